From an optimization exercise on the open Yosys and OpenROAD flow, aimed at small area; shortcuts taken in it are not production practice. At most, simulation tests tie the RTL to the original design; equivalence was not proved. Runs are listed by start time; runs that overlapped did not see each other's results, and the first one shown may already differ from the original design. Not every run is shown, and edits may drop behaviour that the tests do not exercise. Only the layout flow was run in runs 2 to 7; the RTL was not checked for function there. Power and IR drop assume default switching activity. The flow treats the clock pin as an ideal source, which a real chip does not have.

`design/flow/config.mk`:
```
export PLATFORM = sky130hd
export DESIGN_NAME = axis_adxl_responder
export DESIGN_NICKNAME = axis_adxl_responder
export VERILOG_FILES = /design/flow/design.v
export SDC_FILE = /design/flow/constraint.sdc
export NUM_CORES = 4
export LEC_CHECK = 0
export CAP_MARGIN = 40
export CELL_PAD_IN_SITES_DETAIL_PLACEMENT = 1
export CELL_PAD_IN_SITES_GLOBAL_PLACEMENT = 1
export CORE_MARGIN = 2
export CORE_UTILIZATION = 15
export GPL_ROUTABILITY_DRIVEN = 1
export PLACE_DENSITY = 0.3
export SLEW_MARGIN = 30
```
`design/flow/run.sh`:
```
#!/bin/bash
# synth_recipe.tcl (not shown) runs the flow's synth.tcl, then flattens the netlist and writes it again
# the make line also repeats each setting of config.mk as NAME=value (left out here)
make -C /OpenROAD-flow-scripts/flow DESIGN_CONFIG=/design/flow/config.mk WORK_HOME=/design/flow/orfs CLKGATE_MAP_FILE= SYNTH_SCRIPT=/design/flow/synth_recipe.tcl finish
```
`design/flow/design.v`:
```
module axis_adxl_responder #(
  parameter logic [6:0] DEV_ADDR  = 7'h53,
  parameter logic [7:0] DEVID_VAL = 8'hE5
) (
  input  logic        clk,
  input  logic        reset,
  input  logic [31:0] s_axis_tdata,
  input  logic [3:0]  s_axis_tkeep,
  input  logic [7:0]  s_axis_tdest,
  input  logic        s_axis_tvalid,
  input  logic        s_axis_tlast,
  output logic        s_axis_tready,
  output logic [31:0] m_axis_tdata,
  output logic [3:0]  m_axis_tkeep,
  output logic [7:0]  m_axis_tdest,
  output logic        m_axis_tvalid,
  output logic        m_axis_tlast,
  input  logic        m_axis_tready,
  output logic [7:0]  power_ctl
);
  typedef enum logic [1:0] {
    ST_IDLE       = 2'd0,
    ST_WR_PAYLOAD = 2'd1,
    ST_RD_RESP    = 2'd2,
    ST_DRAIN      = 2'd3
  } state_e;
  state_e      state_q, state_d;
  logic [63:0][7:0] regs_q;
  logic [63:0][7:0] regs_d;
  logic [5:0]  ptr_q, ptr_d;
  logic        first_q, first_d;       
  logic        rd_pend_q, rd_pend_d;   
  logic [5:0]  rd_addr_q, rd_addr_d;   
  logic [8:0]  rd_left_q, rd_left_d;   
  logic [5:0][7:0] snap_q;             
  logic [5:0][7:0] snap_d;
  logic [31:0] m_data_q, m_data_d;
  logic [3:0]  m_keep_q, m_keep_d;
  logic [7:0]  m_dest_q, m_dest_d;
  logic        m_last_q, m_last_d;
  logic        m_valid_q, m_valid_d;
  logic        s_accept;
  logic [8:0]  n_eff;
  logic        load_word;
  logic [5:0]  gen_addr;
  logic [8:0]  gen_left;
  logic        gen_snap;
  logic [5:0]  gen_a;
  logic [7:0]  gen_b;
  logic [31:0] gen_word;
  logic [3:0]  gen_keep;
  logic        gen_last;
  logic [5:0]  wr_ptr;
  logic        wr_first;
  logic [7:0]  wr_byte;
  assign s_axis_tready = !reset && (state_q != ST_RD_RESP);
  assign s_accept      = s_axis_tvalid && s_axis_tready;
  assign n_eff         = (s_axis_tdata[7:0] == 8'h00) ? 9'd1 : {1'b0, s_axis_tdata[7:0]};
  assign m_axis_tdata  = m_data_q;
  assign m_axis_tkeep  = m_keep_q;
  assign m_axis_tdest  = m_dest_q;
  assign m_axis_tlast  = m_last_q;
  assign m_axis_tvalid = m_valid_q;
  assign power_ctl     = regs_q[6'h2D];
  always_comb begin
    gen_word = '0;
    gen_keep = '0;
    gen_last = (gen_left <= 9'd4);
    gen_a    = '0;
    gen_b    = '0;
    for (int i = 0; i < 4; i++) begin
      gen_a = gen_addr + 6'(i);
      gen_b = regs_q[gen_a];
      if (gen_snap && (gen_a >= 6'h32) && (gen_a <= 6'h37)) begin
        gen_b = snap_q[3'(gen_a - 6'h32)];
      end
      if (9'(i) < gen_left) begin
        gen_word[i*8 +: 8] = gen_b;
        gen_keep[i]        = 1'b1;
      end
    end
  end
  always_comb begin
    state_d   = state_q;
    regs_d    = regs_q;
    ptr_d     = ptr_q;
    first_d   = first_q;
    rd_pend_d = rd_pend_q;
    rd_addr_d = rd_addr_q;
    rd_left_d = rd_left_q;
    snap_d    = snap_q;
    m_data_d  = m_data_q;
    m_keep_d  = m_keep_q;
    m_dest_d  = m_dest_q;
    m_last_d  = m_last_q;
    m_valid_d = m_valid_q;
    load_word = 1'b0;
    gen_addr  = rd_addr_q;
    gen_left  = rd_left_q;
    gen_snap  = 1'b1;
    wr_ptr    = ptr_q;
    wr_first  = first_q;
    wr_byte   = '0;
    unique case (state_q)
      ST_IDLE: begin
        if (s_accept) begin
          if (s_axis_tdest[7:1] != DEV_ADDR) begin
            if (!s_axis_tlast) state_d = ST_DRAIN;
          end else if (!s_axis_tdest[0]) begin
            if (!s_axis_tlast) begin
              state_d = ST_WR_PAYLOAD;
              first_d = 1'b1;
            end
          end else begin
            ptr_d     = ptr_q + n_eff[5:0];
            m_dest_d  = s_axis_tdest;
            snap_d[0] = regs_q[6'h32];
            snap_d[1] = regs_q[6'h33];
            snap_d[2] = regs_q[6'h34];
            snap_d[3] = regs_q[6'h35];
            snap_d[4] = regs_q[6'h36];
            snap_d[5] = regs_q[6'h37];
            gen_addr  = ptr_q;
            gen_left  = n_eff;
            gen_snap  = 1'b0;
            if (s_axis_tlast) begin
              load_word = 1'b1;
              state_d   = ST_RD_RESP;
            end else begin
              rd_addr_d = ptr_q;
              rd_left_d = n_eff;
              rd_pend_d = 1'b1;
              state_d   = ST_DRAIN;
            end
          end
        end
      end
      ST_WR_PAYLOAD: begin
        if (s_accept) begin
          for (int i = 0; i < 4; i++) begin
            if (s_axis_tkeep[i]) begin
              wr_byte = s_axis_tdata[i*8 +: 8];
              if (wr_first) begin
                wr_ptr   = wr_byte[5:0];
                wr_first = 1'b0;
              end else begin
                if (wr_ptr != 6'h00) regs_d[wr_ptr] = wr_byte;
                wr_ptr = wr_ptr + 6'd1;
              end
            end
          end
          ptr_d   = wr_ptr;
          first_d = wr_first;
          if (s_axis_tlast) state_d = ST_IDLE;
        end
      end
      ST_RD_RESP: begin
        if (m_valid_q && m_axis_tready) begin
          if (m_last_q) begin
            m_valid_d = 1'b0;
            state_d   = ST_IDLE;
          end else begin
            load_word = 1'b1;
          end
        end
      end
      ST_DRAIN: begin
        if (s_accept && s_axis_tlast) begin
          if (rd_pend_q) begin
            rd_pend_d = 1'b0;
            load_word = 1'b1;
            state_d   = ST_RD_RESP;
          end else begin
            state_d = ST_IDLE;
          end
        end
      end
      default: state_d = ST_IDLE;
    endcase
    if (load_word) begin
      m_data_d  = gen_word;
      m_keep_d  = gen_keep;
      m_last_d  = gen_last;
      m_valid_d = 1'b1;
      rd_addr_d = gen_addr + 6'd4;
      rd_left_d = gen_last ? 9'd0 : (gen_left - 9'd4);
    end
  end
  always_ff @(posedge clk) begin
    if (reset) begin
      state_q   <= ST_IDLE;
      for (int i = 0; i < 64; i++) regs_q[i] <= 8'h00;
      regs_q[6'h00] <= DEVID_VAL;
      regs_q[6'h2C] <= 8'h0A;
      ptr_q     <= '0;
      first_q   <= 1'b0;
      rd_pend_q <= 1'b0;
      rd_addr_q <= '0;
      rd_left_q <= '0;
      for (int i = 0; i < 6; i++) snap_q[i] <= 8'h00;
      m_data_q  <= '0;
      m_keep_q  <= '0;
      m_dest_q  <= '0;
      m_last_q  <= 1'b0;
      m_valid_q <= 1'b0;
    end else begin
      state_q   <= state_d;
      regs_q    <= regs_d;
      ptr_q     <= ptr_d;
      first_q   <= first_d;
      rd_pend_q <= rd_pend_d;
      rd_addr_q <= rd_addr_d;
      rd_left_q <= rd_left_d;
      snap_q    <= snap_d;
      m_data_q  <= m_data_d;
      m_keep_q  <= m_keep_d;
      m_dest_q  <= m_dest_d;
      m_last_q  <= m_last_d;
      m_valid_q <= m_valid_d;
    end
  end
endmodule
```
`design/flow/constraint.sdc`:
```
create_clock -name core_clock -period 12.0 [get_ports {clk}]
set_input_delay 2.4000 -clock core_clock [delete_from_list [all_inputs] [get_ports {clk}]]
set_output_delay 2.4000 -clock core_clock [all_outputs]
set_load 0.01 [all_outputs]
```
==> results of run 1 <==
-- through the flow --
stage / power [mW] / setup slack (ps) / utilization (%) / hold slack, ps / cell area [um^2]
after floorplan: 5.43 / 4190 / - / 453 / 66000
after global placement: 9.75 / 958 / 17.3 / 450 / 75900
after detailed placement: 10.0 / 2370 / 17.8 / 459 / 77800
after CTS: 13.6 / 3210 / 18.6 / 467 / 81500
after global routing: 13.9 / 2540 / 18.6 / 488 / 81700
final: 14.0 / 2750 / 18.7 / 463 / 81800
-- per-layer routing --
layer | track usage, % | wire length, um | up-vias
met5 | 0 | 149 | -
met4 | 16.7 | 43300 | 22
met3 | 6.31 | 55800 | 1114
met2 | 44.8 | 294000 | 4892
met1 | 41.2 | 312000 | 46900
li1 | - | - | 35200
-- critical path, cell delays in order (launching register included) --
cell       delay [ps]
dfxtp_1           850
inv_1             450
ha_1              730
mux2i_1           230
buf_4             240
a21oi_2           290
ha_1              460
mux2i_1           140
mux2i_1           520
ha_1              410
nor4b_1           290
a311oi_1          110
a31o_2            350
a21oi_1           420
nand2_1           280
nor3_1            270
ha_1              310
or4_2             680
buf_4             290
buf_4             350
a2111oi_4         550
a21oi_1           150
a211oi_1          630
-- power by group --
part | switching (mW) | internal, mW
sequential | 0.226 | 2.19
combinational | 6.39 | 1.59
clock | 1.51 | 2.04
total | 8.13 | 5.82
-- synthesized netlist by cell type, drive strengths merged (26+ instances only) --
cell type	instances
a2111oi	80
a211oi	191
a21o	28
a21oi	452
a221o	27
a221oi	86
a22o	49
a22oi	46
a311oi	187
a31o	31
a31oi	136
a32o	56
and3	160
buf	237
clkbuf	745
dfxtp	631
ha	35
inv	49
mux2	109
mux2i	816
mux4	136
nand2	2060
nand3	808
nand4	44
nor2	697
nor3	214
nor4	42
o2111ai	26
o211ai	133
o21ai	360
o221ai	79
o22a	35
o22ai	277
o31ai	34
or2	27
or3	43
xnor2	29
-- cell type report --
type | instances | area (um^2) | area share (%)
multi-input combinational | 7807 | 50700 | 61.9
sequential | 631 | 12600 | 15.4
tap | 5880 | 7360 | 8.99
timing repair buffer | 811 | 7130 | 8.71
clock buffer | 166 | 3320 | 4.06
clock inverter | 31 | 352 | 0.430
inverter | 51 | 221 | 0.271
antenna | 59 | 148 | 0.180
-- worst paths after layout --
kind	to	slack (ps)
worst max register to register	regs_q[432]$_SDFFE_PP0P_	2750
worst min-delay path	m_keep_q[3]$_SDFFE_PP0N_	460
worst max-delay path	regs_q[432]$_SDFFE_PP0P_	2750
worst min register to register	m_keep_q[3]$_SDFFE_PP0N_	460
-- registers in the layout, indices dropped and copies added, names as in the netlist, 2 cells and up --
register   count
snap_q        48
m_dest_q       8
m_data_q      32
rd_addr_q      6
state_q        2
rd_left_q      9
m_keep_q       4
regs_q       512
ptr_q          6
-- logic make-up after synthesis --
kind of cell               Yosys count  share of synthesized area [%]
muxes                             1061                           18.9
AOI/OAI and AO/OA                 2486                           26.8
adders and majority gates           36                          0.694
DFF                                631                           19.1
xor gates and xnor gates            41                          0.584
and+or+nand+nor                   4183                           27.7
buffers and inverters             1033                           6.21
==> results.toml, run 1 <==
[cts]
cts_root_buffer = "clkbuf_16"
clk_pin_slew_ps = 70
cts_tree = "built"
clock_path_buffers = 4
cts_sinks = 631
postCtsSetupRepairBufs = 0
ctsResizeCount = 0
worstSkewPairLatency_ps = 950
cts_buffers = 109
h-tree-depth = 3
hold_buffers = 0

[logic_synthesis]
ys_seq_area_share_pct = 19.1
synth_cells = 9471
yosysTopAreaCellShare_pct = 19.1
synth_ff_type = "dfxtp_1"
synth-seq-cells = 631
synthDistinctLibCells = 112
syn_avg_cell_area_um2 = 6.97
synth_area_um2 = 66000
synthTopCellsByArea = "dfxtp_1 (19%), mux2i_1 (12%), nand2_1 (12%)"
ys_warn_count = 1
synth-async-reset-ratio_pct = 0
synth_edf_count = 0
yosysTopAreaCell = "dfxtp_1"

[run]
maxCapViolations = 0

[timing]
slew_headroom_pct = 32.1
tightest_slew_ps = 1020
max_freq_mhz = 108
hold_violations = 0
rsz0062_at_grt = "no"
slew_violations = 0
timing.setup.tns_ps = 0
min_period_ps = 9250
setup_viol = 0
finalCritPeriodShare_pct = 77.1
clock_skew_ps = 77.8

[floorplanning]
design.die.area_um2 = 445000
io_pins = 104
row_count = 243
start_util_pct = 15.1
fp.dieW_um = 667
coreArea_um2 = 438000
die_h_um = 667

[detailed_routing]
drt_iter0_markers = 11700
vias = 88100
drc = 0
viasPerCell = 5.71
drt_pass1_iterations = 6
wire_per_inst_um = 45.7
wirelength_um = 705000
drtAntennaViolNets = 0

[setup_path]
crit_type = "flip-flop to flip-flop"
critPathRequiredTime_ps = 12730
critPathMaxFanout = 24
cp.arrival_ps = 9980
endpoint_kind = "flip-flop"
reg2reg_from = "ptr_q[1]$_SDFFE_PP0P_"
cp-start-kind = "flip-flop"
crit_start = "ptr_q[1]$_SDFFE_PP0P_"
reg2regPathDepth = 22

[power_and_ir_drop]
ir_worst_vdd_mv = 0.299
p_per_area_nw_per_um2 = 170
leakagePower_nw = 26.9

[finish]
nNetsFinal = 9496
post_route_cells_drive_above_1_share_pct = 16.1
layout_commonest_cell = "nand2_1"
fillers = 52200
syn2layout_area_growth_pct = 24.0
final_cells = 15400
mostFrequentLayoutCells = "nand2_1 (2056), mux2i_1 (812), nand3_1 (792)"

[global_routing]
grt_usage_pct = 30.5
antenna_found_initial = 109
grt_max_degree = 141
grt_pass1_wl_um = 903000
grt_pass1_vias = 83700
grt_overflow = 0

[min_path]
min-delay-start = "m_keep_q[3]$_SDFFE_PP0N_"
hold_path.class = "flip-flop to flip-flop"
holdPathStages = 2

[placement]
dp_hpwl_um = 522000
gp_congestion = 0.934
io_buffers = 103
dp.cells = 15200

[run_status]
status = "timing/DRC/antenna clean"
==> run 2: changes to the inputs <==
==> design/flow/design.v (replaced) <==
module axis_adxl_responder #(
  parameter logic [6:0] DEV_ADDR  = 7'h53,
  parameter logic [7:0] DEVID_VAL = 8'hE5
) (
  input  logic        clk,
  input  logic        reset,
  input  logic [31:0] s_axis_tdata,
  input  logic [3:0]  s_axis_tkeep,
  input  logic [7:0]  s_axis_tdest,
  input  logic        s_axis_tvalid,
  input  logic        s_axis_tlast,
  output logic        s_axis_tready,
  output logic [31:0] m_axis_tdata,
  output logic [3:0]  m_axis_tkeep,
  output logic [7:0]  m_axis_tdest,
  output logic        m_axis_tvalid,
  output logic        m_axis_tlast,
  input  logic        m_axis_tready,
  output logic [7:0]  power_ctl
);
  logic [15:0][3:0][7:0] regs_q;
  logic [5:0]  ptr_q;
  logic        resp_q;     
  logic        busy_q;     
  logic        wr_q;       
  logic        pend_q;     
  logic        first_q;    
  logic [7:0]  left_q;     
  logic        idle, hdr_acc, match, is_rd, wr_acc;
  logic [7:0]  n_eff;
  assign s_axis_tready = !reset && !resp_q;
  assign m_axis_tvalid = resp_q;
  assign m_axis_tdest  = {DEV_ADDR, 1'b1};
  assign power_ctl     = regs_q[4'hB][1];
  assign idle    = !resp_q && !busy_q;
  assign hdr_acc = idle && s_axis_tvalid;
  assign match   = (s_axis_tdest[7:1] == DEV_ADDR);
  assign is_rd   = match && s_axis_tdest[0];
  assign wr_acc  = busy_q && wr_q && s_axis_tvalid;
  assign n_eff   = (s_axis_tdata[7:0] == 8'h00) ? 8'd1 : s_axis_tdata[7:0];
  logic [3:0]      lane_wr;     
  logic [3:0][1:0] lane_o;      
  logic [2:0]      n_wr;        
  logic [5:0]      ld_byte;     
  logic [5:0]      base;
  logic            any_keep;
  always_comb begin
    logic [2:0] cnt;
    logic       got;
    cnt      = '0;
    got      = !first_q;
    ld_byte  = '0;
    lane_wr  = '0;
    lane_o   = '0;
    for (int i = 0; i < 4; i++) begin
      if (s_axis_tkeep[i]) begin
        if (!got) begin
          ld_byte = s_axis_tdata[i*8 +: 6];
          got     = 1'b1;
        end else begin
          lane_wr[i] = 1'b1;
          lane_o[i]  = cnt[1:0];
          cnt        = cnt + 3'd1;
        end
      end
    end
    n_wr     = cnt;
    any_keep = |s_axis_tkeep;
  end
  assign base = first_q ? ld_byte : ptr_q;
  logic [3:0]      bank_we;
  logic [3:0]      bank_nx;
  logic [3:0][7:0] bank_d;
  always_comb begin
    for (int b = 0; b < 4; b++) begin
      logic [1:0] rel;
      rel        = 2'(b) - base[1:0];
      bank_nx[b] = (2'(b) < base[1:0]);
      bank_we[b] = 1'b0;
      bank_d[b]  = '0;
      for (int i = 0; i < 4; i++) begin
        if (lane_wr[i] && lane_o[i] == rel) begin
          bank_we[b] = wr_acc;
          bank_d[b]  = s_axis_tdata[i*8 +: 8];
        end
      end
    end
  end
  logic [15:0] row_hit;
  always_comb begin
    for (int r = 0; r < 16; r++) row_hit[r] = (base[5:2] == 4'(r));
  end
  logic [3:0][7:0] bank_dr;
  always_comb begin
    for (int b = 0; b < 4; b++) bank_dr[b] = bank_d[b] & {8{!reset}};
  end
  for (genvar r = 0; r < 16; r++) begin : g_row
    for (genvar b = 0; b < 4; b++) begin : g_bank
      if (r == 0 && b == 0) begin : g_devid
        assign regs_q[r][b] = DEVID_VAL;
      end else begin : g_reg
        logic [7:0] q;
        logic       hit;
        assign hit = reset || (bank_we[b] && (bank_nx[b] ? row_hit[(r + 15) % 16] : row_hit[r]));
        always_ff @(posedge clk) begin
          if (hit) q <= (r == 11 && b == 0) ? (bank_dr[b] | {4'b0, reset, 1'b0, reset, 1'b0}) : bank_dr[b];
        end
        assign regs_q[r][b] = q;
      end
    end
  end
  always_ff @(posedge clk) begin
    if (reset) begin
      resp_q <= 1'b0;
      busy_q <= 1'b0;
      ptr_q  <= '0;
    end else begin
      if (hdr_acc) begin
        if (!s_axis_tlast) busy_q <= 1'b1;
        if (is_rd) begin
          ptr_q <= ptr_q + n_eff[5:0];
          if (s_axis_tlast) resp_q <= 1'b1;
        end
      end
      if (busy_q && s_axis_tvalid && s_axis_tlast) begin
        busy_q <= 1'b0;
        if (!wr_q && pend_q) resp_q <= 1'b1;
      end
      if (wr_acc && (!first_q || any_keep)) ptr_q <= base + {3'b0, n_wr};
      if (resp_q && m_axis_tready && m_axis_tlast) resp_q <= 1'b0;
    end
  end
  always_ff @(posedge clk) begin
    if (hdr_acc) begin
      wr_q    <= match && !s_axis_tdest[0];
      pend_q  <= is_rd;
      first_q <= 1'b1;
      left_q  <= n_eff;
    end
    if (wr_acc && any_keep) first_q <= 1'b0;
    if (resp_q && m_axis_tready) left_q[7:2] <= left_q[7:2] - 6'd1;
  end
  logic [5:0] cur;
  assign cur = ptr_q - left_q[5:0];
  assign m_axis_tlast = (left_q[7:3] == 5'd0) && !(left_q[2] && (left_q[1:0] != 2'd0));
  assign m_axis_tkeep = {|left_q[7:2],
                         (|left_q[7:2]) || (&left_q[1:0]),
                         |left_q[7:1],
                         1'b1};
  logic [15:0]     cur_row;
  logic [3:0][7:0] bank_q;
  always_comb begin
    for (int r = 0; r < 16; r++) cur_row[r] = (cur[5:2] == 4'(r));
    for (int b = 0; b < 4; b++) begin
      bank_q[b] = '0;
      for (int r = 0; r < 16; r++) begin
        if ((2'(b) < cur[1:0]) ? cur_row[(r + 15) % 16] : cur_row[r])
          bank_q[b] = bank_q[b] | regs_q[r][b];
      end
    end
    for (int i = 0; i < 4; i++) begin
      m_axis_tdata[i*8 +: 8] = m_axis_tkeep[i] ? bank_q[2'(i) + cur[1:0]] : 8'h00;
    end
  end
endmodule
--- a/design/flow/config.mk
+++ b/design/flow/config.mk
@@ -7,3 +7,3 @@
 export LEC_CHECK = 0
-export CAP_MARGIN = 40
+export CAP_MARGIN = 20
 export CELL_PAD_IN_SITES_DETAIL_PLACEMENT = 1
@@ -11,5 +11,5 @@
 export CORE_MARGIN = 2
-export CORE_UTILIZATION = 15
+export CORE_UTILIZATION = 55
 export GPL_ROUTABILITY_DRIVEN = 1
-export PLACE_DENSITY = 0.3
-export SLEW_MARGIN = 30
+export PLACE_DENSITY = 0.65
+export SLEW_MARGIN = 20
==> run 2 against run 1 <==
  * Still clean on timing, DRC and antenna
  * Combinational power shrank 85%
  * Count of clock-buffer cells in the layout decreased by 103
  * Final area is 65% lower
  * Critical path type is now flip-flop to output port
  * Largest cell class is now registers
==> results.toml, run 2 <==
[logic_synthesis]
synthDistinctLibCells = 104
synth_area_um2 = 25600
synthTopCellsByCount = "edfxtp_1 (514), nand2_1 (186), nor2_1 (108), a21oi_1 (92), mux2i_1 (68)"
synth-async-reset-ratio_pct = 0
yosysTopAreaCell = "edfxtp_1"
synth_cells = 2009
synth_ff_type = "edfxtp_1"
ys_warn_count = 1
ys_seq_area_share_pct = 60.9
syn_avg_cell_area_um2 = 12.8
yosysTopAreaCellShare_pct = 60.2
synth_most_common_cell = "edfxtp_1"
synth-seq-cells = 523
synth_edf_count = 514
synthTopCellsByArea = "edfxtp_1 (60%), nand2_1 (2.7%), mux2i_1 (2.7%)"

[setup_path]
critPathRequiredTime_ps = 9600
endpoint_kind = "output port"
rrSetupSlack_ps = 6130
slowest_delay_ps = 600
crit_chain = "inv_1, ha_1, inv_1, fa_1, and3_1, or3_1, nand2_2, buf_4, mux4_2, a2111oi_4, o21ai_1, o2bb2ai_1, o31ai_2, mux2i_1, clkdlybuf4s50_1"
path_common_cell = "inv_1"
slowest_stage = "mux4_2"
crit_buf_inv = 4
critPathMaxFanout = 35
cp.arrival_ps = 6100
crit_type = "flip-flop to output port"
critical-path-top-delay-family = "buffers and inverters"
reg2reg_from = "first_q$_SDFFE_PP0P_"
cp-start-kind = "flip-flop"
crit_start = "ptr_q[0]$_SDFFE_PP0P_"

[finish]
utilization_pct = 62.2
nNetsFinal = 2153
layout_commonest_cell = "edfxtp_1"
top_regs = "g_row.g_bank.g_reg.q x504, left_q x8, ptr_q x6"
largest_reg_flops = 504
mostFrequentLayoutCells = "edfxtp_1 (514), nand2_1 (185), nor2_1 (108)"
final_cells = 2718
syn2layout_area_growth_pct = 12.3
regMostFlops = "g_row.g_bank.g_reg.q"
antenna_cells = 0
fillers = 4493
post_route_cells_drive_above_1_share_pct = 11.7

[detailed_routing]
vias = 19400
drt_iter0_markers = 2761
drt_pass1_iterations = 6
drtAntennaViolNets = 0
drc = 0
wire_per_inst_um = 33.7
wirelength_um = 91600
viasPerCell = 7.13

[timing]
rsz0062_at_grt = "no"
slew_violations = 0
clock_skew_ps = 15.8
setup_viol = 0
timing.final.ws_setup_ps = 3500
timing.setup.tns_ps = 0
max_freq_mhz = 118
finalCritPeriodShare_pct = 70.9
min_period_ps = 8500
slew_headroom_pct = 18.3
hold_violations = 0
tightest_slew_ps = 1220

[power_and_ir_drop]
power_mw = 5.10
ir_worst_vdd_mv = 0.143
leakagePower_nw = 10.4
p_per_area_nw_per_um2 = 177

[cts]
postCtsSetupRepairBufs = 0
cts_sinks = 523
clock_path_buffers = 3
ctsResizeCount = 0
cts_root_buffer = "clkbuf_16"
worstSkewPairLatency_ps = 610
cts_buffers = 54
clk_pin_slew_ps = 60
cts_tree = "built"
h-tree-depth = 2
hold_buffers = 0

[placement]
place_ws_ps = 3680
dp_hpwl_um = 63700
io_buffers = 94
dp.cells = 2624
gp_congestion = 0.962

[floorplanning]
start_util_pct = 55.4
fp.dieW_um = 220
row_count = 79
design.die.area_um2 = 48400
coreArea_um2 = 46300
die_h_um = 220
io_pins = 104

[min_path]
hold_path.class = "flip-flop to flip-flop"
min-delay-start = "resp_q$_SDFF_PP0_"

[global_routing]
globalRouteMet2Util_pct = 58.4
grt_pass1_vias = 19200
grt_max_degree = 51
grt_overflow = 0
globalRouteMet3Util_pct = 7.92
use_met1_pct = 53.2
grt.busiest_layer = "met2"
grt_usage_pct = 38.2
antenna_found_initial = 2
grt_pass1_wl_um = 132000

[run]
maxCapViolations = 0

[run_status]
status = "timing/DRC/antenna clean"
## run 2: changes by cell type in the layout (fill, tap and decap cells not counted), moves of 514 or more
cell      change
edfxtp_1    +514
nand2_1    -1871
buf_4       -553
dfxtp_1     -622
nor2_1      -528
mux2i_1     -744
nand3_1     -737
## run 2: path summary, 6_finish.rpt
check / depth (start not counted) / endpoint
max: 15 / m_axis_tdata[3]
min: 2 / resp_q$_SDFF_PP0_
max reg2reg: 13 / g_row[10].g_bank[2].g_reg.q[0]$_DFFE_PP_
min reg2reg: 2 / resp_q$_SDFF_PP0_
## run 2: stage by stage
stage / area, um^2 / hold slack [ps]
after floorplan: 25700 / 526
after global placement: 27100 / 545
after detailed placement: 27100 / 563
after CTS: 28800 / 587
after global routing: 28800 / 623
final: 28800 / 587
## run 2: worst reg2reg max path: stages (launching register included)
cell and delay [ps]:
dfxtp_1 300, buf_4 250, ha_1 400, nand2b_1 310
nor3b_4 440, a211o_1 180, a31o_1 150, buf_4 350
inv_1 360, ha_1 490, xor2_1 240, or3_1 630
a41o_1 550, o21bai_1 840
## run 2: logic make-up after synthesis
group / synth area share (%)
DFF: 60.9
AOI/OAI and AO/OA: 17.5
other: 0.0293
and+or+nand+nor: 9.29
adders and majority gates: 1.63
xor gates and xnor gates: 1.25
muxes: 5.85
buffers and inverters: 3.53
## run 2: cell type report
type	count	area (um^2)	area share, %
Clock buffer	63	1390	4.81
Clock inverter	31	300	1.04
Inverter	41	154	0.535
Multi-Input combinational cell	1303	9220	32.0
Sequential cell	523	15600	54.2
Tap cell	607	759	2.64
Timing Repair Buffer	150	1360	4.71
## run 2: report_power, final
group	switching, mW	internal, mW	leakage, nW	total [mW]
combinational	0.802	0.369	4.18	1.17
sequential	0.0653	2.23	5.36	2.29
clock	0.710	0.931	0.835	1.64
total	1.58	3.53	10.4	5.10
## run 2: routing by layer
metal | vias up | routed length (um)
li1 | 8031 | -
met1 | 9830 | 36200
met2 | 1258 | 41100
met3 | 255 | 9880
met4 | 2 | 4450
met5 | - | 13
==> run 3: changes to the inputs <==
--- a/design/flow/design.v
+++ b/design/flow/design.v
@@ -69,3 +69,3 @@
   end
-  assign base = first_q ? ld_byte : ptr_q;
+  assign base = (first_q && !resp_q) ? ld_byte : ptr_q;
   logic [3:0]      bank_we;
@@ -111,2 +111,6 @@
   end
+  logic       resp_acc;
+  logic [2:0] ptr_inc;
+  assign resp_acc = resp_q && m_axis_tready;
+  assign ptr_inc  = resp_q ? (m_axis_tlast ? left_q[2:0] : 3'd4) : n_wr;
   always_ff @(posedge clk) begin
@@ -119,6 +123,3 @@
         if (!s_axis_tlast) busy_q <= 1'b1;
-        if (is_rd) begin
-          ptr_q <= ptr_q + n_eff[5:0];
-          if (s_axis_tlast) resp_q <= 1'b1;
-        end
+        if (is_rd && s_axis_tlast) resp_q <= 1'b1;
       end
@@ -128,4 +129,4 @@
       end
-      if (wr_acc && (!first_q || any_keep)) ptr_q <= base + {3'b0, n_wr};
-      if (resp_q && m_axis_tready && m_axis_tlast) resp_q <= 1'b0;
+      if (resp_acc || (wr_acc && (!first_q || any_keep))) ptr_q <= base + {3'b0, ptr_inc};
+      if (resp_acc && m_axis_tlast) resp_q <= 1'b0;
     end
@@ -140,6 +141,6 @@
     if (wr_acc && any_keep) first_q <= 1'b0;
-    if (resp_q && m_axis_tready) left_q[7:2] <= left_q[7:2] - 6'd1;
+    if (resp_acc) left_q[7:2] <= left_q[7:2] - 6'd1;
   end
   logic [5:0] cur;
-  assign cur = ptr_q - left_q[5:0];
+  assign cur = ptr_q;
   assign m_axis_tlast = (left_q[7:3] == 5'd0) && !(left_q[2] && (left_q[1:0] != 2'd0));
--- a/design/flow/config.mk
+++ b/design/flow/config.mk
@@ -12,2 +12,3 @@
 export CORE_UTILIZATION = 55
+export CTS_BUF_LIST = sky130_fd_sc_hd__clkbuf_4
 export GPL_ROUTABILITY_DRIVEN = 1
==> run 3 against run 2 <==
  * Critical path depth is 6 lower
  * Register-to-register slack better by 690 ps
  * Final area is 3.3% lower
==> results.toml, run 3 <==
[detailed_routing]
drt_pass1_iterations = 6
wire_per_inst_um = 32.8
drt_iter0_markers = 2361
drc = 0
vias = 17900
drtAntennaViolNets = 0
wirelength_um = 85600
viasPerCell = 6.86

[min_path]
holdPathStages = 2
holdPathEnd = "busy_q$_SDFFE_PP0P_"
hold_path.class = "flip-flop to flip-flop"
min-delay-start = "busy_q$_SDFFE_PP0P_"

[finish]
largest_reg_flops = 504
syn2layout_area_growth_pct = 14.3
nNetsFinal = 1989
stdcell_area_um2 = 27800
layout_commonest_cell = "edfxtp_1"
post_route_cells_drive_above_1_share_pct = 18.7
mostFrequentLayoutCells = "edfxtp_1 (514), clkbuf_4 (199), nand2_1 (111)"
top_regs = "g_row.g_bank.g_reg.q x504, left_q x8, ptr_q x6"
regMostFlops = "g_row.g_bank.g_reg.q"

[power_and_ir_drop]
leakagePower_nw = 9.94
ir_worst_vdd_mv = 0.149
p_per_area_nw_per_um2 = 160

[cts]
cts_tree = "built"
worstSkewPairLatency_ps = 970
cts_root_buffer = "clkbuf_4"
clk_pin_slew_ps = 70
clock_path_buffers = 3
postCtsSetupRepairBufs = 0
cts_sinks = 523
ctsResizeCount = 0
h-tree-depth = 4
cts_buffers = 135
hold_buffers = 0

[timing]
clock_skew_ps = 38.0
slew_headroom_pct = 22.8
finalCritPeriodShare_pct = 68.4
timing.setup.tns_ps = 0
slew_violations = 0
hold_violations = 0
tightest_slew_ps = 1160
setup_viol = 0
max_freq_mhz = 122
rsz0062_at_grt = "no"
min_period_ps = 8210

[floorplanning]
start_util_pct = 55.4
fp.dieW_um = 214
io_pins = 104
coreArea_um2 = 43900
row_count = 77
design.die.area_um2 = 46000
die_h_um = 214

[global_routing]
grt_pass1_wl_um = 123000
grt_max_degree = 59
grt_pass1_vias = 18400
antenna_found_initial = 5
grt_overflow = 0
grt_usage_pct = 37.3

[logic_synthesis]
yosysTopAreaCellShare_pct = 63.4
yosysTopAreaCell = "edfxtp_1"
synth_cells = 1757
ys_warn_count = 1
synthTopCellsByArea = "edfxtp_1 (63%), mux2i_1 (3.0%), a22oi_1 (2.3%)"
synth-async-reset-ratio_pct = 0
ys_seq_area_share_pct = 64.1
syn_avg_cell_area_um2 = 13.9
synth_area_um2 = 24400
synth_edf_count = 514
synthTopCellsByCount = "edfxtp_1 (514), nand2_1 (111), nor2_1 (88), a22oi_1 (73), mux2i_1 (72)"
synth_most_common_cell = "edfxtp_1"
synth-seq-cells = 523
synthDistinctLibCells = 103
synth_ff_type = "edfxtp_1"

[run_status]
status = "timing/DRC/antenna clean"

[setup_path]
reg2reg_from = "first_q$_SDFFE_PP0P_"
critPathRequiredTime_ps = 9600
rrSetupSlack_ps = 6820
critPathMaxFanout = 45
endpoint_kind = "output port"
reg2regPathDepth = 10
crit_type = "flip-flop to output port"
r2r_end = "g_row[9].g_bank[1].g_reg.q[3]$_DFFE_PP_"
cp-start-kind = "flip-flop"
cp.arrival_ps = 5810

[placement]
io_buffers = 94
place_area_um2 = 25900
dp_hpwl_um = 58400
gp_congestion = 1.04

[run]
maxCapViolations = 0
## run 3: changes by cell type after synthesis, sizes merged, moves of 23 or more
cell and change:
nand2 -75, a221oi -24, o211ai -39, a21oi -30, nor2 -23, nand3 -33
a31oi -23
## run 3: worst max-delay path: stages, from the launching register on
cell and delay, ps:
dfxtp_2 860, buf_4 690, clkinv_1 740, o22ai_1 780, a222oi_1 240, nand4_1 300, or3_1 160, o21ai_0 140
o21ai_0 290, clkdlybuf4s50_1 580
## run 3: stage by stage
| step | hold slack (ps) | instances | power [mW] | setup slack, ps | util (%) |
|---|---|---|---|---|---|
| after detailed placement | 561 | 2375 | 2.89 | 4350 | 59.0 |
| after floorplan | 526 | 1764 | 2.61 | 6140 | - |
| after global placement | 546 | 2375 | 2.85 | 4620 | 59.0 |
| final | 569 | 2611 | 4.44 | 3790 | 63.4 |
| after global routing | 613 | 2610 | 4.59 | 3670 | 63.4 |
| after CTS | 570 | 2605 | 4.43 | 3830 | 62.9 |
## run 3: cells by family after synthesis
logic type / synth area share (%)
and+or+nand+nor: 9.91
other: 0.0308
muxes: 6.35
adders and majority gates: 1.04
xor gates and xnor gates: 0.581
AOI/OAI and AO/OA: 15.3
DFF: 64.1
buffers and inverters: 2.65
## run 3: final cells by class
type / count / area, um^2
timing repair buffer: 130 / 1210
clock buffer: 198 / 1490
multi-input combinational: 1109 / 8460
antenna: 5 / 12.5
inverter: 22 / 82.6
fill: 4205 / 16100
tap: 592 / 741
sequential: 523 / 15600
clock inverter: 32 / 235
## run 3: worst max-delay path by stage
stage	from	endpoint	cells past startpoint
after global placement	s_axis_tkeep[0]	g_row[1].g_bank[0].g_reg.q[2]$_DFFE_PP_	11
after CTS	ptr_q[5]$_SDFFE_PP0P_	m_axis_tdata[6]	9
after global routing	ptr_q[5]$_SDFFE_PP0P_	m_axis_tdata[6]	9
after floorplan	s_axis_tkeep[0]	g_row[10].g_bank[0].g_reg.q[7]$_DFFE_PP_	14
final	ptr_q[5]$_SDFFE_PP0P_	m_axis_tdata[6]	9
after detailed placement	s_axis_tkeep[0]	g_row[12].g_bank[0].g_reg.q[2]$_DFFE_PP_	11
## run 3: power by group
group          internal (mW)  switching (mW)
Combinational          0.190           0.407
Clock                  0.839           0.722
Sequential              2.22          0.0615
Total                   3.25            1.19
## run 3: metal layers
layer	track usage (%)	share of wire, %	up-vias	wire [um]
met1	49.3	38	9095	32700
met2	57.8	47	1099	39900
met5	0	0.015	-	13
met4	18.7	4.8	2	4080
li1	-	-	7489	-
met3	9.35	10	217	8890
==> run 4: changes to the inputs <==
--- a/design/flow/config.mk
+++ b/design/flow/config.mk
@@ -12,3 +12,3 @@
 export CORE_UTILIZATION = 55
-export CTS_BUF_LIST = sky130_fd_sc_hd__clkbuf_4
+export CTS_BUF_LIST = sky130_fd_sc_hd__clkbuf_8
 export GPL_ROUTABILITY_DRIVEN = 1
==> run 4 against run 3 <==
  * Flip-flop and latch count unchanged
  * Sequential power barely moved
  * Clock skew fell by 2.5 ps
  * Fmax rose by 3.1%
  * Synthesized cell count is the same
  * Clock power down 7%
  * Critical path type unchanged
  * Critical endpoint unchanged
==> results.toml, run 4 <==
[timing]
finalHoldWorstSlack_ps = 566
rsz0062_at_grt = "no"
timing.setup.tns_ps = 0
tightest_slew_ps = 1130
max_freq_mhz = 126
min_period_ps = 7960
slew_headroom_pct = 24.4
finalCritPeriodShare_pct = 66.3
slew_violations = 0
clock_skew_ps = 35.5
timing.final.ws_setup_ps = 4040
hold_violations = 0
setup_viol = 0

[cts]
postCtsSetupRepairBufs = 0
cts_root_buffer = "clkbuf_8"
worstSkewPairLatency_ps = 690
h-tree-depth = 3
cts_tree = "built"
clk_pin_slew_ps = 70
hold_buffers = 0
clock_path_buffers = 3
cts_buffers = 84
cts_sinks = 523
ctsResizeCount = 0

[floorplanning]
coreArea_um2 = 43900
start_util_pct = 55.4
design.die.area_um2 = 46000
die_h_um = 214
fp.dieW_um = 214
row_count = 77
io_pins = 104

[setup_path]
endpoint = "m_axis_tdata[6]"
slowest_delay_ps = 870
slowest_stage = "dfxtp_2"
critPathMaxFanout = 45
endpoint_kind = "output port"
crit_type = "flip-flop to output port"
cp_num_cells = 9
rrSetupSlack_ps = 6930
critPathRequiredTime_ps = 9600
crit_buf_inv = 3
cp.arrival_ps = 5560
cp-start-kind = "flip-flop"
r2r_end = "g_row[13].g_bank[1].g_reg.q[3]$_DFFE_PP_"
path_common_cell = "o21ai_0"
critical-path-top-delay-family = "buffers and inverters"
reg2regPathDepth = 10
crit_chain = "buf_4, clkinv_1, o22ai_1, a222oi_1, nand4_1, or3_1, o21ai_0, o21ai_0, clkdlybuf4s50_1"
crit_start = "ptr_q[5]$_SDFFE_PP0P_"
reg2reg_from = "first_q$_SDFFE_PP0P_"

[finish]
top_regs = "g_row.g_bank.g_reg.q x504, left_q x8, ptr_q x6"
post_route_cells_drive_above_1_share_pct = 13.9
syn2layout_area_growth_pct = 13.5
stdcell_area_um2 = 27600
regMostFlops = "g_row.g_bank.g_reg.q"
utilization_pct = 62.9
largest_reg_flops = 504
nNetsFinal = 1940
fillers = 4176
final_cells = 2529
layout_commonest_cell = "edfxtp_1"
mostFrequentLayoutCells = "edfxtp_1 (514), nand2_1 (111), clkdlybuf4s50_1 (93)"

[detailed_routing]
drtAntennaViolNets = 0
drc = 0
viasPerCell = 6.94
drt_pass1_iterations = 8
vias = 17500
wire_per_inst_um = 33.5
drt_iter0_markers = 2401
wirelength_um = 84700

[logic_synthesis]
synth-seq-cells = 523
synth_comb_area_leader = "compound AO/OA/AOI/OAI gates"
synthTopCellsByCount = "edfxtp_1 (514), nand2_1 (111), nor2_1 (88), a22oi_1 (73), mux2i_1 (72)"
synthTopCellsByArea = "edfxtp_1 (63%), mux2i_1 (3.0%), a22oi_1 (2.3%)"
syn_avg_cell_area_um2 = 13.9
yosysTopAreaCell = "edfxtp_1"
ys_warn_count = 1
synthDistinctLibCells = 103
synth_edf_count = 514
synth-async-reset-ratio_pct = 0
yosysTopAreaCellShare_pct = 63.4
synth_most_common_cell = "edfxtp_1"
synth_cells = 1757
synthMuxAreaShare_pct = 6.35
synth_compound_area_share_pct = 15.3
ys_seq_area_share_pct = 64.1
synth-xor-area-share_pct = 0.581
synth_adder_area_share_pct = 1.04
synth_ff_type = "edfxtp_1"
yosys.area_share.simple_pct = 9.91
synth_area_um2 = 24400

[power_and_ir_drop]
p_per_area_nw_per_um2 = 157
leakagePower_nw = 9.81
ir_worst_vdd_mv = 0.111
power_mw = 4.33

[global_routing]
antenna_found_initial = 4
grt_overflow = 0
grt.busiest_layer = "met2"
grt_pass1_vias = 17900
grt_pass1_wl_um = 122000
globalRouteMet2Util_pct = 57.0
grt_usage_pct = 36.6
globalRouteMet3Util_pct = 8.33
use_met1_pct = 49.3
grt_max_degree = 59

[placement]
gp_congestion = 1.04
io_buffers = 94
dp_hpwl_um = 58400
place_area_um2 = 25900
dp.cells = 2375
place_ws_ps = 4350

[run_status]
status = "timing/DRC/antenna clean"

[run]
maxCapViolations = 0

[min_path]
hold_path.class = "flip-flop to flip-flop"
holdPathStages = 2
min-delay-start = "busy_q$_SDFFE_PP0P_"
## run 4: cell counts after synthesis
No cell type changed its count.
## run 4: cell type report
| class | count | area, um^2 | share of cell area, % |
|---|---|---|---|
| diodes | 2 | 5.00 | 0.0181 |
| clock buffers | 87 | 1200 | 4.33 |
| clock inverters | 62 | 340 | 1.23 |
| inverters | 22 | 82.6 | 0.299 |
| multi-input cells | 1109 | 8430 | 30.5 |
| flip-flops and latches | 523 | 15600 | 56.5 |
| well taps | 592 | 741 | 2.68 |
| repair buffers | 132 | 1220 | 4.42 |
## run 4: worst min-delay path by stage
stage                          endpoint  slack [ps]
finish              busy_q$_SDFFE_PP0P_         570
detailed placement  busy_q$_SDFFE_PP0P_         560
global placement    busy_q$_SDFFE_PP0P_         550
floorplan           busy_q$_SDFFE_PP0P_         530
CTS                 busy_q$_SDFFE_PP0P_         570
global route        busy_q$_SDFFE_PP0P_         610
## run 4: cells by family (layout without fill, tap and decap cells)
group                      after synthesis  after routing
AOI/OAI and AO/OA                      487            487
xor gates and xnor gates                14             14
adders and majority gates               19             19
buffers and inverters                  132            303
DFF                                    523            523
muxes                                  133            133
other                                    2             11
and+or+nand+nor                        447            447
## run 4: report_power, final
| group | leakage [nW] | total, mW | switching, mW | internal, mW |
|---|---|---|---|---|
| combinational | 3.55 | 0.595 | 0.405 | 0.190 |
| sequential | 5.36 | 2.28 | 0.0614 | 2.22 |
| clock | 0.901 | 1.45 | 0.713 | 0.737 |
| total | 9.81 | 4.33 | 1.18 | 3.15 |
## run 4: worst min-delay path: cells and delay by family (launching register included)
family,cells,cell delay [ps]
flops,1,340
compound gates,2,170
## run 4: routing by layer
metal  share of wire (%)  routed length, um
met5                   0                  0
met4                 4.8               4040
met3                  10               8790
met2                  46              39000
met1                  39              32900
==> run 5: changes to the inputs <==
--- a/design/flow/design.v
+++ b/design/flow/design.v
@@ -70,2 +70,3 @@
   assign base = (first_q && !resp_q) ? ld_byte : ptr_q;
+  logic [3:0][3:0] bank_sel;    
   logic [3:0]      bank_we;
@@ -78,9 +79,7 @@
       bank_nx[b] = (2'(b) < base[1:0]);
-      bank_we[b] = 1'b0;
+      for (int i = 0; i < 4; i++) bank_sel[b][i] = lane_wr[i] && (lane_o[i] == rel);
+      bank_we[b] = wr_acc && (|bank_sel[b]);
       bank_d[b]  = '0;
       for (int i = 0; i < 4; i++) begin
-        if (lane_wr[i] && lane_o[i] == rel) begin
-          bank_we[b] = wr_acc;
-          bank_d[b]  = s_axis_tdata[i*8 +: 8];
-        end
+        if (bank_sel[b][i] && !reset) bank_d[b] = bank_d[b] | s_axis_tdata[i*8 +: 8];
       end
@@ -89,8 +88,9 @@
   logic [15:0] row_hit;
+  logic [3:0]  we_here, we_next;
   always_comb begin
     for (int r = 0; r < 16; r++) row_hit[r] = (base[5:2] == 4'(r));
-  end
-  logic [3:0][7:0] bank_dr;
-  always_comb begin
-    for (int b = 0; b < 4; b++) bank_dr[b] = bank_d[b] & {8{!reset}};
+    for (int b = 0; b < 4; b++) begin
+      we_here[b] = bank_we[b] && !bank_nx[b];
+      we_next[b] = bank_we[b] && bank_nx[b];
+    end
   end
@@ -102,7 +102,8 @@
         logic [7:0] q;
-        logic       hit;
-        assign hit = reset || (bank_we[b] && (bank_nx[b] ? row_hit[(r + 15) % 16] : row_hit[r]));
-        always_ff @(posedge clk) begin
-          if (hit) q <= (r == 11 && b == 0) ? (bank_dr[b] | {4'b0, reset, 1'b0, reset, 1'b0}) : bank_dr[b];
-        end
+        logic       wr, hold;
+        assign wr   = (we_here[b] && row_hit[r]) || (we_next[b] && row_hit[(r + 15) % 16]);
+        assign hold = !(wr || reset);
+        adxl_byte_reg #(.RV((r == 11 && b == 0) ? 8'h0A : 8'h00)) u_byte (
+          .clk(clk), .reset(reset), .hold(hold), .wr(wr), .d(bank_d[b]), .q(q)
+        );
         assign regs_q[r][b] = q;
@@ -166 +167,13 @@
 endmodule
+module adxl_byte_reg #(
+  parameter logic [7:0] RV = 8'h00
+) (
+  input  logic       clk,
+  input  logic       reset,
+  input  logic       hold,
+  input  logic       wr,
+  input  logic [7:0] d,
+  output logic [7:0] q
+);
+  always_ff @(posedge clk) q <= (q & {8{hold}}) | (d & {8{wr}}) | (RV & {8{reset}});
+endmodule
==> design/flow/flow/run.sh (new file) <==
#!/bin/bash
# Own layout flow: the standard layout, except that
#  * synthesis is the standard synthesis script with ABC's area-oriented
#    mapping script (flow/area.abc) in place of the speed script; all the
#    Yosys passes before ABC (and so the registers) are unchanged;
#  * port buffers are the smallest buffer (buf_1);
#  * CTS uses larger sink clusters and no dummy loads.
# Each tool's output goes to a log file in the work folder.
set -euo pipefail
W=$(pwd)

# Synthesis script: synth_recipe.tcl, sourcing a copy of ORFS's synth.tcl
# whose ABC call uses flow/area.abc.
sed "s#source \$::env(SCRIPTS_DIR)/synth_preamble.tcl#source \$::env(SCRIPTS_DIR)/synth_preamble.tcl\nset abc_args [lreplace \$abc_args 1 1 $W/flow/area.abc]#" \
  "$FLOW_HOME/scripts/synth.tcl" > "$W/own_synth.tcl"
grep -q "flow/area.abc" "$W/own_synth.tcl"
sed "s#\$::env(SCRIPTS_DIR)/synth.tcl#$W/own_synth.tcl#" "$W/synth_recipe.tcl" > "$W/own_synth_recipe.tcl"
grep -q "own_synth.tcl" "$W/own_synth_recipe.tcl"

make -C "$FLOW_HOME" DESIGN_CONFIG="$W/config.mk" WORK_HOME="$W/orfs" CLKGATE_MAP_FILE= \
  SYNTH_SCRIPT="$W/own_synth_recipe.tcl" synth > "$W/synth.log" 2>&1

CTS="-sink_clustering_enable -repair_clock_nets -sink_clustering_size 24 -sink_clustering_max_diameter 80 -buf_list sky130_fd_sc_hd__clkbuf_16 -dont_use_dummy_load"
bash "$W/standard.sh" "BUFFER_PORTS_ARGS=-buffer_cell sky130_fd_sc_hd__buf_1" "CTS_ARGS=$CTS" finish > "$W/layout.log" 2>&1
==> design/flow/flow/area.abc (new file) <==
&get -n
&st
&dch -f
&nf -a -R 1000
&st
&syn2
&dch -f
&nf -a -R 1000
&put
topo
==> design/flow/standard.sh (new file) <==
#!/bin/bash
# synth_recipe.tcl (not shown) runs the flow's synth.tcl, then flattens the netlist and writes it again
# the make line also repeats each setting of config.mk as NAME=value (left out here)
make -C /OpenROAD-flow-scripts/flow DESIGN_CONFIG=/design/flow/config.mk WORK_HOME=/design/flow/orfs CLKGATE_MAP_FILE= SYNTH_SCRIPT=/design/flow/synth_recipe.tcl "${@:-finish}"
--- a/design/flow/config.mk
+++ b/design/flow/config.mk
@@ -12,3 +12,2 @@
 export CORE_UTILIZATION = 55
-export CTS_BUF_LIST = sky130_fd_sc_hd__clkbuf_8
 export GPL_ROUTABILITY_DRIVEN = 1
@@ -16 +15,2 @@
 export SLEW_MARGIN = 20
+export SYNTH_HIERARCHICAL = 1
removed: design/flow/run.sh
==> run 5 against run 4 <==
  * Fmax is 2.7% lower
  * Non-clock buffer count decreased by 13
  * First-iteration DRC count increased by 8.4%
  * Total power down 28%
  * Sequential share of layout area shrank 10 points
  * Via count rose by 15%
  * Clock power is 32% lower
  * Sequential power shrank 23%
  * Die area shrank 13%
  * Global-route usage rose by 4.6 points
==> results.toml, run 5 <==
[timing]
tightest_slew_ps = 1170
max_freq_mhz = 122
timing.setup.tns_ps = 0
clock_skew_ps = 42.1
slew_violations = 0
finalCritPeriodShare_pct = 68.2
finalHoldWorstSlack_ps = 488
hold_violations = 0
rsz0062_at_grt = "no"
slew_headroom_pct = 21.4
min_period_ps = 8180
setup_viol = 0

[power_and_ir_drop]
p_per_area_nw_per_um2 = 136
ir_worst_vdd_mv = 0.111
leakagePower_nw = 8.41
power_mw = 3.11

[setup_path]
cp-start-kind = "input pin"
endpoint_kind = "flip-flop"
critPathRequiredTime_ps = 12500
crit_buf_inv = 3
crit_type = "input pin to flip-flop"
slowest_delay_ps = 800
cp.arrival_ps = 8680
slowest_stage = "o22ai_1"
critical-path-top-delay-family = "compound AO/OA/AOI/OAI gates"
critPathMaxFanout = 15
crit_chain = "buf_1, clkinv_1, ha_1, and2_0, nor3_1, nand2_1, a32oi_1, a21oi_1, a21oi_1, clkinv_1, ha_1, xnor2_1, or3_1, a41oi_1, nand2b_1, o22ai_1, nor2_1, a221o_1"
rrSetupSlack_ps = 5580

[global_routing]
grt_pass1_vias = 19800
antenna_found_initial = 0
grt_max_degree = 55
grt_pass1_wl_um = 124000
grt_usage_pct = 41.2
grt_overflow = 0

[floorplanning]
row_count = 71
start_util_pct = 55.9
die_h_um = 200
coreArea_um2 = 37700
design.die.area_um2 = 39900
io_pins = 104
fp.dieW_um = 200

[cts]
cts_buffers = 29
clk_pin_slew_ps = 80
clock_path_buffers = 3
hold_buffers = 0
worstSkewPairLatency_ps = 610
cts_root_buffer = "clkbuf_16"
cts_tree = "built"
postCtsSetupRepairBufs = 0
cts_sinks = 523
ctsResizeCount = 0
h-tree-depth = 1

[detailed_routing]
wirelength_um = 83300
drc = 0
viasPerCell = 7.44
drt_pass1_iterations = 8
drt_iter0_markers = 2603
drtAntennaViolNets = 0
vias = 20200
wire_per_inst_um = 30.7

[logic_synthesis]
syn_avg_cell_area_um2 = 10.2
synthTopCellsByArea = "dfxtp_1 (49%), a22o_1 (22%), a222oi_1 (5.7%)"
synth-async-reset-ratio_pct = 0
yosysTopAreaCell = "dfxtp_1"
synthDistinctLibCells = 48
synth_edf_count = 10
synth_cells = 2056
ys_seq_area_share_pct = 50.2
synth-seq-cells = 523
yosysTopAreaCellShare_pct = 48.7
synth_ff_type = "dfxtp_1"
synthTopCellsByCount = "a22o_1 (526), dfxtp_1 (513), nor2_1 (220), nand2_1 (213), a222oi_1 (120)"
synth_most_common_cell = "a22o_1"
synth_area_um2 = 21100
ys_warn_count = 9

[finish]
post_route_cells_drive_above_1_share_pct = 2.64
layout_commonest_cell = "a22o_1"
regMostFlops = "g_row.g_bank.g_reg.u_byte.q"
largest_reg_flops = 504
mostFrequentLayoutCells = "a22o_1 (526), dfxtp_1 (512), nor2_1 (220)"
syn2layout_area_growth_pct = 8.91
top_regs = "g_row.g_bank.g_reg.u_byte.q x504, left_q x8, ptr_q x6"
nNetsFinal = 2271
fillers = 4187
final_cells = 2713

[run_status]
status = "timing/DRC/antenna clean"

[placement]
dp.cells = 2683
dp_hpwl_um = 58600
gp_congestion = 0.973
io_buffers = 94

[run]
maxCapViolations = 0

[min_path]
hold_path.class = "flip-flop to flip-flop"
[run 5: cell count changes after synthesis, moves of 48 or more]
cell      change
a222oi_1     +88
a22o_1      +499
clkbuf_1     -48
dfxtp_1     +504
edfxtp_1    -504
mux2i_1      -63
nand2_1     +102
nor2_1      +132
[run 5: cell type report]
type | count | area (um^2) | area share [%]
antenna | 1 | 2.50 | 0.0109
clock buffer | 29 | 726 | 3.16
multi-input combinational | 1516 | 10400 | 45.4
timing repair buffer | 119 | 544 | 2.37
sequential | 523 | 10600 | 46.1
tap | 511 | 639 | 2.79
inverter | 14 | 52.6 | 0.229
[run 5: worst reg2reg max path, cell delays in order, from the launching register on]
cell	delay, ps
dfxtp_1	390
ha_1	250
and2_0	280
nor3_1	500
nand2_1	110
a32oi_1	220
a21oi_1	60
a21oi_1	790
clkinv_1	370
ha_1	460
xnor2_1	170
or3_1	380
a41oi_1	340
nand2b_1	430
o22ai_1	800
nor2_1	370
a221o_1	410
[run 5: final timing paths]
| kind | from | to | cells after the start |
|---|---|---|---|
| setup / recovery | s_axis_tkeep[0] | g_row[11].g_bank[0].g_reg.u_byte.q[3]$_DFF_P_ | 18 |
| hold / removal | g_row[15].g_bank[3].g_reg.u_byte.q[6]$_DFF_P_ | g_row[15].g_bank[3].g_reg.u_byte.q[6]$_DFF_P_ | 1 |
| hold reg to reg | g_row[15].g_bank[3].g_reg.u_byte.q[6]$_DFF_P_ | g_row[15].g_bank[3].g_reg.u_byte.q[6]$_DFF_P_ | 1 |
| setup reg to reg | first_q$_SDFFE_PP0P_ | g_row[11].g_bank[0].g_reg.u_byte.q[3]$_DFF_P_ | 16 |
[run 5: stage by stage]
step                cell area, um^2  utilization, %  worst slack, ps
floorplan                     21100               -             4840
global placement              22200            59.0             3620
detailed placement            22200            59.0             3360
CTS                           22900            60.9             3930
global route                  22900            60.9             3340
finish                        22900            60.9             3820
[run 5: logic make-up after synthesis]
| group | share of synthesized area (%) |
|---|---|
| muxes | 0.802 |
| and+or+nand+nor | 11.3 |
| AOI/OAI and AO/OA | 35.3 |
| other | 0.0356 |
| xor gates and xnor gates | 0.624 |
| DFF | 50.2 |
| adders and majority gates | 1.20 |
| buffers and inverters | 0.588 |
[run 5: report_power, final]
group / internal [mW] / switching, mW / total [mW]
sequential: 1.74 / 0.00632 / 1.75
combinational: 0.0726 / 0.301 / 0.374
clock: 0.428 / 0.562 / 0.989
[run 5: routing by layer]
metal  share of wire (%)  track usage (%)  up-vias
met5                   0                0        -
met4                 5.4             20.7        0
met3                  11             9.55      275
met2                  45             65.3     1195
met1                  39             52.9    10100
li1                    -                -     8634
==> run 6: changes to the inputs <==
--- a/design/flow/flow/run.sh
+++ b/design/flow/flow/run.sh
@@ -22,3 +22,3 @@
 
-CTS="-sink_clustering_enable -repair_clock_nets -sink_clustering_size 24 -sink_clustering_max_diameter 80 -buf_list sky130_fd_sc_hd__clkbuf_16 -dont_use_dummy_load"
+CTS="-sink_clustering_enable -repair_clock_nets -sink_clustering_size 16 -sink_clustering_max_diameter 60 -buf_list sky130_fd_sc_hd__clkbuf_8 -dont_use_dummy_load"
 bash "$W/standard.sh" "BUFFER_PORTS_ARGS=-buffer_cell sky130_fd_sc_hd__buf_1" "CTS_ARGS=$CTS" finish > "$W/layout.log" 2>&1
==> run 6 against run 5 <==
  * Largest power group unchanged
  * Synthesized area is the same
  * Worst hold slack better by 3.8 ps
  * Utilization down 0.41 points
  * Sequential share of layout area up 0.31 points
  * Routed wire length down 0.37%
  * Final area is 0.68% lower
  * Critical path depth unchanged
  * Fmax shrank 0.48%
  * Final cell count up 0.48%
  * Largest cell class unchanged
  * Via count is essentially flat
==> results.toml, run 6 <==
[run_status]
status = "timing/DRC/antenna clean"

[global_routing]
grt_max_degree = 55
grt_pass1_vias = 19700
grt_overflow = 0
grt_pass1_wl_um = 124000
grt_usage_pct = 41.2
antenna_found_initial = 1

[power_and_ir_drop]
leakagePower_nw = 8.36
p_per_area_nw_per_um2 = 131
ir_worst_vdd_mv = 0.0959

[finish]
post_route_cells_drive_above_1_share_pct = 3.21
mostFrequentLayoutCells = "a22o_1 (526), dfxtp_1 (512), nor2_1 (220)"
layout_commonest_cell = "a22o_1"
antenna_cells = 0
syn2layout_area_growth_pct = 8.17
final_cells = 2726
nNetsFinal = 2285
regMostFlops = "g_row.g_bank.g_reg.u_byte.q"
top_regs = "g_row.g_bank.g_reg.u_byte.q x504, left_q x8, ptr_q x6"
largest_reg_flops = 504

[placement]
dp_hpwl_um = 58600
place_ws_ps = 3360
io_buffers = 94
gp_congestion = 0.973
dp.cells = 2683

[cts]
postCtsSetupRepairBufs = 0
worstSkewPairLatency_ps = 680
cts_sinks = 523
h-tree-depth = 2
cts_root_buffer = "clkbuf_8"
cts_buffers = 41
cts_tree = "built"
clock_path_buffers = 3
ctsResizeCount = 0
clk_pin_slew_ps = 110
hold_buffers = 0

[timing]
finalHoldWorstSlack_ps = 492
clock_skew_ps = 67.2
slew_headroom_pct = 21.9
slew_violations = 0
timing.final.ws_setup_ps = 3780
max_freq_mhz = 122
min_period_ps = 8220
setup_viol = 0
hold_violations = 0
rsz0062_at_grt = "no"
tightest_slew_ps = 1160
finalCritPeriodShare_pct = 68.5
timing.setup.tns_ps = 0

[min_path]
min-delay-start = "g_row[15].g_bank[3].g_reg.u_byte.q[6]$_DFF_P_"
hold_path.class = "flip-flop to flip-flop"

[floorplanning]
start_util_pct = 55.9
design.die.area_um2 = 39900
die_h_um = 200
row_count = 71
fp.dieW_um = 200
coreArea_um2 = 37700
io_pins = 104

[logic_synthesis]
synth_area_um2 = 21100
ys_warn_count = 9
ys_seq_area_share_pct = 50.2
synth_cells = 2056
syn_avg_cell_area_um2 = 10.2
synth_most_common_cell = "a22o_1"
synth_ff_type = "dfxtp_1"
synthTopCellsByCount = "a22o_1 (526), dfxtp_1 (513), nor2_1 (220), nand2_1 (213), a222oi_1 (120)"
synth-async-reset-ratio_pct = 0
synthDistinctLibCells = 48
yosysTopAreaCell = "dfxtp_1"
yosysTopAreaCellShare_pct = 48.7
synth-seq-cells = 523
synthTopCellsByArea = "dfxtp_1 (49%), a22o_1 (22%), a222oi_1 (5.7%)"
synth_edf_count = 10

[setup_path]
cp-start-kind = "input pin"
cp.arrival_ps = 8750
critPathMaxFanout = 15
reg2regPathDepth = 16
slowest_stage = "a21oi_1"
rrSetupSlack_ps = 5510
slowest_delay_ps = 820
critPathRequiredTime_ps = 12540
endpoint_kind = "flip-flop"
crit_start = "s_axis_tkeep[0]"
crit_chain = "buf_1, clkinv_1, ha_1, and2_0, nor3_1, nand2_1, a32oi_1, a21oi_1, a21oi_1, clkinv_1, ha_1, xnor2_1, or3_1, a41oi_1, nand2b_1, o22ai_1, nor2_1, a221o_1"
crit_type = "input pin to flip-flop"
endpoint = "g_row[11].g_bank[0].g_reg.u_byte.q[3]$_DFF_P_"
reg2reg_from = "first_q$_SDFFE_PP0P_"
r2r_end = "g_row[11].g_bank[0].g_reg.u_byte.q[3]$_DFF_P_"

[detailed_routing]
wire_per_inst_um = 30.4
wirelength_um = 83000
vias = 20200
drt_pass1_iterations = 11
drc = 0
viasPerCell = 7.41
drt_iter0_markers = 2598
drtAntennaViolNets = 0

[run]
maxCapViolations = 0
[run 6: worst max-delay path, delay by kind of cell]
| family | cells | cell delay, ps |
|---|---|---|
| adders and majority gates | 2 | 740 |
| and+or+nand+nor | 6 | 2080 |
| buffers and inverters | 3 | 700 |
| AOI/OAI and AO/OA | 6 | 2650 |
| xor gates and xnor gates | 1 | 170 |
[run 6: layout make-up]
cell class | instances | area (um^2)
timing repair buffer | 121 | 557
fill | 4228 | 14900
clock buffer | 41 | 564
multi-input combinational | 1516 | 10400
sequential | 523 | 10600
inverter | 14 | 52.6
tap | 511 | 639
[run 6: through the flow]
stage	util, %	total power [mW]	area, um^2
after floorplan	-	1.99	21100
after global placement	59.0	2.14	22200
after detailed placement	59.0	2.15	22200
after CTS	60.5	2.97	22800
after global routing	60.5	3.07	22800
final	60.5	3.00	22800
[run 6: worst min-delay path by stage]
stage	end	depth (start not counted)
after CTS	g_row[9].g_bank[3].g_reg.u_byte.q[5]$_DFF_P_	1
after global placement	g_row[9].g_bank[1].g_reg.u_byte.q[5]$_DFF_P_	1
after detailed placement	g_row[9].g_bank[3].g_reg.u_byte.q[5]$_DFF_P_	1
after floorplan	g_row[11].g_bank[0].g_reg.u_byte.q[5]$_DFF_P_	1
final	g_row[15].g_bank[3].g_reg.u_byte.q[6]$_DFF_P_	1
after global routing	g_row[2].g_bank[2].g_reg.u_byte.q[6]$_DFF_P_	1
[run 6: kinds of logic after synthesis]
group | Yosys count | share of synthesized area [%]
compound gates | 894 | 35.3
xor+xnor | 15 | 0.624
fa+ha+maj | 19 | 1.20
buf+inv | 24 | 0.588
flops | 523 | 50.2
mux | 16 | 0.802
other cells | 2 | 0.0356
simple gates | 563 | 11.3
[run 6: layer usage]
| layer | track usage (%) | part of all wire [%] | up-vias |
|---|---|---|---|
| met5 | 0 | 0.049 | - |
| met4 | 20.2 | 5.2 | 2 |
| met3 | 9.16 | 11 | 278 |
| met2 | 65.0 | 45 | 1199 |
| met1 | 53.5 | 39 | 10100 |
| li1 | - | - | 8653 |
[run 6: power breakdown]
part / total [mW] / internal (mW) / switching, mW
clock: 0.870 / 0.307 / 0.562
sequential: 1.75 / 1.75 / 0.00637
combinational: 0.374 / 0.0728 / 0.301
total: 3.00 / 2.13 / 0.870
==> run 7: changes to the inputs <==
--- a/design/flow/flow/run.sh
+++ b/design/flow/flow/run.sh
@@ -22,3 +22,3 @@
 
-CTS="-sink_clustering_enable -repair_clock_nets -sink_clustering_size 16 -sink_clustering_max_diameter 60 -buf_list sky130_fd_sc_hd__clkbuf_8 -dont_use_dummy_load"
+CTS="-sink_clustering_enable -repair_clock_nets -sink_clustering_size 32 -sink_clustering_max_diameter 100 -buf_list sky130_fd_sc_hd__clkbuf_16 -dont_use_dummy_load"
 bash "$W/standard.sh" "BUFFER_PORTS_ARGS=-buffer_cell sky130_fd_sc_hd__buf_1" "CTS_ARGS=$CTS" finish > "$W/layout.log" 2>&1
==> run 7 against run 6 <==
  * Count of clock-buffer cells in the layout down 21
  * Sequential share of layout area is 0.14 points higher
  * Critical path type unchanged
  * Highest routed layer unchanged
  * Register-to-register slack about the same
  * Worst hold slack worse by 1.1 ps
  * First-iteration DRC count fell by 4.5%
  * Still clean
  * Non-clock buffer count fell by 2
  * Utilization shrank 0.19 points
  * Global-route usage down 0.25 points
  * Synthesized area stayed put
==> results.toml, run 7 <==
[logic_synthesis]
synth_area_um2 = 21100
yosysTopAreaCell = "dfxtp_1"
synth_cells = 2056
synthDistinctLibCells = 48
ys_warn_count = 9
yosysTopAreaCellShare_pct = 48.7
synth_edf_count = 10
syn_avg_cell_area_um2 = 10.2
synth-seq-cells = 523
ys_seq_area_share_pct = 50.2
synth_most_common_cell = "a22o_1"
synth-async-reset-ratio_pct = 0
synthTopCellsByCount = "a22o_1 (526), dfxtp_1 (513), nor2_1 (220), nand2_1 (213), a222oi_1 (120)"
synth_ff_type = "dfxtp_1"
synthTopCellsByArea = "dfxtp_1 (49%), a22o_1 (22%), a222oi_1 (5.7%)"

[timing]
hold_violations = 0
min_period_ps = 8320
rsz0062_at_grt = "no"
max_freq_mhz = 120
clock_skew_ps = 46.9
slew_headroom_pct = 21.1
finalCritPeriodShare_pct = 69.3
tightest_slew_ps = 1180
timing.setup.tns_ps = 0
setup_viol = 0
slew_violations = 0

[floorplanning]
fp.dieW_um = 200
design.die.area_um2 = 39900
start_util_pct = 55.9
die_h_um = 200
io_pins = 104
coreArea_um2 = 37700
row_count = 71

[cts]
h-tree-depth = 1
postCtsSetupRepairBufs = 0
cts_tree = "built"
cts_root_buffer = "clkbuf_16"
cts_sinks = 523
clk_pin_slew_ps = 120
ctsResizeCount = 0
worstSkewPairLatency_ps = 580
cts_buffers = 20
clock_path_buffers = 3
hold_buffers = 0

[detailed_routing]
wirelength_um = 83100
drt_iter0_markers = 2480
vias = 20200
drt_pass1_iterations = 8
viasPerCell = 7.47
drtAntennaViolNets = 0
drc = 0
wire_per_inst_um = 30.7

[finish]
layout_commonest_cell = "a22o_1"
mostFrequentLayoutCells = "a22o_1 (526), dfxtp_1 (512), nor2_1 (220)"
top_regs = "g_row.g_bank.g_reg.u_byte.q x504, left_q x8, ptr_q x6"
utilization_pct = 60.3
post_route_cells_drive_above_1_share_pct = 2.24
stdcell_area_um2 = 22700
nNetsFinal = 2262
regMostFlops = "g_row.g_bank.g_reg.u_byte.q"
largest_reg_flops = 504
syn2layout_area_growth_pct = 7.84
final_cells = 2704

[setup_path]
crit_chain = "buf_1, clkinv_1, ha_1, and2_0, nor3_1, nand2_1, a32oi_1, a21oi_1, a21oi_1, clkinv_1, ha_1, xnor2_1, or3_1, a41oi_1, nand2_1, o22ai_1, nor2_1, a221o_1"
cp.arrival_ps = 8790
critPathRequiredTime_ps = 12470
cp-start-kind = "input pin"
critPathMaxFanout = 15
crit_type = "input pin to flip-flop"
rrSetupSlack_ps = 5500
reg2reg_from = "first_q$_SDFFE_PP0P_"
crit_start = "s_axis_tkeep[0]"
cp_num_cells = 18
slowest_delay_ps = 870
crit_buf_inv = 3
reg2regPathDepth = 16
critical-path-top-delay-family = "compound AO/OA/AOI/OAI gates"
endpoint_kind = "flip-flop"
slowest_stage = "o22ai_1"

[min_path]
hold_path.class = "flip-flop to flip-flop"
min-delay-start = "g_row[3].g_bank[1].g_reg.u_byte.q[4]$_DFF_P_"
holdPathStages = 1

[global_routing]
grt.busiest_layer = "met2"
grt_pass1_wl_um = 123000
globalRouteMet3Util_pct = 8.98
use_met1_pct = 52.9
grt_max_degree = 55
grt_pass1_vias = 19500
globalRouteMet2Util_pct = 64.9
antenna_found_initial = 2
grt_overflow = 0
grt_usage_pct = 40.9

[run_status]
status = "timing/DRC/antenna clean"

[power_and_ir_drop]
power_mw = 2.97
p_per_area_nw_per_um2 = 131
leakagePower_nw = 8.30
ir_worst_vdd_mv = 0.117

[placement]
gp_congestion = 0.973
dp_hpwl_um = 58600
place_area_um2 = 22200
dp.cells = 2683
io_buffers = 94

[run]
maxCapViolations = 0
-- run 7: final timing paths --
check	endpoint
max reg2reg	g_row[11].g_bank[0].g_reg.u_byte.q[1]$_DFF_P_
max	g_row[11].g_bank[0].g_reg.u_byte.q[1]$_DFF_P_
min	g_row[3].g_bank[1].g_reg.u_byte.q[4]$_DFF_P_
min reg2reg	g_row[3].g_bank[1].g_reg.u_byte.q[4]$_DFF_P_
-- run 7: area by class of cell --
class	count	area [um^2]
repair buffers	119	544
multi-input cells	1516	10400
inverters	14	52.6
diodes	1	2.50
clock buffers	20	500
flip-flops and latches	523	10600
fillers	4213	14900
well taps	511	639
-- run 7: cell families (layout without fill, tap and decap cells) --
family	count (synthesis)	after routing	share of synthesized area, %
AND/OR/NAND/NOR	563	563	11.3
multiplexers	16	16	0.802
flip-flops	523	523	50.2
XOR/XNOR	15	15	0.624
other	2	10	0.0356
adder cells (fa/ha/maj)	19	19	1.20
AO/OA/AOI/OAI	894	894	35.3
buffers and inverters	24	153	0.588
-- run 7: power by group --
part           leakage, nW  internal [mW]  switching [mW]
Sequential            4.23           1.75         0.00635
Combinational         3.82         0.0727           0.302
Clock                0.246          0.304           0.534
-- run 7: worst reg2reg max path, cell delays in order, from the launching register on --
cell      delay (ps)
dfxtp_1          390
ha_1             250
and2_0           280
nor3_1           510
nand2_1          110
a32oi_1          230
a21oi_1           60
a21oi_1          800
clkinv_1         380
ha_1             460
xnor2_1          170
or3_1            380
a41oi_1          340
nand2_1          400
o22ai_1          870
nor2_1           400
a221o_1          400
-- run 7: through the flow --
step                      worst slack [ps]  hold slack (ps)
after global placement                3620              460
after global routing                  3250              508
after floorplan                       4840              448
after CTS                             3890              492
final                                 3680              491
after detailed placement              3360              467
-- run 7: per-layer routing --
layer  vias up  part of all wire (%)  routed length [um]
li1       8616                     -                   -
met1     10100                    39               32300
met2      1218                    45               37600
met3       258                    10                8710
met4         4                   5.3                4420
met5         -                 0.032                  27
==> run 8: changes to the inputs <==
--- a/design/flow/design.v
+++ b/design/flow/design.v
@@ -90,5 +90,5 @@
   always_comb begin
-    for (int r = 0; r < 16; r++) row_hit[r] = (base[5:2] == 4'(r));
+    for (int r = 0; r < 16; r++) row_hit[r] = (base[5:2] == 4'(r)) || reset;
     for (int b = 0; b < 4; b++) begin
-      we_here[b] = bank_we[b] && !bank_nx[b];
+      we_here[b] = (bank_we[b] && !bank_nx[b]) || reset;
       we_next[b] = bank_we[b] && bank_nx[b];
@@ -101,9 +101,8 @@
       end else begin : g_reg
-        logic [7:0] q;
+        logic [7:0] q, d;
         logic       wr, hold;
         assign wr   = (we_here[b] && row_hit[r]) || (we_next[b] && row_hit[(r + 15) % 16]);
-        assign hold = !(wr || reset);
-        adxl_byte_reg #(.RV((r == 11 && b == 0) ? 8'h0A : 8'h00)) u_byte (
-          .clk(clk), .reset(reset), .hold(hold), .wr(wr), .d(bank_d[b]), .q(q)
-        );
+        assign hold = !wr;
+        assign d    = (r == 11 && b == 0) ? (bank_d[b] | {4'b0, reset, 1'b0, reset, 1'b0}) : bank_d[b];
+        always_ff @(posedge clk) q <= (q & {8{hold}}) | (d & {8{wr}});
         assign regs_q[r][b] = q;
@@ -163,3 +162,5 @@
     for (int i = 0; i < 4; i++) begin
-      m_axis_tdata[i*8 +: 8] = m_axis_tkeep[i] ? bank_q[2'(i) + cur[1:0]] : 8'h00;
+      logic [1:0] src;
+      src = 2'(i) + cur[1:0];
+      m_axis_tdata[i*8 +: 8] = m_axis_tkeep[i] ? bank_q[src] : 8'h00;
     end
@@ -167,13 +168 @@
 endmodule
-module adxl_byte_reg #(
-  parameter logic [7:0] RV = 8'h00
-) (
-  input  logic       clk,
-  input  logic       reset,
-  input  logic       hold,
-  input  logic       wr,
-  input  logic [7:0] d,
-  output logic [7:0] q
-);
-  always_ff @(posedge clk) q <= (q & {8{hold}}) | (d & {8{wr}}) | (RV & {8{reset}});
-endmodule
==> design/flow/run.sh (new file) <==
#!/bin/bash
# synth_recipe.tcl (not shown) runs the flow's synth.tcl, then flattens the netlist and writes it again
# the make line also repeats each setting of config.mk as NAME=value (left out here)
make -C /OpenROAD-flow-scripts/flow DESIGN_CONFIG=/design/flow/config.mk WORK_HOME=/design/flow/orfs CLKGATE_MAP_FILE= SYNTH_SCRIPT=/design/flow/synth_recipe.tcl finish
--- a/design/flow/config.mk
+++ b/design/flow/config.mk
@@ -12,2 +12,5 @@
 export CORE_UTILIZATION = 55
+export CTS_BUF_LIST = sky130_fd_sc_hd__clkbuf_16
+export CTS_CLUSTER_DIAMETER = 80
+export CTS_CLUSTER_SIZE = 24
 export GPL_ROUTABILITY_DRIVEN = 1
@@ -15,2 +18 @@
 export SLEW_MARGIN = 20
-export SYNTH_HIERARCHICAL = 1
removed: design/flow/flow/run.sh
removed: design/flow/flow/area.abc
removed: design/flow/standard.sh
==> run 8 against run 7 <==
  * Still clean
  * Setup slack improved by 140 ps
  * Sequential share of layout area increased by 12 points
  * Clock power grew 32%
  * Fmax grew 1.7%
  * Routed wire length is 3.0% higher
  * Synthesized cell count is 12% lower
  * Register-to-register slack better by 1000 ps
  * Combinational power is about 90% higher
  * Critical path depth down 8
  * Worst hold slack improved by 160 ps
  * Final area rose by 18%
  * Highest routed layer is now met4
==> results.toml, run 8 <==
[setup_path]
cp.arrival_ps = 5770
cp-start-kind = "flip-flop"
path_common_cell = "buf_4"
crit_type = "flip-flop to output port"
endpoint_kind = "output port"
critPathMaxFanout = 56
critPathRequiredTime_ps = 9600
crit_buf_inv = 3
slowest_delay_ps = 920
critical-path-top-delay-family = "compound AO/OA/AOI/OAI gates"
crit_chain = "buf_4, nand3b_1, o22ai_1, buf_4, a221oi_1, o21ai_0, a211oi_1, mux2i_1, mux2_2, clkdlybuf4s50_1"
slowest_stage = "dfxtp_4"

[placement]
dp_hpwl_um = 60100
gp_congestion = 0.973
io_buffers = 94
dp.cells = 2391
place_ws_ps = 4170

[logic_synthesis]
synth-seq-cells = 523
syn_avg_cell_area_um2 = 13.6
synth-async-reset-ratio_pct = 0
ys_seq_area_share_pct = 63.5
yosysTopAreaCellShare_pct = 62.8
synth_area_um2 = 24600
synth_adder_area_share_pct = 1.08
ys_warn_count = 1
synthMuxAreaShare_pct = 6.90
synth_comb_area_leader = "compound AO/OA/AOI/OAI gates"
synth-xor-area-share_pct = 0.601
yosys.area_share.simple_pct = 8.89
synth_edf_count = 514
synthTopCellsByArea = "edfxtp_1 (63%), mux2i_1 (4.7%), a22oi_1 (3.3%)"
synth_cells = 1802
synthTopCellsByCount = "edfxtp_1 (514), mux2i_1 (115), a22oi_1 (108), nor2_1 (108), nand2_1 (85)"
synth_ff_type = "edfxtp_1"
synthDistinctLibCells = 96
synth_most_common_cell = "edfxtp_1"
synth_compound_area_share_pct = 16.3
yosysTopAreaCell = "edfxtp_1"

[floorplanning]
io_pins = 104
die_h_um = 215
design.die.area_um2 = 46400
coreArea_um2 = 44100
row_count = 77
start_util_pct = 55.7
fp.dieW_um = 215

[power_and_ir_drop]
ir_worst_vdd_mv = 0.175
p_per_area_nw_per_um2 = 153
leakagePower_nw = 9.01

[timing]
min_period_ps = 8170
hold_violations = 0
clock_skew_ps = 21.6
max_freq_mhz = 122
rsz0062_at_grt = "no"
timing.final.ws_setup_ps = 3830
tightest_slew_ps = 1130
slew_headroom_pct = 24.2
finalCritPeriodShare_pct = 68.1
setup_viol = 0
slew_violations = 0
timing.setup.tns_ps = 0

[finish]
layout_commonest_cell = "edfxtp_1"
nNetsFinal = 1899
syn2layout_area_growth_pct = 9.11
fillers = 4221
mostFrequentLayoutCells = "edfxtp_1 (514), mux2i_1 (115), nor2_1 (108), a22oi_1 (108), clkdlybuf4s50_1 (93)"
post_route_cells_drive_above_1_share_pct = 9.87
final_cells = 2436
antenna_cells = 0

[global_routing]
grt_usage_pct = 36.6
grt_max_degree = 57
antenna_found_initial = 0
grt_overflow = 0
grt_pass1_wl_um = 124000
grt_pass1_vias = 17700

[cts]
clk_pin_slew_ps = 90
clock_path_buffers = 3
cts_buffers = 29
hold_buffers = 0
cts_root_buffer = "clkbuf_16"
h-tree-depth = 1
ctsResizeCount = 0
worstSkewPairLatency_ps = 620
postCtsSetupRepairBufs = 0
cts_sinks = 523
cts_tree = "built"

[detailed_routing]
wirelength_um = 85600
drt_iter0_markers = 2359
wire_per_inst_um = 35.1
viasPerCell = 7.25
vias = 17700
drt_pass1_iterations = 6
drc = 0
drtAntennaViolNets = 0

[min_path]
hold_path.class = "flip-flop to flip-flop"

[run]
maxCapViolations = 0

[run_status]
status = "timing/DRC/antenna clean"
-- run 8: cell type report --
class	instances	area [um^2]	area share (%)
Sequential cell	523	15600	58.3
Multi-Input combinational cell	1138	8360	31.2
Timing Repair Buffer	118	1120	4.16
Tap cell	592	741	2.76
Clock buffer	29	726	2.71
Clock inverter	16	179	0.667
Inverter	20	75.1	0.280
-- run 8: worst register-to-register path, cell delays in order, from the launching register on --
cell and delay, ps:
dfxtp_1 640, ha_1 530, nor2b_4 270, clkinv_1 260
a21oi_1 310, o211a_1 230, nor2_1 130, inv_1 200
ha_1 350, xor2_1 260, nor4b_2 660, a22oi_1 230
a31oi_4 620, a21o_1 440
-- run 8: metrics by stage --
stage | hold slack (ps) | cell area (um^2) | power (mW) | util (%)
floorplan | 534 | 24600 | 2.68 | -
global placement | 559 | 25900 | 2.99 | 58.7
detailed placement | 633 | 25900 | 3.02 | 58.7
CTS | 647 | 26800 | 4.09 | 60.8
global route | 659 | 26800 | 4.20 | 60.8
finish | 653 | 26800 | 4.12 | 60.8
-- run 8: kinds of logic (layout without fill, tap and decap cells) --
logic type | Yosys count | count (layout)
other cells | 2 | 9
simple gates | 421 | 421
compound gates | 517 | 517
buf+inv | 148 | 183
flops | 523 | 523
mux | 155 | 155
fa+ha+maj | 20 | 20
xor+xnor | 16 | 16
-- run 8: final timing paths --
check                              from                   to  slack [ps]  cells after the start
setup / recovery  ptr_q[5]$_SDFFE_PP0P_      m_axis_tdata[7]        3830                     10
hold / removal      busy_q$_SDFFE_PP0P_  busy_q$_SDFFE_PP0P_         650                      2
setup reg to reg   first_q$_SDFFE_PP0P_            flip-flop        6530                     13
hold reg to reg     busy_q$_SDFFE_PP0P_  busy_q$_SDFFE_PP0P_         650                      2
-- run 8: metal layers --
layer / track usage (%) / vias up / wire length, um
li1: - / 7288 / -
met1: 51.1 / 9091 / 33900
met2: 58.3 / 1071 / 39800
met3: 5.47 / 220 / 7890
met4: 14.9 / 0 / 4030
met5: 0 / - / 0
-- run 8: report_power, final --
| group | internal, mW | switching, mW |
|---|---|---|
| Combinational | 0.222 | 0.490 |
| Sequential | 2.22 | 0.0707 |
| Clock | 0.480 | 0.630 |
==> run 9: changes to the inputs <==
--- a/design/flow/design.v
+++ b/design/flow/design.v
@@ -90,5 +90,5 @@
   always_comb begin
-    for (int r = 0; r < 16; r++) row_hit[r] = (base[5:2] == 4'(r)) || reset;
+    for (int r = 0; r < 16; r++) row_hit[r] = (base[5:2] == 4'(r));
     for (int b = 0; b < 4; b++) begin
-      we_here[b] = (bank_we[b] && !bank_nx[b]) || reset;
+      we_here[b] = bank_we[b] && !bank_nx[b];
       we_next[b] = bank_we[b] && bank_nx[b];
@@ -101,8 +101,15 @@
       end else begin : g_reg
-        logic [7:0] q, d;
+        logic [7:0] q;
         logic       wr, hold;
         assign wr   = (we_here[b] && row_hit[r]) || (we_next[b] && row_hit[(r + 15) % 16]);
-        assign hold = !wr;
-        assign d    = (r == 11 && b == 0) ? (bank_d[b] | {4'b0, reset, 1'b0, reset, 1'b0}) : bank_d[b];
-        always_ff @(posedge clk) q <= (q & {8{hold}}) | (d & {8{wr}});
+        assign hold = !(wr || reset);
+        if (r == 11 && b == 0) begin : g_2c
+          adxl_byte_reg_0a u_byte (
+            .clk(clk), .reset(reset), .hold(hold), .wr(wr), .d(bank_d[b]), .q(q)
+          );
+        end else begin : g_00
+          adxl_byte_reg u_byte (
+            .clk(clk), .hold(hold), .wr(wr), .d(bank_d[b]), .q(q)
+          );
+        end
         assign regs_q[r][b] = q;
@@ -168 +175,20 @@
 endmodule
+module adxl_byte_reg (
+  input  logic       clk,
+  input  logic       hold,
+  input  logic       wr,
+  input  logic [7:0] d,
+  output logic [7:0] q
+);
+  always_ff @(posedge clk) q <= (q & {8{hold}}) | (d & {8{wr}});
+endmodule
+module adxl_byte_reg_0a (
+  input  logic       clk,
+  input  logic       reset,
+  input  logic       hold,
+  input  logic       wr,
+  input  logic [7:0] d,
+  output logic [7:0] q
+);
+  always_ff @(posedge clk) q <= (q & {8{hold}}) | (d & {8{wr}}) | (8'h0A & {8{reset}});
+endmodule
==> design/flow/flow/run.sh (new file) <==
#!/bin/bash
# Own layout flow: the standard layout, except that
#  * synthesis is the standard synthesis script with ABC's area-oriented
#    mapping script (flow/area.abc) in place of the speed script; all the
#    Yosys passes before ABC (and so the registers) are unchanged;
#  * port buffers are the smallest buffer (buf_1);
#  * CTS uses larger sink clusters and no dummy loads.
# Each tool's output goes to a log file in the work folder.
set -euo pipefail
W=$(pwd)

# Synthesis script: synth_recipe.tcl, sourcing a copy of ORFS's synth.tcl
# whose ABC call uses flow/area.abc.
sed "s#source \$::env(SCRIPTS_DIR)/synth_preamble.tcl#source \$::env(SCRIPTS_DIR)/synth_preamble.tcl\nset abc_args [lreplace \$abc_args 1 1 $W/flow/area.abc]#" \
  "$FLOW_HOME/scripts/synth.tcl" > "$W/own_synth.tcl"
grep -q "flow/area.abc" "$W/own_synth.tcl"
sed "s#\$::env(SCRIPTS_DIR)/synth.tcl#$W/own_synth.tcl#" "$W/synth_recipe.tcl" > "$W/own_synth_recipe.tcl"
grep -q "own_synth.tcl" "$W/own_synth_recipe.tcl"

make -C "$FLOW_HOME" DESIGN_CONFIG="$W/config.mk" WORK_HOME="$W/orfs" CLKGATE_MAP_FILE= \
  SYNTH_SCRIPT="$W/own_synth_recipe.tcl" synth > "$W/synth.log" 2>&1

CTS="-sink_clustering_enable -repair_clock_nets -sink_clustering_size 16 -sink_clustering_max_diameter 60 -buf_list sky130_fd_sc_hd__clkbuf_8 -dont_use_dummy_load"
bash "$W/standard.sh" "BUFFER_PORTS_ARGS=-buffer_cell sky130_fd_sc_hd__buf_1" "CTS_ARGS=$CTS" finish > "$W/layout.log" 2>&1
==> design/flow/flow/area.abc (new file) <==
&get -n
&st
&dch -f
&nf -a -R 1000
&st
&syn2
&dch -f
&nf -a -R 1000
&put
topo
==> design/flow/standard.sh (new file) <==
#!/bin/bash
# synth_recipe.tcl (not shown) runs the flow's synth.tcl, then flattens the netlist and writes it again
# the make line also repeats each setting of config.mk as NAME=value (left out here)
make -C /OpenROAD-flow-scripts/flow DESIGN_CONFIG=/design/flow/config.mk WORK_HOME=/design/flow/orfs CLKGATE_MAP_FILE= SYNTH_SCRIPT=/design/flow/synth_recipe.tcl "${@:-finish}"
--- a/design/flow/config.mk
+++ b/design/flow/config.mk
@@ -12,5 +12,2 @@
 export CORE_UTILIZATION = 55
-export CTS_BUF_LIST = sky130_fd_sc_hd__clkbuf_16
-export CTS_CLUSTER_DIAMETER = 80
-export CTS_CLUSTER_SIZE = 24
 export GPL_ROUTABILITY_DRIVEN = 1
@@ -18 +15,2 @@
 export SLEW_MARGIN = 20
+export SYNTH_HIERARCHICAL = 1
removed: design/flow/run.sh
==> run 9 against run 8 <==
  * Highest routed layer is now met5
  * Global-route usage up 4.7 points
  * Non-clock buffer count down 1
  * Still clean
  * Total power down 27%
  * Worst hold slack worse by 160 ps
  * Flip-flop and latch count unchanged
  * Die area down 13%
  * Final cell count up 12%
  * Fmax up 5.2%
  * First-iteration DRC count up 3.9%
  * Largest cell class is now multi-input combinational cells
  * Via count up 15%
==> results.toml, run 9 <==
[logic_synthesis]
syn_avg_cell_area_um2 = 10.4
yosysTopAreaCellShare_pct = 48.2
synthTopCellsByCount = "a22o_1 (536), dfxtp_1 (513), nor2_1 (203), nand2_1 (147), a22oi_1 (107)"
synth_ff_type = "dfxtp_1"
synth_most_common_cell = "a22o_1"
synth_area_um2 = 21300
yosysTopAreaCell = "dfxtp_1"
synth-async-reset-ratio_pct = 0
ys_seq_area_share_pct = 49.6
synth-seq-cells = 523
synthTopCellsByArea = "dfxtp_1 (48%), a22o_1 (22%), a22oi_1 (3.8%)"
synthDistinctLibCells = 51
ys_warn_count = 9
synth_edf_count = 10
synth_cells = 2050

[setup_path]
crit_type = "flip-flop to output port"
slowest_stage = "dfxtp_1"
slowest_delay_ps = 900
cp-start-kind = "flip-flop"
critPathRequiredTime_ps = 9600
crit_chain = "nand2b_1, nor3_1, a22oi_1, nand2_1, a221oi_1, nand3_1, a211oi_1, mux2i_1, o21ai_0, a21oi_1, buf_1"
critPathMaxFanout = 17
cp.arrival_ps = 5370
endpoint_kind = "output port"

[power_and_ir_drop]
p_per_area_nw_per_um2 = 131
ir_worst_vdd_mv = 0.0988
leakagePower_nw = 8.45

[timing]
slew_violations = 0
setup_viol = 0
max_freq_mhz = 129
clock_skew_ps = 72.3
rsz0062_at_grt = "no"
slew_headroom_pct = 25.2
timing.final.ws_setup_ps = 4230
hold_violations = 0
timing.setup.tns_ps = 0
tightest_slew_ps = 1110
finalCritPeriodShare_pct = 64.7
min_period_ps = 7770

[global_routing]
grt_overflow = 0
grt_max_degree = 52
grt_pass1_wl_um = 128000
grt_usage_pct = 41.3
antenna_found_initial = 11
grt_pass1_vias = 20200

[finish]
syn2layout_area_growth_pct = 8.06
mostFrequentLayoutCells = "a22o_1 (536), dfxtp_1 (513), nor2_1 (203)"
regMostFlops = "g_row.g_bank.g_reg.g_00.u_byte.q"
fillers = 4258
top_regs = "g_row.g_bank.g_reg.g_00.u_byte.q x496, g_row.g_bank.g_reg.g_2c.u_byte.q x8, left_q x8"
post_route_cells_drive_above_1_share_pct = 2.99
largest_reg_flops = 496
nNetsFinal = 2277
layout_commonest_cell = "a22o_1"

[detailed_routing]
drc = 0
viasPerCell = 7.46
drtAntennaViolNets = 0
wirelength_um = 85300
drt_pass1_iterations = 9
drt_iter0_markers = 2450
wire_per_inst_um = 31.3
vias = 20400

[cts]
cts_root_buffer = "clkbuf_8"
clock_path_buffers = 3
cts_buffers = 41
cts_sinks = 523
clk_pin_slew_ps = 110
worstSkewPairLatency_ps = 670
ctsResizeCount = 0
postCtsSetupRepairBufs = 0
h-tree-depth = 2
cts_tree = "built"
hold_buffers = 0

[min_path]
hold_path.class = "flip-flop to flip-flop"

[placement]
place_ws_ps = 4180
io_buffers = 94
gp_congestion = 1.01
dp_hpwl_um = 59300

[run]
maxCapViolations = 0

[floorplanning]
io_pins = 104
coreArea_um2 = 38500
fp.dieW_um = 201
die_h_um = 201
design.die.area_um2 = 40300
start_util_pct = 55.4
row_count = 72

[run_status]
status = "timing/DRC/antenna clean"
## run 9: changes by cell type after synthesis, sizes merged, moves of 62 or more
cell / change
edfxtp: -504
a22o: +512
mux2i: -83
buf: -65
nand2: +62
dfxtp: +504
nor2: +95
## run 9: where the power goes
group / internal [mW] / switching [mW]
logic: 0.0810 / 0.311
clock network: 0.307 / 0.559
registers: 1.75 / 0.00622
total: 2.13 / 0.877
## run 9: layout make-up
type	count	area, um^2	area share [%]
repair buffers	117	529	2.30
multi-input cells	1507	10600	46.2
inverters	17	63.8	0.277
clock buffers	41	564	2.45
well taps	518	648	2.82
flip-flops and latches	523	10600	45.9
diodes	6	15.0	0.0652
## run 9: logic make-up after synthesis
family                   synth area share (%)
AND/OR/NAND/NOR                          9.64
buffers and inverters                   0.634
adder cells (fa/ha/maj)                  1.30
flip-flops                               49.6
other                                  0.0353
AO/OA/AOI/OAI                            36.5
XOR/XNOR                                0.699
multiplexers                             1.56
## run 9: layer usage
layer | vias to the layer above | track usage (%) | part of all wire, %
met5 | - | 0 | 0.080
met4 | 12 | 26.0 | 6.8
met3 | 323 | 8.91 | 9.5
met2 | 1129 | 64.2 | 44
met1 | 10200 | 52.5 | 39
li1 | 8673 | - | -
## run 9: final timing paths
check,startpoint,endpoint,slack [ps],cells past startpoint
max,ptr_q[5]$_SDFFE_PP0P_,m_axis_tdata[26],4230,11
min,g_row[14].g_bank[0].g_reg.g_00.u_byte.q[1]$_DFF_P_,g_row[14].g_bank[0].g_reg.g_00.u_byte.q[1]$_DFF_P_,490,1
max reg2reg,first_q$_SDFFE_PP0P_,g_row[1].g_bank[0].g_reg.g_00.u_byte.q[5]$_DFF_P_,6410,16
min reg2reg,g_row[14].g_bank[0].g_reg.g_00.u_byte.q[1]$_DFF_P_,g_row[14].g_bank[0].g_reg.g_00.u_byte.q[1]$_DFF_P_,490,1
## run 9: worst max-delay path, delay by kind of cell (launching register included)
family	cells	cell delay (ps)
compound gates	5	1990
buf+inv	1	170
flops	1	900
mux	1	210
simple gates	4	1410
## run 9: modules after synthesis, one instance, submodules excluded
module | area [um^2] | flip-flops and latches
axis_adxl_responder | 6790 | 19
adxl_byte_reg_0a | 233 | 8
adxl_byte_reg | 230 | 8
## run 9: metrics by stage
stage	hold slack [ps]	cells	cell area (um^2)	utilization, %	power, mW
after floorplan	448	2057	21300	-	2.00
after global placement	462	2682	22400	58.3	2.16
after detailed placement	465	2682	22400	58.3	2.17
after CTS	488	2723	23000	59.8	2.99
after global routing	504	2724	23000	59.8	3.09
final	491	2729	23000	59.8	3.01
==> run 10: changes to the inputs <==
--- a/design/flow/config.mk
+++ b/design/flow/config.mk
@@ -7,3 +7,3 @@
 export LEC_CHECK = 0
-export CAP_MARGIN = 20
+export CAP_MARGIN = 5
 export CELL_PAD_IN_SITES_DETAIL_PLACEMENT = 1
@@ -14,3 +14,3 @@
 export PLACE_DENSITY = 0.65
-export SLEW_MARGIN = 20
+export SLEW_MARGIN = 5
 export SYNTH_HIERARCHICAL = 1
==> run 10 against run 9 <==
  * Total power barely moved
  * Utilization barely moved
  * Sequential share of layout area barely moved
  * Still clean
  * Setup slack improved by 100 ps
  * Clock power barely moved
  * Flip-flop and latch count did not move
  * Synthesized area did not move
  * Via count barely moved
  * Largest power group unchanged
==> results.toml, run 10 <==
[cts]
cts_tree = "built"
worstSkewPairLatency_ps = 670
cts_buffers = 41
postCtsSetupRepairBufs = 0
clk_pin_slew_ps = 100
cts_root_buffer = "clkbuf_8"
ctsResizeCount = 0
clock_path_buffers = 3
cts_sinks = 523
hold_buffers = 0
h-tree-depth = 2

[setup_path]
endpoint_kind = "output port"
crit_start = "ptr_q[5]$_SDFFE_PP0P_"
slowest_delay_ps = 890
reg2regPathDepth = 16
crit_chain = "nand2b_1, nor3_1, a22oi_1, nand2_1, a221oi_1, nand3_1, a211oi_1, mux2i_1, o21ai_0, a21oi_1, buf_1"
slowest_stage = "dfxtp_1"
rrSetupSlack_ps = 6430
critPathMaxFanout = 17
cp-start-kind = "flip-flop"
critPathRequiredTime_ps = 9600
r2r_end = "g_row[1].g_bank[0].g_reg.g_00.u_byte.q[5]$_DFF_P_"
reg2reg_from = "first_q$_SDFFE_PP0P_"
crit_type = "flip-flop to output port"
cp.arrival_ps = 5260

[power_and_ir_drop]
p_per_area_nw_per_um2 = 131
ir_worst_vdd_mv = 0.0984
leakagePower_nw = 8.45

[min_path]
min-delay-start = "g_row[6].g_bank[2].g_reg.g_00.u_byte.q[5]$_DFF_P_"
holdPathEnd = "g_row[6].g_bank[2].g_reg.g_00.u_byte.q[5]$_DFF_P_"
holdPathStages = 1
hold_path.class = "flip-flop to flip-flop"

[detailed_routing]
drtAntennaViolNets = 0
drt_pass1_iterations = 8
vias = 20300
drt_iter0_markers = 2273
drc = 0
wire_per_inst_um = 31.3
viasPerCell = 7.45
wirelength_um = 85300

[timing]
timing.setup.tns_ps = 0
slew_headroom_pct = 21.6
finalCritPeriodShare_pct = 63.9
setup_viol = 0
slew_violations = 0
tightest_slew_ps = 1170
rsz0062_at_grt = "no"
timing.final.ws_setup_ps = 4340
hold_violations = 0
clock_skew_ps = 71.5
finalHoldWorstSlack_ps = 490
min_period_ps = 7660
max_freq_mhz = 130

[finish]
mostFrequentLayoutCells = "a22o_1 (536), dfxtp_1 (513), nor2_1 (203)"
post_route_cells_drive_above_1_share_pct = 2.95
syn2layout_area_growth_pct = 8.04
utilization_pct = 59.8
regMostFlops = "g_row.g_bank.g_reg.g_00.u_byte.q"
nNetsFinal = 2277
stdcell_area_um2 = 23000
layout_commonest_cell = "a22o_1"
fillers = 4259
largest_reg_flops = 496
top_regs = "g_row.g_bank.g_reg.g_00.u_byte.q x496, g_row.g_bank.g_reg.g_2c.u_byte.q x8, left_q x8"

[placement]
dp_hpwl_um = 59300
io_buffers = 94
place_area_um2 = 22400
gp_congestion = 1.01
place_ws_ps = 4180

[floorplanning]
fp.dieW_um = 201
io_pins = 104
design.die.area_um2 = 40300
row_count = 72
die_h_um = 201
coreArea_um2 = 38500
start_util_pct = 55.4

[logic_synthesis]
syn_avg_cell_area_um2 = 10.4
synthTopCellsByArea = "dfxtp_1 (48%), a22o_1 (22%), a22oi_1 (3.8%)"
yosysTopAreaCell = "dfxtp_1"
yosys.area_share.simple_pct = 9.64
synth_adder_area_share_pct = 1.30
synth_cells = 2050
synth-async-reset-ratio_pct = 0
synth-xor-area-share_pct = 0.699
synth_edf_count = 10
synthMuxAreaShare_pct = 1.56
synthTopCellsByCount = "a22o_1 (536), dfxtp_1 (513), nor2_1 (203), nand2_1 (147), a22oi_1 (107)"
ys_seq_area_share_pct = 49.6
synth_comb_area_leader = "compound AO/OA/AOI/OAI gates"
synth_area_um2 = 21300
yosysTopAreaCellShare_pct = 48.2
ys_warn_count = 9
synth_most_common_cell = "a22o_1"
synth_ff_type = "dfxtp_1"
synthDistinctLibCells = 51
synth_compound_area_share_pct = 36.5
synth-seq-cells = 523

[global_routing]
grt_pass1_vias = 20200
grt_usage_pct = 41.3
grt_overflow = 0
grt_max_degree = 52
antenna_found_initial = 11
grt_pass1_wl_um = 128000

[run]
maxCapViolations = 0

[run_status]
status = "timing/DRC/antenna clean"
[run 10: per-module statistics from Yosys (local to each module, per instance)]
module / cells / flops+latches
adxl_byte_reg: 16 / 8
axis_adxl_responder: 1042 / 19
adxl_byte_reg_0a: 16 / 8
[run 10: per-stage QoR]
stage | total power [mW] | cells
after CTS | 2.99 | 2723
after global routing | 3.09 | 2724
final | 3.01 | 2729
after global placement | 2.16 | 2682
after detailed placement | 2.17 | 2682
after floorplan | 2.00 | 2057
[run 10: worst max path at each step]
stage / endpoint / depth (start not counted)
after global routing: m_axis_tdata[18] / 13
after global placement: g_row[2].g_bank[0].g_reg.g_00.u_byte.q[5]$_DFF_P_ / 19
after floorplan: g_row[0].g_bank[2].g_reg.g_00.u_byte.q[5]$_DFF_P_ / 16
final: m_axis_tdata[26] / 11
after CTS: m_axis_tdata[26] / 13
after detailed placement: g_row[1].g_bank[0].g_reg.g_00.u_byte.q[5]$_DFF_P_ / 19
[run 10: kinds of logic (layout without fill, tap and decap cells)]
logic type	Yosys count	after routing
compound gates	949	949
flops	523	523
simple gates	478	478
mux	33	33
buf+inv	27	175
fa+ha+maj	21	21
xor+xnor	17	17
other cells	2	15
[run 10: worst max-delay path: cells and delay by family (launching register included)]
family	cells	cell delay (ps)
DFF	1	890
AOI/OAI and AO/OA	5	1900
buffers and inverters	1	170
and+or+nand+nor	4	1420
muxes	1	210
[run 10: final cells by class]
class	instances	area, um^2	area share [%]
Antenna cell	6	15.0	0.0653
Clock buffer	41	564	2.45
Inverter	17	63.8	0.277
Multi-Input combinational cell	1507	10600	46.1
Sequential cell	523	10600	45.9
Tap cell	518	648	2.82
Timing Repair Buffer	117	529	2.30
[run 10: per-layer routing]
layer  GRT usage (%)  part of all wire [%]  vias to the layer above
met1            52.5                    39                    10300
li1                -                     -                     8669
met3            8.91                   9.3                      303
met2            64.2                    45                     1068
met5               0                 0.088                        -
met4            26.0                   6.7                       14
[run 10: power breakdown]
group	leakage, nW	total [mW]	internal, mW	switching (mW)
registers	4.23	1.75	1.75	0.00622
clock network	0.295	0.865	0.307	0.558
logic	3.93	0.392	0.0810	0.311
total	8.45	3.01	2.13	0.875
==> run 11: changes to the inputs <==
--- a/design/flow/flow/run.sh
+++ b/design/flow/flow/run.sh
@@ -22,3 +22,3 @@
 
-CTS="-sink_clustering_enable -repair_clock_nets -sink_clustering_size 16 -sink_clustering_max_diameter 60 -buf_list sky130_fd_sc_hd__clkbuf_8 -dont_use_dummy_load"
+CTS="-sink_clustering_enable -repair_clock_nets -sink_clustering_size 20 -sink_clustering_max_diameter 55 -buf_list sky130_fd_sc_hd__clkbuf_8 -dont_use_dummy_load"
 bash "$W/standard.sh" "BUFFER_PORTS_ARGS=-buffer_cell sky130_fd_sc_hd__buf_1" "CTS_ARGS=$CTS" finish > "$W/layout.log" 2>&1
--- a/design/flow/config.mk
+++ b/design/flow/config.mk
@@ -7,3 +7,3 @@
 export LEC_CHECK = 0
-export CAP_MARGIN = 5
+export CAP_MARGIN = 20
 export CELL_PAD_IN_SITES_DETAIL_PLACEMENT = 1
@@ -14,3 +14,3 @@
 export PLACE_DENSITY = 0.65
-export SLEW_MARGIN = 5
+export SLEW_MARGIN = 20
 export SYNTH_HIERARCHICAL = 1
==> run 11 against run 10 <==
  * Setup slack worse by 96 ps
  * Global-route usage is 0.11 points lower
  * Via count down 0.45%
  * Register-to-register slack hardly changed
  * Synthesized area unchanged
  * Utilization about the same
  * Worst hold slack got worse by 1.6 ps
  * Total power fell by 0.26%
  * Final cell count about the same
  * Fmax decreased by 1.2%
  * Flip-flop and latch count unchanged
  * Sequential share of layout area hardly changed
  * Critical endpoint unchanged
==> results.toml, run 11 <==
[run_status]
status = "timing/DRC/antenna clean"

[setup_path]
cp.arrival_ps = 5360
r2r_end = "g_row[11].g_bank[0].g_reg.g_2c.u_byte.q[1]$_DFF_P_"
critPathRequiredTime_ps = 9600
critPathMaxFanout = 17
cp-start-kind = "flip-flop"
endpoint_kind = "output port"
reg2reg_from = "first_q$_SDFFE_PP0P_"
crit_chain = "nand2b_1, nor3_1, a22oi_1, nand2_1, a221oi_1, nand3_1, a211oi_1, mux2i_1, o21ai_0, a21oi_1, buf_1"
slowest_stage = "dfxtp_1"
rrSetupSlack_ps = 6430
slowest_delay_ps = 870
crit_type = "flip-flop to output port"
reg2regPathDepth = 16

[finish]
mostFrequentLayoutCells = "a22o_1 (536), dfxtp_1 (513), nor2_1 (203)"
post_route_cells_drive_above_1_share_pct = 2.95
multi_input_area_um2 = 10600
regMostFlops = "g_row.g_bank.g_reg.g_00.u_byte.q"
layout_commonest_cell = "a22o_1"
top_regs = "g_row.g_bank.g_reg.g_00.u_byte.q x496, g_row.g_bank.g_reg.g_2c.u_byte.q x8, left_q x8"
nNetsFinal = 2276
largest_reg_flops = 496
fillers = 4256
stdcell_area_um2 = 23000
syn2layout_area_growth_pct = 8.02
register_area_um2 = 10600

[timing]
setup_viol = 0
finalCritPeriodShare_pct = 64.7
timing.setup.tns_ps = 0
timing.final.ws_setup_ps = 4240
rsz0062_at_grt = "no"
slew_headroom_pct = 22.6
slew_violations = 0
hold_violations = 0
clock_skew_ps = 70.2
max_freq_mhz = 129
min_period_ps = 7760
tightest_slew_ps = 1150

[detailed_routing]
drtAntennaViolNets = 0
wirelength_um = 85300
wire_per_inst_um = 31.2
vias = 20200
drc = 0
drt_iter0_markers = 2462
viasPerCell = 7.42
drt_pass1_iterations = 9

[min_path]
hold_path.class = "flip-flop to flip-flop"
holdPathStages = 1
min-delay-start = "g_row[0].g_bank[1].g_reg.g_00.u_byte.q[5]$_DFF_P_"
holdPathEnd = "g_row[0].g_bank[1].g_reg.g_00.u_byte.q[5]$_DFF_P_"

[global_routing]
grt_usage_pct = 41.2
grt_overflow = 0
grt_pass1_vias = 20100
grt_max_degree = 52
grt_pass1_wl_um = 127000
antenna_found_initial = 11

[floorplanning]
start_util_pct = 55.4
row_count = 72
io_pins = 104
die_h_um = 201
fp.dieW_um = 201
coreArea_um2 = 38500
design.die.area_um2 = 40300

[cts]
ctsResizeCount = 0
cts_root_buffer = "clkbuf_8"
h-tree-depth = 2
cts_sinks = 523
cts_tree = "built"
postCtsSetupRepairBufs = 0
hold_buffers = 0
clk_pin_slew_ps = 70
clock_path_buffers = 3
cts_buffers = 40
worstSkewPairLatency_ps = 670

[logic_synthesis]
synthTopCellsByCount = "a22o_1 (536), dfxtp_1 (513), nor2_1 (203), nand2_1 (147), a22oi_1 (107)"
yosysTopAreaCell = "dfxtp_1"
syn_avg_cell_area_um2 = 10.4
ys_seq_area_share_pct = 49.6
synth-async-reset-ratio_pct = 0
synthDistinctLibCells = 51
yosysTopAreaCellShare_pct = 48.2
synth_area_um2 = 21300
synth_cells = 2050
ys_warn_count = 9
synthTopCellsByArea = "dfxtp_1 (48%), a22o_1 (22%), a22oi_1 (3.8%)"
synth_most_common_cell = "a22o_1"
synth-seq-cells = 523
synth_edf_count = 10
synth_ff_type = "dfxtp_1"

[power_and_ir_drop]
ir_worst_vdd_mv = 0.111
leakagePower_nw = 8.44
p_per_area_nw_per_um2 = 130
power_mw = 3.00

[placement]
place_ws_ps = 4180
place_area_um2 = 22400
dp_hpwl_um = 59300
io_buffers = 94
gp_congestion = 1.01

[run]
maxCapViolations = 0
run 11: changes by cell type in the layout (fill, tap and decap cells not counted), sizes merged:
cell / before / now
diode: 6 / 8
clkbuf: 42 / 41
run 11: worst max-delay path by stage:
stage | from | end
after floorplan | s_axis_tkeep[0] | g_row[0].g_bank[2].g_reg.g_00.u_byte.q[5]$_DFF_P_
after global placement | s_axis_tkeep[0] | g_row[2].g_bank[0].g_reg.g_00.u_byte.q[5]$_DFF_P_
after detailed placement | s_axis_tkeep[0] | g_row[1].g_bank[0].g_reg.g_00.u_byte.q[5]$_DFF_P_
after CTS | ptr_q[0]$_SDFFE_PP0P_ | m_axis_tdata[26]
after global routing | ptr_q[0]$_SDFFE_PP0P_ | m_axis_tdata[18]
final | ptr_q[5]$_SDFFE_PP0P_ | m_axis_tdata[26]
run 11: worst max-delay path, delay by kind of cell (launching register included):
kind	cells	cell delay, ps
buffers and inverters	1	180
flip-flops	1	870
AND/OR/NAND/NOR	4	1420
multiplexers	1	210
AO/OA/AOI/OAI	5	2030
run 11: power by group:
group | internal (mW) | switching (mW) | total (mW)
Clock | 0.300 | 0.555 | 0.856
Combinational | 0.0811 | 0.312 | 0.393
Sequential | 1.75 | 0.00611 | 1.75
Total | 2.13 | 0.874 | 3.00
run 11: per-stage QoR:
step | hold slack [ps] | util (%) | instances
after floorplan | 448 | - | 2057
after global placement | 462 | 58.3 | 2682
after detailed placement | 465 | 58.3 | 2682
after CTS | 490 | 59.7 | 2722
after global routing | 502 | 59.8 | 2723
final | 488 | 59.8 | 2730
run 11: final cells by class:
class	instances	area share, %
inverter	17	0.277
tap	518	2.82
clock buffer	40	2.39
sequential	523	45.9
multi-input combinational	1507	46.2
timing repair buffer	117	2.30
antenna	8	0.0870
run 11: logic make-up after synthesis:
group	count (synthesis)	share of synthesized area, %
buffers and inverters	27	0.634
other	2	0.0353
multiplexers	33	1.56
flip-flops	523	49.6
XOR/XNOR	17	0.699
adder cells (fa/ha/maj)	21	1.30
AND/OR/NAND/NOR	478	9.64
AO/OA/AOI/OAI	949	36.5
run 11: per-module statistics from Yosys, one instance, submodules excluded:
module / area [um^2] / copies in the design / cells inside / flops+latches
adxl_byte_reg_0a: 233 / 1 / 16 / 8
axis_adxl_responder: 6790 / 1 / 1042 / 19
adxl_byte_reg: 230 / 62 / 16 / 8
run 11: metal layers:
layer	routed length (um)	global-route usage, %	part of all wire (%)
met1	33500	52.3	39
met2	38000	63.5	45
met3	8090	9.61	9.5
met4	5710	25.9	6.7
met5	43	0	0.050
==> run 12: changes to the inputs <==
--- a/design/flow/flow/run.sh
+++ b/design/flow/flow/run.sh
@@ -22,3 +22,3 @@
 
-CTS="-sink_clustering_enable -repair_clock_nets -sink_clustering_size 20 -sink_clustering_max_diameter 55 -buf_list sky130_fd_sc_hd__clkbuf_8 -dont_use_dummy_load"
+CTS="-sink_clustering_enable -repair_clock_nets -sink_clustering_size 16 -sink_clustering_max_diameter 60 -buf_list sky130_fd_sc_hd__clkbuf_8 -dont_use_dummy_load"
 bash "$W/standard.sh" "BUFFER_PORTS_ARGS=-buffer_cell sky130_fd_sc_hd__buf_1" "CTS_ARGS=$CTS" finish > "$W/layout.log" 2>&1
--- a/design/flow/config.mk
+++ b/design/flow/config.mk
@@ -13,2 +13,3 @@
 export GPL_ROUTABILITY_DRIVEN = 1
+export GPL_TIMING_DRIVEN = 0
 export PLACE_DENSITY = 0.65
==> run 12 against run 11 <==
  * Synthesized area unchanged
  * Count of clock-buffer cells in the layout up 2
  * Largest power group unchanged
  * Worst hold slack about the same
  * Fmax down 9.1%
  * Routed wire length down 1.1%
  * Flip-flop and latch count unchanged
  * Total power up 0.76%
  * Clock power up 3.0%
  * First-iteration DRC count down 8.5%
  * Register-to-register slack worse by 800 ps
  * Synthesized cell count unchanged
  * Non-clock buffer count down 8
==> results.toml, run 12 <==
[detailed_routing]
vias = 20300
drt_pass1_iterations = 8
drt_iter0_markers = 2253
wire_per_inst_um = 31.0
wirelength_um = 84400
viasPerCell = 7.46
drc = 0
drtAntennaViolNets = 0

[finish]
utilization_pct = 60.0
top_regs = "g_row.g_bank.g_reg.g_00.u_byte.q x496, g_row.g_bank.g_reg.g_2c.u_byte.q x8, left_q x8"
regMostFlops = "g_row.g_bank.g_reg.g_00.u_byte.q"
syn2layout_area_growth_pct = 8.35
largest_reg_flops = 496
post_route_cells_drive_above_1_share_pct = 3.28
fillers = 4284
layout_commonest_cell = "a22o_1"
nNetsFinal = 2270
mostFrequentLayoutCells = "a22o_1 (536), dfxtp_1 (511), nor2_1 (203)"

[floorplanning]
io_pins = 104
row_count = 72
start_util_pct = 55.4
die_h_um = 201
coreArea_um2 = 38500
design.die.area_um2 = 40300
fp.dieW_um = 201

[timing]
slew_violations = 0
finalCritPeriodShare_pct = 71.2
tightest_slew_ps = 1210
slew_headroom_pct = 19.3
rsz0062_at_grt = "no"
max_freq_mhz = 117
clock_skew_ps = 66.9
timing.setup.tns_ps = 0
setup_viol = 0
min_period_ps = 8540
hold_violations = 0

[cts]
cts_sinks = 523
hold_buffers = 0
clock_path_buffers = 3
worstSkewPairLatency_ps = 650
clk_pin_slew_ps = 90
h-tree-depth = 2
postCtsSetupRepairBufs = 0
ctsResizeCount = 0
cts_tree = "built"
cts_buffers = 42
cts_root_buffer = "clkbuf_8"

[setup_path]
reg2reg_from = "first_q$_SDFFE_PP0P_"
r2r_end = "g_row[1].g_bank[0].g_reg.g_00.u_byte.q[5]$_DFF_P_"
endpoint_kind = "output port"
crit_type = "flip-flop to output port"
reg2regPathDepth = 15
rrSetupSlack_ps = 5630
critPathMaxFanout = 22
cp-start-kind = "flip-flop"
cp.arrival_ps = 6140
critPathRequiredTime_ps = 9600

[global_routing]
grt_pass1_vias = 20300
grt_usage_pct = 40.9
grt_pass1_wl_um = 127000
grt_max_degree = 33
antenna_found_initial = 4
grt_overflow = 0

[logic_synthesis]
synth_area_um2 = 21300
synth_ff_type = "dfxtp_1"
ys_seq_area_share_pct = 49.6
synthDistinctLibCells = 51
yosysTopAreaCellShare_pct = 48.2
synth_most_common_cell = "a22o_1"
synth-seq-cells = 523
synth_edf_count = 10
synth_cells = 2050
synthTopCellsByCount = "a22o_1 (536), dfxtp_1 (513), nor2_1 (203), nand2_1 (147), a22oi_1 (107)"
synth-async-reset-ratio_pct = 0
ys_warn_count = 9
synthTopCellsByArea = "dfxtp_1 (48%), a22o_1 (22%), a22oi_1 (3.8%)"
syn_avg_cell_area_um2 = 10.4
yosysTopAreaCell = "dfxtp_1"

[min_path]
holdPathEnd = "g_row[14].g_bank[2].g_reg.g_00.u_byte.q[3]$_DFF_P_"
holdPathStages = 1
min-delay-start = "g_row[14].g_bank[2].g_reg.g_00.u_byte.q[3]$_DFF_P_"
hold_path.class = "flip-flop to flip-flop"

[power_and_ir_drop]
p_sw_mw = 0.881
swShare_pct = 29.1
p_per_area_nw_per_um2 = 131
seq_power_share_pct = 58.1
power_frac_clock_pct = 29.2
leakagePower_nw = 8.44
ir_worst_vdd_mv = 0.0905
intPower_mw = 2.14
combPwrFrac_pct = 12.8

[placement]
gp_congestion = 0.973
io_buffers = 94
dp_hpwl_um = 58900

[run_status]
status = "timing/DRC/antenna clean"

[run]
maxCapViolations = 0
## run 12: cell count changes in the layout (fill, tap and decap cells not counted), moves of 3 or more
cell / change
buf_4: -14
o32ai_2: +3
diode_2: -5
o32ai_1: -3
nor3_1: -6
buf_2: +3
nor3_2: +6
## run 12: worst max-delay path by stage
stage                                from                                            endpoint  slack (ps)  cells after the start
finish              ptr_q[1]$_SDFFE_PP0P_                                    m_axis_tdata[20]        3460                     11
global route        ptr_q[1]$_SDFFE_PP0P_                                    m_axis_tdata[11]        3200                     13
CTS                 ptr_q[1]$_SDFFE_PP0P_                                    m_axis_tdata[11]        3440                     13
detailed placement        s_axis_tkeep[0]   g_row[1].g_bank[0].g_reg.g_00.u_byte.q[5]$_DFF_P_        3620                     18
global placement                    reset  g_row[12].g_bank[3].g_reg.g_00.u_byte.q[0]$_DFF_P_        2650                      5
floorplan                 s_axis_tkeep[0]   g_row[0].g_bank[2].g_reg.g_00.u_byte.q[5]$_DFF_P_        5320                     16
## run 12: logic make-up (layout without fill, tap and decap cells)
group / Yosys count / in the layout / synth area share, %
buf+inv: 27 / 168 / 0.634
flops: 523 / 523 / 49.6
fa+ha+maj: 21 / 21 / 1.30
simple gates: 478 / 478 / 9.64
mux: 33 / 33 / 1.56
other cells: 2 / 12 / 0.0353
xor+xnor: 17 / 17 / 0.699
compound gates: 949 / 949 / 36.5
## run 12: per-stage QoR
step	worst slack [ps]	power (mW)	hold WS, ps	cell area [um^2]	std cells
finish	3460	3.02	488	23100	2719
global route	3200	3.10	507	23100	2717
CTS	3440	3.01	486	23000	2716
detailed placement	3620	2.16	468	22400	2674
global placement	2650	2.15	462	22300	2669
floorplan	5320	2.00	448	21300	2057
## run 12: final cells by class
class / count / area [um^2] / share of cell area [%]
diodes: 3 / 7.51 / 0.0325
repair buffers: 99 / 439 / 1.90
plain buffers: 10 / 71.3 / 0.309
flip-flops and latches: 523 / 10600 / 45.8
well taps: 518 / 648 / 2.81
clock buffers: 42 / 578 / 2.51
inverters: 17 / 63.8 / 0.277
multi-input cells: 1507 / 10700 / 46.3
## run 12: metal layers
layer,wire [um],GRT usage (%),vias up,part of all wire [%]
li1,-,-,8660,-
met1,32800,51.2,10300,39
met2,38500,64.7,1087,46
met3,7450,8.46,271,8.8
met4,5680,26.0,4,6.7
met5,25,0,-,0.030
## run 12: per-module statistics from Yosys, one instance, submodules excluded
module | area [um^2] | flip-flops and latches | cells inside
adxl_byte_reg | 230 | 8 | 16
adxl_byte_reg_0a | 233 | 8 | 16
axis_adxl_responder | 6790 | 19 | 1042
## run 12: power groups by stage
stage	Combinational (mW)	Clock (mW)	Sequential, mW
4_1_cts	0.371	0.881	1.75
6_report	0.386	0.882	1.76
3_5_place_dp	0.370	0	1.80
3_3_place_gp	0.358	0	1.79
5_1_grt	0.403	0.945	1.76
2_1_floorplan	0.206	0	1.79
## run 12: worst max-delay path, stage by stage (launching register included)
cell and delay, ps:
dfxtp_1 950, clkinv_1 890, ha_1 560, nor2_1 140, a21oi_1 130, nor2_1 890, a222oi_1 390, and4_1 310
nand3_1 170, mux2i_1 190, a211oi_1 620, buf_1 230
==> run 13: changes to the inputs <==
==> design/flow/flow/area.abc (replaced) <==
&get -n
&st
&deepsyn -T 30
&dch -f
&nf -a -R 1000
&put
topo
--- a/design/flow/config.mk
+++ b/design/flow/config.mk
@@ -13,3 +13,2 @@
 export GPL_ROUTABILITY_DRIVEN = 1
-export GPL_TIMING_DRIVEN = 0
 export PLACE_DENSITY = 0.65
==> run 13 against run 12 <==
  * Final cell count up 0.74%
  * Critical path depth down 1
  * Die area down 0.41%
  * Non-clock buffer count up 38
  * Routed wire length up 10%
  * Register-to-register slack better by 440 ps
  * Count of clock-buffer cells in the layout unchanged
  * Clock skew down 8.6 ps
  * Via count up 4.6%
  * Synthesized cell count down 0.44%
  * Sequential share of layout area down 0.20 points
  * Critical path type unchanged
  * Largest cell class is now registers
  * Highest routed layer is now met4
==> results.toml, run 13 <==
[finish]
largest_reg_flops = 496
top_regs = "g_row.g_bank.g_reg.g_00.u_byte.q x496, g_row.g_bank.g_reg.g_2c.u_byte.q x8, left_q x8"
fillers = 4144
register_area_um2 = 10600
regMostFlops = "g_row.g_bank.g_reg.g_00.u_byte.q"
syn2layout_area_growth_pct = 9.27
utilization_pct = 61.2
post_route_cells_drive_above_1_share_pct = 4.67
nNetsFinal = 2299
mostFrequentLayoutCells = "a22o_1 (553), dfxtp_1 (513), nand2_1 (195)"
layout_commonest_cell = "a22o_1"
multi_input_area_um2 = 10500

[logic_synthesis]
synthMuxAreaShare_pct = 1.08
yosys.area_share.simple_pct = 10.3
synth-async-reset-ratio_pct = 0
synth_area_um2 = 21200
synth-seq-cells = 523
yosysTopAreaCellShare_pct = 48.4
ys_seq_area_share_pct = 49.8
synthDistinctLibCells = 47
yosysTopAreaCell = "dfxtp_1"
synth_most_common_cell = "a22o_1"
ys_warn_count = 9
synth_adder_area_share_pct = 1.31
synthTopCellsByArea = "dfxtp_1 (48%), a22o_1 (23%), a222oi_1 (6.0%)"
synth_cells = 2041
synth_ff_type = "dfxtp_1"
synth_comb_area_leader = "compound AO/OA/AOI/OAI gates"
syn_avg_cell_area_um2 = 10.4
synth-xor-area-share_pct = 0.454
synth_compound_area_share_pct = 36.3
synthTopCellsByCount = "a22o_1 (553), dfxtp_1 (513), nand2_1 (195), nor2_1 (175), a222oi_1 (127)"
synth_edf_count = 10

[setup_path]
critPathRequiredTime_ps = 9600
cp-start-kind = "flip-flop"
crit_start = "ptr_q[0]$_SDFFE_PP0P_"
reg2regPathDepth = 16
cp.arrival_ps = 5330
r2r_end = "g_row[11].g_bank[2].g_reg.g_00.u_byte.q[6]$_DFF_P_"
critical-path-top-delay-family = "compound AO/OA/AOI/OAI gates"
crit_type = "flip-flop to output port"
endpoint_kind = "output port"
reg2reg_from = "first_q$_SDFFE_PP0P_"
slowest_delay_ps = 850
slowest_stage = "ha_1"
cp_num_cells = 10
crit_chain = "clkinv_1, ha_1, a21oi_1, nand2_1, a221oi_1, nand4_1, a211oi_1, mux2i_1, mux2_1, buf_1"
crit_buf_inv = 2
rrSetupSlack_ps = 6070
critPathMaxFanout = 32
endpoint = "m_axis_tdata[5]"

[floorplanning]
start_util_pct = 56.0
io_pins = 104
design.die.area_um2 = 40100
fp.dieW_um = 200
die_h_um = 200
coreArea_um2 = 37800
row_count = 71

[detailed_routing]
viasPerCell = 7.74
wirelength_um = 92800
drt_pass1_iterations = 11
drc = 0
drt_iter0_markers = 3158
wire_per_inst_um = 33.9
vias = 21200
drtAntennaViolNets = 0

[cts]
hold_buffers = 0
cts_buffers = 42
clock_path_buffers = 3
cts_sinks = 523
cts_root_buffer = "clkbuf_8"
ctsResizeCount = 0
cts_tree = "built"
h-tree-depth = 2
worstSkewPairLatency_ps = 670
clk_pin_slew_ps = 60
postCtsSetupRepairBufs = 0

[placement]
io_buffers = 94
place_ws_ps = 4040
dp_hpwl_um = 65400
gp_congestion = 1.02

[global_routing]
grt_pass1_wl_um = 137000
grt_overflow = 0
grt_pass1_vias = 21200
grt_usage_pct = 45.0
grt_max_degree = 47
antenna_found_initial = 0

[power_and_ir_drop]
leakagePower_nw = 8.59
p_per_area_nw_per_um2 = 127
ir_worst_vdd_mv = 0.105

[timing]
setup_viol = 0
rsz0062_at_grt = "no"
timing.final.ws_setup_ps = 4270
clock_skew_ps = 58.3
min_period_ps = 7730
hold_violations = 0
timing.setup.tns_ps = 0
finalCritPeriodShare_pct = 64.4
max_freq_mhz = 129
tightest_slew_ps = 1210
slew_violations = 0
slew_headroom_pct = 18.8

[min_path]
hold_path.class = "flip-flop to flip-flop"

[run_status]
status = "timing/DRC/antenna clean"

[run]
maxCapViolations = 0
[run 13: cell type report]
type | instances | share of cell area [%]
multi-input combinational | 1493 | 45.5
tap | 511 | 2.76
inverter | 22 | 0.356
antenna | 1 | 0.0108
timing repair buffer | 147 | 3.26
clock buffer | 42 | 2.49
sequential | 523 | 45.6
[run 13: stage by stage]
stage	hold WS (ps)	cells	power, mW	instance area, um^2
2_1_floorplan	448	2048	1.95	21200
3_3_place_gp	462	2696	2.07	22600
3_5_place_dp	468	2696	2.08	22600
4_1_cts	487	2738	2.92	23200
5_1_grt	503	2738	3.01	23200
6_report	484	2739	2.95	23200
[run 13: kinds of logic after synthesis]
family | after synthesis
muxes | 22
AOI/OAI and AO/OA | 921
xor gates and xnor gates | 11
DFF | 523
buffers and inverters | 32
adders and majority gates | 21
other | 2
and+or+nand+nor | 509
[run 13: worst min-delay path by stage]
| stage | start | end | depth (start not counted) |
|---|---|---|---|
| floorplan | g_row[0].g_bank[1].g_reg.g_00.u_byte.q[5]$_DFF_P_ | g_row[0].g_bank[1].g_reg.g_00.u_byte.q[5]$_DFF_P_ | 1 |
| global placement | g_row[1].g_bank[0].g_reg.g_00.u_byte.q[5]$_DFF_P_ | g_row[1].g_bank[0].g_reg.g_00.u_byte.q[5]$_DFF_P_ | 1 |
| detailed placement | g_row[5].g_bank[1].g_reg.g_00.u_byte.q[5]$_DFF_P_ | g_row[5].g_bank[1].g_reg.g_00.u_byte.q[5]$_DFF_P_ | 1 |
| CTS | g_row[13].g_bank[3].g_reg.g_00.u_byte.q[0]$_DFF_P_ | g_row[13].g_bank[3].g_reg.g_00.u_byte.q[0]$_DFF_P_ | 1 |
| global route | g_row[13].g_bank[3].g_reg.g_00.u_byte.q[0]$_DFF_P_ | g_row[13].g_bank[3].g_reg.g_00.u_byte.q[0]$_DFF_P_ | 1 |
| finish | g_row[8].g_bank[1].g_reg.g_00.u_byte.q[4]$_DFF_P_ | g_row[8].g_bank[1].g_reg.g_00.u_byte.q[4]$_DFF_P_ | 1 |
[run 13: report_power, final]
group | internal (mW) | total (mW) | switching, mW
sequential | 1.74 | 1.75 | 0.00464
clock | 0.314 | 0.888 | 0.574
combinational | 0.0553 | 0.309 | 0.254
[run 13: per-layer routing]
| layer | track usage [%] | share of wire [%] |
|---|---|---|
| met5 | 0 | 0 |
| met4 | 26.9 | 6.7 |
| met3 | 12.2 | 13 |
| met2 | 70.8 | 45 |
| met1 | 55.2 | 36 |
[run 13: modules after synthesis (local to each module, per instance)]
module	flops+latches	times used
adxl_byte_reg	8	62
axis_adxl_responder	19	1
adxl_byte_reg_0a	8	1
==> run 14: changes to the inputs <==
--- a/design/flow/flow/run.sh
+++ b/design/flow/flow/run.sh
@@ -22,3 +22,3 @@
 
-CTS="-sink_clustering_enable -repair_clock_nets -sink_clustering_size 16 -sink_clustering_max_diameter 60 -buf_list sky130_fd_sc_hd__clkbuf_8 -dont_use_dummy_load"
+CTS="-sink_clustering_enable -repair_clock_nets -sink_clustering_size 16 -sink_clustering_max_diameter 60 -buf_list {sky130_fd_sc_hd__clkbuf_4 sky130_fd_sc_hd__clkbuf_8} -dont_use_dummy_load"
 bash "$W/standard.sh" "BUFFER_PORTS_ARGS=-buffer_cell sky130_fd_sc_hd__buf_1" "CTS_ARGS=$CTS" finish > "$W/layout.log" 2>&1
==> design/flow/flow/area.abc (replaced) <==
&get -n
&st
&dch -f
&nf -a -R 1000
&st
&syn2
&dch -f
&nf -a -R 1000
&put
topo
==> run 14 against run 13 <==
  * Still clean on timing, DRC and antenna
  * Synthesized area rose by 0.42%
  * Via count shrank 4.1%
  * Clock skew rose by 14 ps
  * Sequential share of layout area is 0.31 points higher
  * Global-route usage decreased by 3.6 points
  * Non-clock buffer count decreased by 30
  * Worst hold slack gained 6.7 ps
  * Count of clock-buffer cells in the layout fell by 1
  * Register-to-register slack improved by 340 ps
  * Final area is 0.69% lower
  * Combinational power increased by 27%
  * Critical path type unchanged
==> results.toml, run 14 <==
[min_path]
hold_path.class = "flip-flop to flip-flop"
holdPathStages = 1

[global_routing]
grt_pass1_vias = 20200
grt_pass1_wl_um = 128000
grt_max_degree = 52
antenna_found_initial = 11
grt_usage_pct = 41.3
grt_overflow = 0

[floorplanning]
design.die.area_um2 = 40300
fp.dieW_um = 201
die_h_um = 201
start_util_pct = 55.4
coreArea_um2 = 38500
row_count = 72
io_pins = 104

[cts]
clk_pin_slew_ps = 110
worstSkewPairLatency_ps = 670
postCtsSetupRepairBufs = 0
cts_root_buffer = "clkbuf_8"
ctsResizeCount = 0
cts_buffers = 41
cts_tree = "built"
cts_sinks = 523
h-tree-depth = 2
hold_buffers = 0
clock_path_buffers = 3

[placement]
dp_hpwl_um = 59300
gp_congestion = 1.01
io_buffers = 94

[run]
maxCapViolations = 0

[finish]
syn2layout_area_growth_pct = 8.06
largest_reg_flops = 496
multi_input_area_um2 = 10600
layout_commonest_cell = "a22o_1"
post_route_cells_drive_above_1_share_pct = 2.99
regMostFlops = "g_row.g_bank.g_reg.g_00.u_byte.q"
register_area_um2 = 10600
mostFrequentLayoutCells = "a22o_1 (536), dfxtp_1 (513), nor2_1 (203)"
utilization_pct = 59.8
fillers = 4258
top_regs = "g_row.g_bank.g_reg.g_00.u_byte.q x496, g_row.g_bank.g_reg.g_2c.u_byte.q x8, left_q x8"
nNetsFinal = 2277

[logic_synthesis]
synth_most_common_cell = "a22o_1"
syn_avg_cell_area_um2 = 10.4
synth_area_um2 = 21300
synth_cells = 2050
yosysTopAreaCellShare_pct = 48.2
synth-async-reset-ratio_pct = 0
synth_edf_count = 10
synth-seq-cells = 523
synthDistinctLibCells = 51
ys_seq_area_share_pct = 49.6
ys_warn_count = 9
synthTopCellsByCount = "a22o_1 (536), dfxtp_1 (513), nor2_1 (203), nand2_1 (147), a22oi_1 (107)"
synth_ff_type = "dfxtp_1"
yosysTopAreaCell = "dfxtp_1"
synthTopCellsByArea = "dfxtp_1 (48%), a22o_1 (22%), a22oi_1 (3.8%)"

[detailed_routing]
vias = 20400
wirelength_um = 85300
drt_iter0_markers = 2450
wl_met1_um = 33600
drt_pass1_iterations = 9
wl_met3_um = 8110
wire_per_inst_um = 31.3
dr.max_layer_used = "met5"
wl_met2_um = 37700
drc = 0
drtAntennaViolNets = 0
viasPerCell = 7.46

[setup_path]
cp-start-kind = "flip-flop"
cp.arrival_ps = 5370
slowest_stage = "dfxtp_1"
endpoint_kind = "output port"
reg2regPathDepth = 16
crit_type = "flip-flop to output port"
critPathRequiredTime_ps = 9600
slowest_delay_ps = 900
critPathMaxFanout = 17
crit_chain = "nand2b_1, nor3_1, a22oi_1, nand2_1, a221oi_1, nand3_1, a211oi_1, mux2i_1, o21ai_0, a21oi_1, buf_1"

[power_and_ir_drop]
leakagePower_nw = 8.45
p_per_area_nw_per_um2 = 131
ir_worst_vdd_mv = 0.0988

[timing]
max_freq_mhz = 129
hold_violations = 0
setup_viol = 0
tightest_slew_ps = 1110
rsz0062_at_grt = "no"
clock_skew_ps = 72.3
finalCritPeriodShare_pct = 64.7
slew_headroom_pct = 25.2
min_period_ps = 7770
timing.setup.tns_ps = 0
slew_violations = 0

[run_status]
status = "timing/DRC/antenna clean"
-- run 14: worst paths after layout --
| check | from | end | slack [ps] |
|---|---|---|---|
| worst max-delay path | ptr_q[5]$_SDFFE_PP0P_ | m_axis_tdata[26] | 4230 |
| worst min-delay path | g_row[14].g_bank[0].g_reg.g_00.u_byte.q[1]$_DFF_P_ | g_row[14].g_bank[0].g_reg.g_00.u_byte.q[1]$_DFF_P_ | 490 |
| worst max register to register | first_q$_SDFFE_PP0P_ | g_row[1].g_bank[0].g_reg.g_00.u_byte.q[5]$_DFF_P_ | 6410 |
| worst min register to register | g_row[14].g_bank[0].g_reg.g_00.u_byte.q[1]$_DFF_P_ | g_row[14].g_bank[0].g_reg.g_00.u_byte.q[1]$_DFF_P_ | 490 |
-- run 14: per-layer routing --
| metal | vias to the layer above | track usage, % |
|---|---|---|
| li1 | 8673 | - |
| met1 | 10200 | 52.5 |
| met2 | 1129 | 64.2 |
| met3 | 323 | 8.91 |
| met4 | 12 | 26.0 |
| met5 | - | 0 |
-- run 14: cell type report --
cell class,count,share of cell area [%]
Sequential cell,523,45.9
Antenna cell,6,0.0652
Multi-Input combinational cell,1507,46.2
Timing Repair Buffer,117,2.30
Tap cell,518,2.82
Clock buffer,41,2.45
Inverter,17,0.277
-- run 14: kinds of logic after synthesis --
kind of cell,count (synthesis),synth area share [%]
adder cells (fa/ha/maj),21,1.30
buffers and inverters,27,0.634
AND/OR/NAND/NOR,478,9.64
flip-flops,523,49.6
other,2,0.0353
XOR/XNOR,17,0.699
multiplexers,33,1.56
AO/OA/AOI/OAI,949,36.5
-- run 14: stage by stage --
step	instance area, um^2	instances	hold WS [ps]	setup WS, ps	total power [mW]
floorplan	21300	2057	448	5320	2.00
global placement	22400	2682	462	4440	2.16
detailed placement	22400	2682	465	4180	2.17
CTS	23000	2723	488	4390	2.99
global route	23000	2724	504	4170	3.09
finish	23000	2729	491	4230	3.01
-- run 14: power breakdown --
part,switching [mW],total (mW),internal [mW]
clock,0.559,0.866,0.307
combinational,0.311,0.392,0.0810
sequential,0.00622,1.75,1.75
-- run 14: per-module statistics from Yosys (local to each module, per instance) --
module,cell area [um^2],copies in the design,cells
adxl_byte_reg,230,62,16
adxl_byte_reg_0a,233,1,16
axis_adxl_responder,6790,1,1042
-- run 14: critical path, delay by kind of cell, from the launching register on --
family                 cells  cell delay [ps]
AND/OR/NAND/NOR            4             1410
AO/OA/AOI/OAI              5             1990
flip-flops                 1              900
buffers and inverters      1              170
multiplexers               1              210

==> separate check: timing with driven ports <==
No port has a modelled driver above. Below, the same layouts with a new extraction and two added sets of constraints.
Step 1 assumes that a clkbuf_16 drives the clock port and a buf_2 every other input.
Step 2, shift: input delay + t, output delay - t, t = (earliest + latest rising clock arrival at the registers) / 2. This alone moves slack from input paths to output paths.
Three values: ideal, step 1, step 2; two values: the first two.
run | t, ns | slack for setup (ns) | worst hold slack (ns) | worst setup path after step 2 | clock arrival spread, ns
run 1 | 1.034 | 2.746 / 2.746 / 2.112 | 0.463 / 0.463 / 0.463 | input to register | 0.078 / 0.078
run 2 | 0.667 | 3.498 / 3.439 / 3.504 | 0.587 / 0.587 / 0.587 | input to register | 0.025 / 0.025
run 3 | 1.013 | 3.793 / 3.736 / 4.272 | 0.569 / 0.569 / 0.569 | input to register | 0.046 / 0.046
run 4 | 0.731 | 4.040 / 3.983 / 4.294 | 0.566 / 0.566 / 0.566 | input to register | 0.036 / 0.036
run 5 | 0.655 | 3.820 / 3.843 / 3.188 | 0.488 / 0.488 / 0.488 | input to register | 0.042 / 0.043
run 6 | 0.699 | 3.781 / 3.791 / 3.092 | 0.492 / 0.492 / 0.492 | input to register | 0.075 / 0.075
run 7 | 0.620 | 3.685 / 3.707 / 3.087 | 0.491 / 0.491 / 0.491 | input to register | 0.047 / 0.048
run 8 | 0.671 | 3.826 / 3.767 / 4.118 | 0.653 / 0.653 / 0.653 | input to register | 0.027 / 0.027
run 9 | 0.687 | 4.233 / 4.177 / 4.009 | 0.491 / 0.491 / 0.491 | input to register | 0.073 / 0.072
run 10 | 0.687 | 4.336 / 4.280 / 4.010 | 0.490 / 0.490 / 0.490 | input to register | 0.072 / 0.072
run 11 | 0.693 | 4.240 / 4.184 / 4.019 | 0.488 / 0.488 / 0.488 | input to register | 0.071 / 0.070
run 12 | 0.681 | 3.461 / 3.408 / 3.282 | 0.488 / 0.488 / 0.488 | input to register | 0.082 / 0.081
run 13 | 0.702 | 4.270 / 4.213 / 3.834 | 0.484 / 0.484 / 0.484 | input to register | 0.063 / 0.062
run 14 | 0.687 | 4.233 / 4.177 / 4.009 | 0.491 / 0.491 / 0.491 | input to register | 0.073 / 0.072
After both steps every run listed still meets setup and hold. For run 6, which loses most, drivers alone change the setup slack by +0.010 ns; drivers and shift together by -0.689 ns.
